What follows belongs to an exercise in optimizing a design on an open flow for small area, a short achievable clock period and few clock cycles per item; a production flow would make more cautious choices. The RTL was checked by simulation tests, not by an equivalence proof against the original design. Order is by start time. A run may have started before the one above it ended, and the first run may already hold edits. Some runs may be left out. An edit can pass the tests and still lose a function that they never use. Power and IR drop assume default switching activity.

$ cat flow/constraint.sdc
create_clock -name core_clock -period 10.0 [get_ports {clk}]
set_input_delay 2.0000 -clock core_clock [delete_from_list [all_inputs] [get_ports {clk}]]
set_output_delay 2.0000 -clock core_clock [all_outputs]
set_load 0.01 [all_outputs]
$ cat flow/config.mk
export PLATFORM = sky130hd
export DESIGN_NAME = periodic_timer_table
export DESIGN_NICKNAME = periodic_timer_table
export VERILOG_FILES = /design/flow/design.v
export SDC_FILE = /design/flow/constraint.sdc
export NUM_CORES = 4
export LEC_CHECK = 0
export CAP_MARGIN = 30
export CORE_MARGIN = 2
export CORE_UTILIZATION = 40
export SLEW_MARGIN = 20
$ cat flow/run.sh
#!/bin/bash
# synth_recipe.tcl (not shown) runs the flow's synth.tcl, then flattens the netlist and writes it again
# the make line also repeats each setting of config.mk as NAME=value (left out here)
make -C /OpenROAD-flow-scripts/flow DESIGN_CONFIG=/design/flow/config.mk WORK_HOME=/design/flow/orfs CLKGATE_MAP_FILE= SYNTH_SCRIPT=/design/flow/synth_recipe.tcl finish
$ cat flow/design.v
module periodic_timer_table #(
  parameter int TABLE_DEPTH   = 16,
  parameter int MS_PER_SECOND = 1000
) (
  input  logic        clk,
  input  logic        rst,
  input  logic        cmd_valid,
  output logic        cmd_ready,
  input  logic [2:0]  cmd_kind,
  input  logic [15:0] cmd_owner,
  input  logic [7:0]  cmd_method,
  input  logic        cmd_match_method,
  input  logic [31:0] cmd_interval_ms,
  input  logic        cmd_repeat_req,
  input  logic [31:0] cmd_schedule_s,
  input  logic [15:0] cmd_timer_id,
  output logic        rsp_valid,
  input  logic        rsp_ready,
  output logic [2:0]  rsp_status,
  output logic [15:0] rsp_result_id,
  output logic [15:0] rsp_result_owner,
  output logic [7:0]  rsp_result_method,
  output logic        rsp_last,
  input  logic        psel,
  input  logic        penable,
  input  logic        pwrite,
  input  logic [2:0]  paddr,
  input  logic [31:0] pwdata,
  output logic [31:0] prdata,
  output logic        pready
);
  localparam int MAX_RESULTS       = 16;
  localparam logic [15:0] CHECK_PERIOD_RST = 16'd1000;
  localparam logic REG_CHECK_PERIOD = 1'b0;
  typedef enum logic [2:0] {
    K_TICK         = 3'd0,
    K_PUSH_REL     = 3'd1,
    K_PUSH_ABS     = 3'd2,
    K_CANCEL_ID    = 3'd3,
    K_CANCEL_OWNER = 3'd4,
    K_SET_INTERVAL = 3'd5
  } kind_t;
  typedef enum logic [2:0] {
    ST_FIRED        = 3'd0,
    ST_PUSHED       = 3'd1,
    ST_FULL         = 3'd2,
    ST_CANCELLED    = 3'd3,
    ST_NOT_FOUND    = 3'd4,
    ST_INTERVAL_SET = 3'd5,
    ST_OWNER_NULL   = 3'd6
  } status_t;
  typedef enum logic [2:0] {
    S_IDLE, S_EXEC, S_SCAN, S_PEND, S_SEL, S_FIRE, S_EMIT, S_RESP
  } state_t;
  typedef struct packed {
    logic [47:0] deadline;
    logic [31:0] interval;
    logic        rpt;
    logic [15:0] owner;
    logic [7:0]  method;
    logic [15:0] id;
  } entry_t;
  function automatic logic [47:0] sat_add(input logic [47:0] a, input logic [31:0] b);
    logic [48:0] s;
    s = {1'b0, a} + {17'b0, b};
    sat_add = s[48] ? {48{1'b1}} : s[47:0];
  endfunction
  localparam int IW = $clog2(TABLE_DEPTH);
  localparam int CW = $clog2(TABLE_DEPTH + 1);
  localparam int FW = $clog2(MAX_RESULTS + 1);
  state_t state;
  state_t state_next;
  logic [15:0] period, countdown, next_id;
  logic [47:0] now_ms;
  logic [CW-1:0] seq, seq_m1, scan_idx, pend_cnt;
  logic [FW-1:0] fire_cnt;
  logic [TABLE_DEPTH-1:0] valid, pending;
  logic [IW-1:0] order [TABLE_DEPTH];
  kind_t       req_kind;
  logic [15:0] req_owner, req_tid;
  logic [7:0]  req_method;
  logic        req_mm, req_repeat;
  logic [31:0] req_interval, req_sched;
  logic [47:0] op_deadline;
  logic        found;
  logic [15:0] push_id;
  logic          issuing, scanning, scan_end, d_vld;
  logic [IW-1:0] rd_addr, d_idx;
  logic [120:0]  mem [TABLE_DEPTH];   
  entry_t        rdata;
  logic          best_vld;
  logic [IW-1:0] best_idx, best_ord;
  entry_t        best_ent;
  logic          fire_last;
  logic          mem_we, ord_rm, ord_nw, ord_push, hit, out_load, better;
  logic [IW-1:0] mem_waddr, ord_idx, r_ord;
  entry_t        mem_wdata;
  logic          dv;
  logic        o_valid, o_last;
  status_t     o_status;
  status_t     resp_status;
  logic [15:0] o_id, o_owner;
  logic [7:0]  o_method;
  logic cfg_we;
  assign pready = 1'b1;
  assign cfg_we = psel && penable && pwrite && (paddr[2] == REG_CHECK_PERIOD);
  assign prdata = (paddr[2] == REG_CHECK_PERIOD) ? {16'b0, period} : 32'b0;
  assign cmd_ready         = (state == S_IDLE);
  assign rsp_valid         = o_valid;
  assign rsp_status        = o_status;
  assign rsp_result_id     = o_id;
  assign rsp_result_owner  = o_owner;
  assign rsp_result_method = o_method;
  assign rsp_last          = o_last;
  assign seq_m1   = seq - CW'(1);
  assign scanning = (state == S_SCAN) || (state == S_PEND) || (state == S_SEL);
  assign issuing  = scanning && (scan_idx < CW'(TABLE_DEPTH));
  assign rd_addr  = scan_idx[IW-1:0];
  assign scan_end = scanning && !issuing && !d_vld;
  assign dv       = valid[d_idx];
  assign r_ord    = order[ord_idx];
  assign better = !best_vld || (rdata.deadline < best_ent.deadline) ||
                  ((rdata.deadline == best_ent.deadline) && (r_ord > best_ord));
  always_ff @(posedge clk) begin
    if (mem_we) mem[mem_waddr] <= mem_wdata;
    rdata <= mem[rd_addr];
  end
  always_ff @(posedge clk) begin
    if (rst) state <= S_IDLE;
    else     state <= state_next;
  end
  always_comb begin
    state_next = state;
    out_load   = 1'b0;
    case (state)
      S_IDLE: if (cmd_valid) state_next = S_EXEC;
      S_EXEC: begin
        case (req_kind)
          K_TICK:         state_next = (countdown <= 16'd1) ? S_PEND : S_IDLE;
          K_PUSH_REL, K_PUSH_ABS, K_CANCEL_ID, K_SET_INTERVAL: state_next = S_SCAN;
          K_CANCEL_OWNER: state_next = (req_owner == 16'd0) ? S_RESP : S_SCAN;
          default:        state_next = S_IDLE;
        endcase
      end
      S_SCAN: if (scan_end) state_next = S_RESP;
      S_PEND: if (scan_end) state_next = (pend_cnt == '0) ? S_IDLE : S_SEL;
      S_SEL:  if (scan_end) state_next = S_FIRE;
      S_FIRE: state_next = S_EMIT;
      S_EMIT: begin
        if (!o_valid || rsp_ready) begin
          out_load   = 1'b1;
          state_next = fire_last ? S_IDLE : S_SEL;
        end
      end
      S_RESP: begin
        if (!o_valid || rsp_ready) begin
          out_load   = 1'b1;
          state_next = S_IDLE;
        end
      end
      default: state_next = S_IDLE;
    endcase
  end
  always_comb begin
    mem_we    = 1'b0;
    mem_waddr = d_idx;
    mem_wdata = rdata;
    ord_rm    = 1'b0;
    ord_nw    = 1'b0;
    ord_push  = 1'b0;
    ord_idx   = d_idx;
    hit       = 1'b0;
    if (state == S_SCAN && d_vld) begin
      case (req_kind)
        K_PUSH_REL, K_PUSH_ABS: begin
          if (!found && !dv) begin
            hit                = 1'b1;
            ord_push           = 1'b1;
            mem_we             = 1'b1;
            mem_wdata.deadline = op_deadline;
            mem_wdata.interval = (req_kind == K_PUSH_REL) ? req_interval : 32'd0;
            mem_wdata.rpt      = (req_kind == K_PUSH_REL) ? req_repeat : 1'b0;
            mem_wdata.owner    = req_owner;
            mem_wdata.method   = req_method;
            mem_wdata.id       = next_id;
          end
        end
        K_CANCEL_ID: begin
          if (!found && dv && rdata.id == req_tid) begin
            hit    = 1'b1;
            ord_rm = 1'b1;
          end
        end
        K_CANCEL_OWNER: begin
          if (dv && rdata.owner == req_owner && (!req_mm || rdata.method == req_method)) begin
            hit    = 1'b1;
            ord_rm = 1'b1;
          end
        end
        K_SET_INTERVAL: begin
          if (!found && dv && rdata.id == req_tid) begin
            hit                = 1'b1;
            mem_we             = 1'b1;
            mem_wdata.interval = req_interval;
            mem_wdata.deadline = op_deadline;
            ord_nw             = 1'b1;
          end
        end
        default: ;
      endcase
    end
    if (state == S_FIRE) begin
      ord_idx   = best_idx;
      mem_waddr = best_idx;
      if (best_ent.rpt) begin
        mem_we             = 1'b1;
        mem_wdata          = best_ent;
        mem_wdata.deadline = sat_add(now_ms, best_ent.interval);
        ord_nw             = 1'b1;
      end else begin
        ord_rm = 1'b1;
      end
    end
  end
  always_comb begin
    case (req_kind)
      K_PUSH_REL, K_PUSH_ABS: resp_status = found ? ST_PUSHED : ST_FULL;
      K_CANCEL_ID:    resp_status = found ? ST_CANCELLED : ST_NOT_FOUND;
      K_CANCEL_OWNER: resp_status = (req_owner == 16'd0) ? ST_OWNER_NULL :
                                    (found ? ST_CANCELLED : ST_NOT_FOUND);
      K_SET_INTERVAL: resp_status = found ? ST_INTERVAL_SET : ST_NOT_FOUND;
      default:        resp_status = ST_NOT_FOUND;
    endcase
  end
  always_ff @(posedge clk) begin
    if (rst) begin
      valid   <= '0;
      seq     <= '0;
      next_id <= '0;
    end else begin
      if (ord_rm) begin
        valid[ord_idx] <= 1'b0;
        seq            <= seq_m1;
      end
      if (ord_push) begin
        valid[ord_idx] <= 1'b1;
        seq            <= seq + CW'(1);
        next_id        <= next_id + 16'd1;
      end
    end
  end
  always_ff @(posedge clk) begin
    for (int j = 0; j < TABLE_DEPTH; j++) begin
      if ((ord_rm || ord_nw) && valid[j] && order[j] > r_ord && IW'(j) != ord_idx)
        order[j] <= order[j] - IW'(1);
    end
    if (ord_nw)   order[ord_idx] <= seq_m1[IW-1:0];
    if (ord_push) order[ord_idx] <= seq[IW-1:0];
  end
  always_ff @(posedge clk) begin
    if (rst) begin
      now_ms    <= '0;
      countdown <= CHECK_PERIOD_RST;
      period    <= CHECK_PERIOD_RST;
    end else begin
      if (state == S_EXEC && req_kind == K_TICK) begin
        now_ms    <= now_ms + 48'd1;
        countdown <= (countdown <= 16'd1) ? period : countdown - 16'd1;
      end
      if (cfg_we && pwdata[15:0] != 16'd0) begin
        period    <= pwdata[15:0];
        countdown <= pwdata[15:0];
      end
    end
  end
  always_ff @(posedge clk) begin
    if (rst) begin
      d_vld    <= 1'b0;
      scan_idx <= '0;
      found    <= 1'b0;
      best_vld <= 1'b0;
      pend_cnt <= '0;
      fire_cnt <= '0;
    end else begin
      d_vld <= issuing;
      d_idx <= rd_addr;
      if (issuing) scan_idx <= scan_idx + CW'(1);
      if (cmd_valid && cmd_ready) begin
        req_kind     <= kind_t'(cmd_kind);
        req_owner    <= cmd_owner;
        req_method   <= cmd_method;
        req_mm       <= cmd_match_method;
        req_interval <= cmd_interval_ms;
        req_repeat   <= cmd_repeat_req;
        req_sched    <= cmd_schedule_s;
        req_tid      <= cmd_timer_id;
      end
      if (state == S_EXEC) begin
        scan_idx <= '0;
        found    <= 1'b0;
        pend_cnt <= '0;
        fire_cnt <= '0;
        best_vld <= 1'b0;
        if (req_kind == K_PUSH_ABS) op_deadline <= 48'(req_sched) * 48'(MS_PER_SECOND);
        else                        op_deadline <= sat_add(now_ms, req_interval);
      end
      if (hit) begin
        found <= 1'b1;
        if (ord_push) push_id <= next_id;
      end
      if (state == S_PEND && d_vld) begin
        pending[d_idx] <= dv && (rdata.deadline <= now_ms);
        if (dv && rdata.deadline <= now_ms) pend_cnt <= pend_cnt + CW'(1);
      end
      if (state == S_PEND && scan_end) scan_idx <= '0;
      if (state == S_SEL && d_vld && pending[d_idx] && better) begin
        best_vld <= 1'b1;
        best_idx <= d_idx;
        best_ord <= r_ord;
        best_ent <= rdata;
      end
      if (state == S_FIRE) begin
        pending[best_idx] <= 1'b0;
        pend_cnt          <= pend_cnt - CW'(1);
        fire_cnt          <= fire_cnt + FW'(1);
        fire_last         <= (pend_cnt == CW'(1)) || (fire_cnt == FW'(MAX_RESULTS - 1));
      end
      if (state == S_EMIT && out_load) begin
        scan_idx <= '0;
        best_vld <= 1'b0;
      end
    end
  end
  always_ff @(posedge clk) begin
    if (rst) begin
      o_valid <= 1'b0;
    end else if (out_load) begin
      o_valid <= 1'b1;
    end else if (rsp_ready) begin
      o_valid <= 1'b0;
    end
    if (out_load) begin
      if (state == S_EMIT) begin
        o_status <= ST_FIRED;
        o_id     <= best_ent.id;
        o_owner  <= best_ent.owner;
        o_method <= best_ent.method;
        o_last   <= fire_last;
      end else begin
        o_status <= resp_status;
        o_id     <= (resp_status == ST_PUSHED) ? push_id : 16'd0;
        o_owner  <= 16'd0;
        o_method <= 8'd0;
        o_last   <= 1'b1;
      end
    end
  end
endmodule
==> results of run 1 <==
[worst min path at each step]
| stage | end | cells past startpoint |
|---|---|---|
| after floorplan | best_ent[71]$_DFFE_PP_ | 0 |
| after global routing | best_ent[44]$_DFFE_PP_ | 0 |
| after global placement | best_ent[41]$_DFFE_PP_ | 0 |
| final | best_ent[54]$_DFFE_PP_ | 0 |
| after CTS | best_ent[54]$_DFFE_PP_ | 0 |
| after detailed placement | best_ent[44]$_DFFE_PP_ | 0 |
[kinds of logic (layout without fill, tap and decap cells)]
group	count (synthesis)	after routing	synth area share
AO/OA/AOI/OAI	887	887	0.0505
XOR/XNOR	243	243	0.0186
adder cells (fa/ha/maj)	476	476	0.0598
buffers and inverters	662	1246	0.0229
flip-flops	2626	2626	0.666
multiplexers	715	715	0.130
other	2	20	0.0000655
AND/OR/NAND/NOR	1263	1263	0.0526
[worst max-delay path, stage by stage, from the launching register on]
cell and delay (ps):
dfxtp_1 800, inv_1 340, nor3_4 180, buf_4 360
a21oi_2 100, buf_4 240, inv_2 520, mux2i_1 190
mux4_2 500, a21oi_1 410, ha_1 330, nand4_1 220
nand4_1 240, o31ai_1 250, nand2_1 140, o21ai_4 90
buf_4 640
[state kept, by name, indices dropped and copies added (netlist names), 8 cells and up]
register / cells
now_ms: 48
o_method: 8
pending: 16
o_id: 16
best_ent: 121
req_sched: 32
next_id: 16
req_method: 8
countdown: 16
mem: 1936
req_tid: 16
period: 16
valid: 16
order: 64
op_deadline: 48
rdata: 121
o_owner: 16
req_owner: 16
push_id: 16
req_interval: 32
[layer usage]
layer	up-vias	global-route usage
met1	33851	0.300
li1	27651	-
met5	-	0
met4	4	0.0547
met3	431	0.0270
met2	2446	0.325
[cell type report]
cell class              instances  area share
diodes                          3   0.0000572
clock buffers                 388      0.0598
clock inverters               131      0.0109
inverters                     360      0.0112
multi-input cells            3601       0.275
flip-flops and latches       2626       0.581
well taps                    3762      0.0359
repair buffers                367      0.0262
[cell usage in the layout, fill, tap and decap left out, types with 79 or more instances in the layout]
cell                n
a21o_1             81
a21oi_1           255
buf_4             114
clkbuf_1           79
clkbuf_16         294
clkdlybuf4s50_1   193
dfxtp_1           255
edfxtp_1         2367
fa_1              120
ha_1              356
inv_1             339
mux2i_1            95
mux4_2            618
nand2_1           399
nand3_1           101
nand4_1            83
nor2_1            307
o21ai_0           173
xnor2_1           153
xor2_1             88
[stage by stage]
stage	utilization	cells	area (um^2)
floorplan	-	6889	115000
detailed placement	0.426	10674	121000
CTS	0.459	11193	131000
finish	0.461	11238	131000
global placement	0.425	10650	121000
global route	0.461	11236	131000
[report_power, final]
group	internal, mW	leakage, nW	switching, mW	total (mW)
Combinational	3.36	15.9	5.71	9.07
Sequential	13.0	23.5	0.398	13.4
Clock	6.09	4.52	4.39	10.5
==> summary.txt, run 1 <==
- Outcome: finished clean
- Total number of vias: 64383
- Rel. slew slack: 0.296
- Worst Setup Path Type: flop to flop
- DR vias/cell: 5.73
- CP endpoint: best_ent[41]$_DFFE_PP_
- Hold path startpoint: rdata[54]$_DFF_P_
- Fin. max-slew vios: 0
- Core Rows: 196
- Iteration-0 DRC Markers: 7080
- Met3 wire len: 20900 um
- DR WL met2: 142000 um
- Final setup vio count: 0
- Startpoint Class: flop
- Worst skew pair latency: 920 ps
- Core Footprint: 285000 um^2
- WL met1: 134000 um
- Worst slack at placement: 3870 ps
- Pwr dens: 251 nW/um^2
- Crit. End Element: flop
- Most common cell in the netlist: edfxtp_1
- Routed Antenna Nets: 0
- DRC: 0
- Placer congestion estimate: 0.890
- Die width: 539 um
- Mapped Area: 115000 um^2
- Clk sinks: 2626
- Wire length per cell: 27.1 um
- Total Power: 32.9 mW
- Sequential element share of the synthesized area: 0.666
- RSZ-0062 raised after global routing: false
- Syn Inst Count: 6874
- 1st-pass router iterations: 6
- Synth area leader: edfxtp_1
- Hold Crit Class: flop to flop
- Tmin final: 6100 ps
- Syn. warnings: 1
- Synth top area cells: edfxtp_1 62%, mux4_2 12%, dfxtp_1 4.5%
- Most frequent cells after synthesis: 2367 x edfxtp_1, 618 x mux4_2, 400 x nand2_1
- Maximum clock frequency: 164 MHz
- R2R cell count: 16
- EDFF count, synth: 2367
- RR Endpoint: best_ent[41]$_DFFE_PP_
- Max Cap Viol: 0
- Tcrit/Tclk final: 0.610
- Setup TNS: 0 ps
- Hold-fix buffers at CTS: 0
- Final WL: 304000 um
- Synth Register Bits: 2626
- FF-to-FF Start: state[0]$_SDFFE_PP0P_
- Clock Path Buffers: 4
- Layout cell share with drive strength beyond 1: 0.178
- Largest net degree at the start of global routing: 131
- Crit Path Max Fanout: 54
- Post-Syn Area per Cell: 16.7 um^2
- Top layer in use: met5
- Synth Flop Type: edfxtp_1
- Vias in the first global route: 64289
- Critical Path AT: 6570 ps
- Clock Skews: 96.0 ps
- Leakage: 44.0 nW
- Yosys cell types: 92
- Reg2Reg Setup Slack: 3900 ps
- IO Count: 230
- GRT Util Overall: 0.206
- Post-route setup slack: 3900 ps
- CTS H-Tree Depth: 5
- CTS clk-pin slew, worst paths: 60 ps
- GRT overflow: 0
- CTS tree: done
- Clock tree root driver cell: clkbuf_16
- Total CTS buffers: 286
- IR drop worst, VDD: 0.000402 V
- Top cell type's share of synthesized area: 0.620
- Count of final hold-check violations: 0
- Setup bufs post-CTS: 0
- Port-buffer cells: 194
- Worst endpoint required time: 10470 ps
- Post-cts sizing count: 0
- Initial antenna violation count: 11
- Area Growth Syn to Fin: 14.5%
- Fin nets: 7869
- Worst slew pin tran: 1060 ps
- Final HPWL DP: 177000 um
- Fillcell total: 24233
- Post-synth ARST share: 0
- Multi-input gate area: 36100 um^2
- Critical path origin: state[0]$_SDFFE_PP0P_
- Die area: 291000 um^2
- Final hold slack: 438 ps
- FF/Latch Area: 76300 um^2
- Die H: 539 um
- First-pass GRT wire length: 444000 um
- Initial core utilization: 0.402
Testbench counts, summed over its fixed seeds: cycles 115,222, commands 4,808.
==> run 2, diff against run 1 <==
==> flow/design.v (replaced) <==
module periodic_timer_table #(
  parameter int TABLE_DEPTH   = 16,
  parameter int MS_PER_SECOND = 1000
) (
  input  logic        clk,
  input  logic        rst,
  input  logic        cmd_valid,
  output logic        cmd_ready,
  input  logic [2:0]  cmd_kind,
  input  logic [15:0] cmd_owner,
  input  logic [7:0]  cmd_method,
  input  logic        cmd_match_method,
  input  logic [31:0] cmd_interval_ms,
  input  logic        cmd_repeat_req,
  input  logic [31:0] cmd_schedule_s,
  input  logic [15:0] cmd_timer_id,
  output logic        rsp_valid,
  input  logic        rsp_ready,
  output logic [2:0]  rsp_status,
  output logic [15:0] rsp_result_id,
  output logic [15:0] rsp_result_owner,
  output logic [7:0]  rsp_result_method,
  output logic        rsp_last,
  input  logic        psel,
  input  logic        penable,
  input  logic        pwrite,
  input  logic [2:0]  paddr,
  input  logic [31:0] pwdata,
  output logic [31:0] prdata,
  output logic        pready
);
  localparam int N = TABLE_DEPTH;
  localparam logic [15:0] CHECK_PERIOD_RST = 16'd1000;
  localparam logic [2:0] K_TICK = 3'd0, K_PUSH_REL = 3'd1, K_PUSH_ABS = 3'd2,
                         K_CANCEL_ID = 3'd3, K_CANCEL_OWNER = 3'd4, K_SET_INTERVAL = 3'd5;
  localparam logic [2:0] ST_FIRED = 3'd0, ST_PUSHED = 3'd1, ST_FULL = 3'd2,
                         ST_CANCELLED = 3'd3, ST_NOT_FOUND = 3'd4,
                         ST_INTERVAL_SET = 3'd5, ST_OWNER_NULL = 3'd6;
  logic [47:0] dl  [N];
  logic [31:0] iv  [N];
  logic        rpt [N];
  logic [15:0] own [N];
  logic [7:0]  mth [N];
  logic [15:0] tid [N];
  logic [N-1:0] valid;
  logic [N-1:0] prec [N];    
  logic [47:0] now_ms;
  logic [15:0] period, countdown, next_id;
  logic        firing;
  logic [N-1:0] pend;
  logic        o_valid, o_last;
  logic [2:0]  o_status;
  logic [15:0] o_id, o_owner;
  logic [7:0]  o_method;
  assign pready            = 1'b1;
  assign prdata            = paddr[2] ? 32'd0 : {16'd0, period};
  assign rsp_valid         = o_valid;
  assign rsp_status        = o_status;
  assign rsp_result_id     = o_id;
  assign rsp_result_owner  = o_owner;
  assign rsp_result_method = o_method;
  assign rsp_last          = o_last;
  wire out_free = !o_valid || rsp_ready;
  assign cmd_ready = !firing && out_free;
  wire acc      = cmd_valid && cmd_ready;
  wire k_tick   = (cmd_kind == K_TICK);
  wire k_prel   = (cmd_kind == K_PUSH_REL);
  wire k_pabs   = (cmd_kind == K_PUSH_ABS);
  wire k_cid    = (cmd_kind == K_CANCEL_ID);
  wire k_cown   = (cmd_kind == K_CANCEL_OWNER);
  wire k_setiv  = (cmd_kind == K_SET_INTERVAL);
  wire check    = acc && k_tick && (countdown <= 16'd1);
  wire fire_go  = firing && out_free;
  logic [N-1:0] free_oh;
  always_comb begin
    free_oh = '0;
    for (int i = N - 1; i >= 0; i--)
      if (!valid[i]) free_oh = N'(1) << i;
  end
  wire full = &valid;
  logic [N-1:0] id_hit, id_oh, own_hit;
  always_comb begin
    for (int i = 0; i < N; i++) begin
      id_hit[i]  = valid[i] && (tid[i] == cmd_timer_id);
      own_hit[i] = valid[i] && (own[i] == cmd_owner) &&
                   (!cmd_match_method || (mth[i] == cmd_method));
    end
    id_oh = '0;
    for (int i = N - 1; i >= 0; i--)
      if (id_hit[i]) id_oh = N'(1) << i;
  end
  wire id_found  = |id_hit;
  wire own_found = |own_hit;
  wire own_zero  = (cmd_owner == 16'd0);
  logic [N-1:0] first_oh;
  always_comb begin
    for (int i = 0; i < N; i++) begin
      logic blocked;
      blocked = 1'b0;
      for (int j = 0; j < N; j++) begin
        if (j < i)      blocked = blocked | (pend[j] &  prec[j][i]);
        else if (j > i) blocked = blocked | (pend[j] & !prec[i][j]);
      end
      first_oh[i] = pend[i] && !blocked;
    end
  end
  wire fire_last = ((pend & ~first_oh) == '0);
  logic [31:0] f_iv;
  logic        f_rpt;
  logic [15:0] f_own, f_tid;
  logic [7:0]  f_mth;
  always_comb begin
    f_iv = '0; f_rpt = 1'b0; f_own = '0; f_tid = '0; f_mth = '0;
    for (int i = 0; i < N; i++)
      if (first_oh[i]) begin
        f_iv  = f_iv  | iv[i];
        f_rpt = f_rpt | rpt[i];
        f_own = f_own | own[i];
        f_tid = f_tid | tid[i];
        f_mth = f_mth | mth[i];
      end
  end
  wire [31:0] add_iv = firing ? f_iv : cmd_interval_ms;
  wire [48:0] add_s  = {1'b0, now_ms} + {17'd0, add_iv};
  wire [47:0] d_rel  = add_s[48] ? {48{1'b1}} : add_s[47:0];
  wire [47:0] d_abs  = 48'(cmd_schedule_s) * 48'(MS_PER_SECOND);
  wire [47:0] d_new  = (!firing && k_pabs) ? d_abs : d_rel;
  logic [N-1:0] wr_oh;
  always_comb begin
    wr_oh = '0;
    if (fire_go) begin
      if (f_rpt) wr_oh = first_oh;
    end else if (acc) begin
      if ((k_prel || k_pabs) && !full) wr_oh = free_oh;
      if (k_setiv)                     wr_oh = id_oh;
    end
  end
  wire push_do = acc && (k_prel || k_pabs) && !full;
  wire [48:0] cmp_x = firing ? {1'b0, d_new} :
                      (k_tick ? ({1'b0, now_ms} + 49'd2) : {1'b0, d_new});
  logic [N-1:0] ge;
  always_comb
    for (int j = 0; j < N; j++) ge[j] = (cmp_x <= {1'b0, dl[j]});
  always_ff @(posedge clk) begin
    for (int i = 0; i < N; i++) begin
      if (wr_oh[i]) dl[i] <= d_new;
      if (push_do && free_oh[i]) begin
        iv[i]  <= k_prel ? cmd_interval_ms : 32'd0;
        rpt[i] <= k_prel && cmd_repeat_req;
        own[i] <= cmd_owner;
        mth[i] <= cmd_method;
        tid[i] <= next_id;
      end
      if (acc && k_setiv && id_oh[i]) iv[i] <= cmd_interval_ms;
      for (int j = i + 1; j < N; j++) begin
        if (wr_oh[i])      prec[i][j] <= ge[j];
        else if (wr_oh[j]) prec[i][j] <= !ge[i];
      end
    end
  end
  always_ff @(posedge clk) begin
    if (rst) begin
      valid   <= '0;
      next_id <= '0;
      firing  <= 1'b0;
    end else begin
      if (fire_go) begin
        if (!f_rpt) valid <= valid & ~first_oh;
        pend <= pend & ~first_oh;
        if (fire_last) firing <= 1'b0;
      end else if (acc) begin
        if (push_do) begin
          valid   <= valid | free_oh;
          next_id <= next_id + 16'd1;
        end
        if (k_cid) valid <= valid & ~id_oh;
        if (k_cown && !own_zero) valid <= valid & ~own_hit;
        if (check) begin
          pend   <= valid & ~ge;
          firing <= |(valid & ~ge);
        end
      end
    end
  end
  always_ff @(posedge clk) begin
    if (rst) begin
      now_ms    <= '0;
      countdown <= CHECK_PERIOD_RST;
      period    <= CHECK_PERIOD_RST;
    end else begin
      if (acc && k_tick) begin
        now_ms    <= now_ms + 48'd1;
        countdown <= (countdown <= 16'd1) ? period : countdown - 16'd1;
      end
      if (psel && penable && pwrite && !paddr[2] && pwdata[15:0] != 16'd0) begin
        period    <= pwdata[15:0];
        countdown <= pwdata[15:0];
      end
    end
  end
  logic       c_rsp;
  logic [2:0] c_status;
  always_comb begin
    c_rsp    = 1'b1;
    c_status = ST_NOT_FOUND;
    case (cmd_kind)
      K_PUSH_REL, K_PUSH_ABS: c_status = full ? ST_FULL : ST_PUSHED;
      K_CANCEL_ID:    c_status = id_found ? ST_CANCELLED : ST_NOT_FOUND;
      K_CANCEL_OWNER: c_status = own_zero ? ST_OWNER_NULL :
                                 (own_found ? ST_CANCELLED : ST_NOT_FOUND);
      K_SET_INTERVAL: c_status = id_found ? ST_INTERVAL_SET : ST_NOT_FOUND;
      default:        c_rsp = 1'b0;
    endcase
  end
  always_ff @(posedge clk) begin
    if (rst) begin
      o_valid <= 1'b0;
    end else if (fire_go || (acc && c_rsp)) begin
      o_valid <= 1'b1;
    end else if (rsp_ready) begin
      o_valid <= 1'b0;
    end
    if (fire_go) begin
      o_status <= ST_FIRED;
      o_id     <= f_tid;
      o_owner  <= f_own;
      o_method <= f_mth;
      o_last   <= fire_last;
    end else if (acc && c_rsp) begin
      o_status <= c_status;
      o_id     <= (c_status == ST_PUSHED) ? next_id : 16'd0;
      o_owner  <= 16'd0;
      o_method <= 8'd0;
      o_last   <= 1'b1;
    end
  end
endmodule
==> run 2 against run 1 <==
  * Sequential share of layout area is 12 points lower
  * Non-clock buffer count up 956
  * Worst setup slack got worse by 3600 ps
  * First-iteration DRC count increased by 57%
  * Maximum frequency shrank 37%
  * Register-to-register slack lost 3600 ps
  * Critical path type unchanged
  * Largest cell class unchanged
==> summary.txt, run 2 <==
- Iteration-0 DRC Markers: 11139
- Tcrit/Tclk final: 0.972
- Placer congestion estimate: 0.955
- Net Sw Frac: 0.277
- Top cell type's share of synthesized area: 0.533
- Hold path depth: 2
- Final HPWL DP: 300000 um
- GRT busiest layer: met2
- R2R cell count: 42
- Finished Layout Cells: 15286
- IO Count: 230
- Crit-path slowest cell: edfxtp_1
- FF-to-FF Start: pend[4]$_DFFE_PP_
- GRT met2 Usage: 0.451
- Clock Skews: 63.8 ps
- Worst slack at placement: -974 ps
- Tmin final: 9720 ps
- IR drop worst, VDD: 0.000153 V
- Compound-gate portion of the synthesized area: 0.119
- Pwr dens: 175 nW/um^2
- Inst Count DP: 14774
- Layout cell share with drive strength beyond 1: 0.151
- Die area: 302000 um^2
- Fillcell total: 26332
- Crit path top cell by count: buf_4
- Die width: 550 um
- Area Growth Syn to Fin: 19.9%
- Max Cap Viol: 0
- Utilization after layout: 0.482
- Mapped Area: 119000 um^2
- Wire length per cell: 29.0 um
- Post-route setup slack: 277 ps
- Initial antenna violation count: 26
- Largest family of logic cells by synthesized area: compound AO/OA/AOI/OAI gates
- GRT Util Overall: 0.287
- Synth Register Bits: 2230
- Maximum clock frequency: 103 MHz
- Post-Syn Area per Cell: 11.9 um^2
- Internal: 18.0 mW
- Placed standard-cell area: 134000 um^2
- Adder-cell area share of the yosys netlist: 0.113
- Rel. slew slack: 0.240
- Fin. max-slew vios: 0
- Final setup vio count: 0
- Synth area leader: edfxtp_1
- Synth Flop Type: edfxtp_1
- Die H: 550 um
- Most frequent cells in the layout: 2113 x edfxtp_1, 1043 x buf_4, 889 x ha_1
- Worst endpoint required time: 10600 ps
- Total CTS buffers: 262
- 1st-pass router iterations: 6
- Core Rows: 200
- Largest net degree at the start of global routing: 60
- Synth top area cells: edfxtp_1 53%, ha_1 9.3%, xnor2_1 3.9%
- RR Endpoint: prec[1][10]$_DFFE_PP_
- Worst slew pin tran: 1130 ps
- Syn Inst Count: 10016
- Crit. End Element: flop
- Worst skew pair latency: 910 ps
- Most common cell after layout, fill and taps aside: edfxtp_1
- Post-synth ARST share: 0
- Total number of vias: 90399
- XOR/XNOR Fraction of Synth Area: 0.0585
- DR vias/cell: 5.91
- EDFF count, synth: 2113
- Critical Path AT: 10320 ps
- CTS H-Tree Depth: 5
- Reg2Reg Setup Slack: 280 ps
- CTS clk-pin slew, worst paths: 60 ps
- Clock tree root driver cell: clkbuf_16
- CTS tree: done
- Yosys cell types: 101
- Met1 Use GR: 0.389
- Syn. warnings: 8
- Mux contribution to synthesized area: 0.000872
- Hold-fix buffers at CTS: 0
- Initial core utilization: 0.402
- Worst Setup Path Type: flop to flop
- Clock Path Buffers: 4
- First-pass GRT wire length: 631000 um
- Vias in the first global route: 89557
- Final WL: 443000 um
- Most flops, register: dl
- DRC: 0
- Fin nets: 12288
- Hold Crit Class: flop to flop
- Most frequent cells after synthesis: 2113 x edfxtp_1, 889 x ha_1, 850 x inv_1
- Crit Path Max Fanout: 17
- Clock power frac: 0.377
- Biggest regs: dl: 768 flops, iv: 512 flops
- Fin area: 143000 um^2
- Most common cell in the netlist: edfxtp_1
- Hold path startpoint: period[9]$_SDFFE_PP1P_
- Outcome: finished clean
- GRT overflow: 0
- GR Util met3: 0.0508
- Max FFs per register: 768
- Count of final hold-check violations: 0
- Clk sinks: 2230
- Core Footprint: 297000 um^2
- Startpoint Class: flop
- Simple-gate share of the synthesized area: 0.111
- Leakage: 55.3 nW
- CP max stage delay: 610 ps
- Port-buffer cells: 194
- Min-Delay Endpoint: period[9]$_SDFFE_PP1P_
- Sequential Power Share: 0.415
- Logic gate share of total power: 0.208
- Sequential element share of the synthesized area: 0.552
- Routed Antenna Nets: 0
- Net switching power: 6.92 mW
[run 2: changes by cell type in the layout (fill, tap and decap cells not counted), moves of 175 or more]
| cell | before | now |
|---|---|---|
| a21oi_1 | 255 | 505 |
| a22oi_1 | 20 | 279 |
| and2_1 | 41 | 340 |
| buf_4 | 114 | 1043 |
| edfxtp_1 | 2367 | 2113 |
| ha_1 | 356 | 889 |
| inv_1 | 339 | 841 |
| mux4_2 | 618 | 0 |
| nand4_1 | 83 | 282 |
| nor2b_1 | 64 | 239 |
| xnor2_1 | 153 | 530 |
| xor2_1 | 88 | 264 |
[run 2: metal layers]
metal | up-vias | routed length [um]
met4 | 10 | 21300
li1 | 39274 | -
met3 | 1013 | 41400
met2 | 4941 | 200000
met1 | 45161 | 181000
met5 | - | 59
[run 2: cells by family (layout without fill, tap and decap cells)]
kind of cell / after synthesis / in the layout
buffers and inverters: 1354 / 2647
adders and majority gates: 1008 / 1008
DFF: 2230 / 2230
other: 2 / 39
and+or+nand+nor: 2539 / 2540
AOI/OAI and AO/OA: 2078 / 2078
muxes: 10 / 10
xor gates and xnor gates: 795 / 795
[run 2: cell type report]
type	instances	area, um^2	share of cell area
Inverter	864	3260	0.0228
Sequential cell	2230	65800	0.461
Tap cell	3939	4930	0.0345
Antenna cell	22	55.1	0.000386
Multi-Input combinational cell	6448	49100	0.344
Clock buffer	349	7110	0.0498
Timing Repair Buffer	1323	11500	0.0802
Clock inverter	111	1110	0.00776
[run 2: power by group through the flow]
stage	Combinational, mW	Clock, mW	Sequential (mW)
finish	5.19	9.41	10.4
global placement	5.00	0	10.5
detailed placement	5.11	0	10.5
global route	5.69	9.84	10.4
floorplan	2.57	0	10.5
CTS	5.15	9.50	10.4
[run 2: per-stage QoR]
stage | setup TNS, ps | hold WS, ps | power, mW
2_1_floorplan | 0 | 428 | 13.1
3_3_place_gp | -94390 | 450 | 15.5
3_5_place_dp | -95980 | 455 | 15.7
4_1_cts | 0 | 463 | 25.0
5_1_grt | -97.0 | 494 | 25.9
6_report | 0 | 458 | 25.0
[run 2: worst max path at each step]
| stage | from | end | slack [ps] | cells past startpoint |
|---|---|---|---|---|
| after detailed placement | cmd_schedule_s[5] | firing$_SDFFE_PP0P_ | -970 | 30 |
| after floorplan | cmd_schedule_s[4] | prec[4][10]$_DFFE_PP_ | 190 | 26 |
| final | pend[4]$_DFFE_PP_ | prec[1][10]$_DFFE_PP_ | 280 | 42 |
| after global routing | pend[8]$_DFFE_PP_ | prec[4][11]$_DFFE_PP_ | -40 | 37 |
| after CTS | cmd_schedule_s[5] | prec[4][11]$_DFFE_PP_ | 0.3 | 31 |
| after global placement | cmd_schedule_s[5] | prec[4][7]$_DFFE_PP_ | -1260 | 30 |
[run 2: worst max-delay path: cells and delay by family (launching register included)]
family                     cells  cell delay, ps
and+or+nand+nor               10            2050
buffers and inverters         12            2650
adders and majority gates      2             530
AOI/OAI and AO/OA             18            3500
DFF                            1             610
[run 2: what timing repair did]
action | 4_1_cts | 5_1_grt
pin swaps | 1 | 9
gates resized for setup | 9 | 43
setup buffers | 2 | 23
endpoints found under the setup margin | 25 | 132
cloned | 0 | 2
Testbench counts for the RTL of run 2, summed over its fixed seeds: cycles 6,820, commands 4,808.
==> run 3, diff against run 2 <==
==> flow/design.v (replaced) <==
module periodic_timer_table #(
  parameter int TABLE_DEPTH   = 16,
  parameter int MS_PER_SECOND = 1000
) (
  input  logic        clk,
  input  logic        rst,
  input  logic        cmd_valid,
  output logic        cmd_ready,
  input  logic [2:0]  cmd_kind,
  input  logic [15:0] cmd_owner,
  input  logic [7:0]  cmd_method,
  input  logic        cmd_match_method,
  input  logic [31:0] cmd_interval_ms,
  input  logic        cmd_repeat_req,
  input  logic [31:0] cmd_schedule_s,
  input  logic [15:0] cmd_timer_id,
  output logic        rsp_valid,
  input  logic        rsp_ready,
  output logic [2:0]  rsp_status,
  output logic [15:0] rsp_result_id,
  output logic [15:0] rsp_result_owner,
  output logic [7:0]  rsp_result_method,
  output logic        rsp_last,
  input  logic        psel,
  input  logic        penable,
  input  logic        pwrite,
  input  logic [2:0]  paddr,
  input  logic [31:0] pwdata,
  output logic [31:0] prdata,
  output logic        pready
);
  localparam int N = TABLE_DEPTH;
  localparam logic [15:0] CHECK_PERIOD_RST = 16'd1000;
  localparam logic [2:0] K_TICK = 3'd0, K_PUSH_REL = 3'd1, K_PUSH_ABS = 3'd2,
                         K_CANCEL_ID = 3'd3, K_CANCEL_OWNER = 3'd4, K_SET_INTERVAL = 3'd5;
  localparam logic [2:0] ST_FIRED = 3'd0, ST_PUSHED = 3'd1, ST_FULL = 3'd2,
                         ST_CANCELLED = 3'd3, ST_NOT_FOUND = 3'd4,
                         ST_INTERVAL_SET = 3'd5, ST_OWNER_NULL = 3'd6;
  function automatic logic [63:0] add64(input logic [63:0] a, input logic [63:0] b,
                                        input logic cin);
    logic [63:0] p, g, gg, pp;
    p  = a ^ b;
    g  = a & b;
    gg = g;
    pp = p;
    gg[0] = g[0] | (p[0] & cin);
    for (int l = 0; l < 6; l++)
      for (int i = 0; i < 64; i++)
        if (i[l]) begin
          int j;
          j = ((i >> l) << l) - 1;
          gg[i] = gg[i] | (pp[i] & gg[j]);
          pp[i] = pp[i] & pp[j];
        end
    add64 = p ^ {gg[62:0], cin};
  endfunction
  function automatic logic [47:0] sat_add(input logic [47:0] a, input logic [31:0] b);
    logic [63:0] lo, hp;
    lo = add64(64'(a[31:0]), 64'(b), 1'b0);
    hp = add64(64'(a[47:32]), 64'd1, 1'b0);
    if (!lo[32])         sat_add = {a[47:32], lo[31:0]};
    else if (&a[47:32])  sat_add = {48{1'b1}};
    else                 sat_add = {hp[15:0], lo[31:0]};
  endfunction
  logic [47:0] dl  [N];
  logic [31:0] iv  [N];
  logic        rpt [N];
  logic [15:0] own [N];
  logic [7:0]  mth [N];
  logic [15:0] tid [N];
  logic [N-1:0] valid;
  logic [N*N-1:0] prec;
  logic [47:0] now_ms;
  logic [47:0] now_acc;    
  logic [15:0] period, countdown, next_id;
  logic        cd_le1;     
  logic        s1_v;
  logic        s1_tk, s1_pr, s1_pa, s1_ci, s1_co, s1_si;    
  logic        s1_ps, s1_bk, s1_rs;   
  logic [15:0] s1_owner, s1_tid;
  logic [7:0]  s1_method;
  logic        s1_mm, s1_rpt;
  logic [31:0] s1_iv;
  logic [47:0] s1_d;         
  logic        s1_c;         
  logic         firing;
  logic [N-1:0] pend, first_oh;
  logic         ra_v;         
  logic [N-1:0] ra_oh;
  logic [47:0]  ra_d;
  logic [N-1:0] ra_nw;        
  logic        o_valid, o_last, q_valid, q_last;
  logic [2:0]  o_status, q_status;
  logic [15:0] o_id, o_owner, q_id, q_owner;
  logic [7:0]  o_method, q_method;
  assign pready            = 1'b1;
  assign prdata            = paddr[2] ? 32'd0 : {16'd0, period};
  assign rsp_valid         = o_valid;
  assign rsp_status        = o_status;
  assign rsp_result_id     = o_id;
  assign rsp_result_owner  = o_owner;
  assign rsp_result_method = o_method;
  assign rsp_last          = o_last;
  wire t_tick  = s1_tk;
  wire t_push  = s1_ps;
  wire t_prel  = s1_pr;
  wire t_cid   = s1_ci;
  wire t_cown  = s1_co;
  wire t_setiv = s1_si;
  wire t_check = t_tick && cd_le1;
  wire t_rsp   = s1_rs;
  wire s1_go   = s1_v && !firing && (!t_rsp || !q_valid) && !(ra_v && t_check);
  wire s1_tick = s1_go && t_tick;
  wire s1_chk  = s1_go && t_check;
  assign cmd_ready = !s1_v || s1_go;
  wire acc = cmd_valid && cmd_ready;
  logic [N-1:0] free_oh;
  always_comb begin
    free_oh = '0;
    for (int i = N - 1; i >= 0; i--)
      if (!valid[i]) free_oh = N'(1) << i;
  end
  wire full = &valid;
  logic [N-1:0] id_hit, id_oh, own_hit;
  always_comb begin
    for (int i = 0; i < N; i++) begin
      id_hit[i]  = valid[i] && (tid[i] == s1_tid);
      own_hit[i] = valid[i] && (own[i] == s1_owner) &&
                   (!s1_mm || (mth[i] == s1_method));
    end
    id_oh = '0;
    for (int i = N - 1; i >= 0; i--)
      if (id_hit[i]) id_oh = N'(1) << i;
  end
  wire id_found  = |id_hit;
  wire own_found = |own_hit;
  wire own_zero  = (s1_owner == 16'd0);
  function automatic logic [N-1:0] first_of(input logic [N-1:0] set,
                                            input logic [N*N-1:0] pr);
    for (int i = 0; i < N; i++) begin
      logic blocked;
      blocked = 1'b0;
      for (int j = 0; j < N; j++) begin
        if (j < i)      blocked = blocked | (set[j] &  pr[j*N+i]);
        else if (j > i) blocked = blocked | (set[j] & !pr[i*N+j]);
      end
      first_of[i] = set[i] && !blocked;
    end
  endfunction
  wire [N-1:0] pend_rest = pend & ~first_oh;
  wire [N-1:0] first_nx  = first_of(firing ? pend_rest : valid, prec);
  wire         fire_last = (pend_rest == '0);
  wire         fire_go   = firing && !q_valid;
  logic [31:0] f_iv;
  logic        f_rpt;
  logic [15:0] f_own, f_tid;
  logic [7:0]  f_mth;
  always_comb begin
    f_iv = '0; f_rpt = 1'b0; f_own = '0; f_tid = '0; f_mth = '0;
    for (int i = 0; i < N; i++)
      if (first_oh[i]) begin
        f_iv  = f_iv  | iv[i];
        f_rpt = f_rpt | rpt[i];
        f_own = f_own | own[i];
        f_tid = f_tid | tid[i];
        f_mth = f_mth | mth[i];
      end
  end
  wire [63:0] d_lo    = add64(64'(now_acc[31:0]), 64'(cmd_interval_ms), 1'b0);
  wire [47:0] m_x     = 48'(cmd_schedule_s) << 10;
  wire [47:0] m_y     = ~(48'(cmd_schedule_s) << 4);
  wire [47:0] m_z     = ~(48'(cmd_schedule_s) << 3);
  wire [47:0] m_s     = m_x ^ m_y ^ m_z;
  wire [47:0] m_maj   = (m_x & m_y) | (m_x & m_z) | (m_y & m_z);
  wire [47:0] m_c     = {m_maj[46:0], 1'b1};
  wire [47:0] d_abs   = 48'(add64(64'(m_s), 64'(m_c), 1'b1));
  wire [47:0] d_cmd   = (cmd_kind == K_PUSH_ABS) ? d_abs : {16'd0, d_lo[31:0]};
  wire        c_cmd   = (cmd_kind != K_PUSH_ABS) && d_lo[32];
  wire [15:0] hi_p1   = 16'(add64(64'(now_acc[47:32]), 64'd1, 1'b0));
  wire [47:0] s1_dl   = s1_pa ? s1_d :
                        (s1_c ? ((&now_acc[47:32]) ? {48{1'b1}} : {hi_p1, s1_d[31:0]})
                              : {now_acc[47:32], s1_d[31:0]});
  wire [47:0] d_fire  = sat_add(now_ms, f_iv);
  wire push_do = s1_go && t_push && !full;
  wire s1_bank = s1_go && s1_bk;
  wire s1_sel  = s1_v && s1_bk && !firing;    
  wire [N-1:0] s1_wr = push_do ? free_oh : ((s1_go && t_setiv) ? id_oh : '0);
  wire ra_do   = ra_v && !s1_sel;
  wire [N-1:0] wr_oh = s1_bank ? s1_wr : (ra_do ? ra_oh : '0);
  wire [47:0] cmp_x = s1_sel ? s1_dl : (ra_v ? ra_d : now_acc);
  logic [N-1:0] le, ge;
  always_comb
    for (int j = 0; j < N; j++) begin
      logic [63:0] g, l;
      g = 64'(cmp_x & ~dl[j]);
      l = 64'(dl[j] & ~cmp_x);
      for (int w = 1; w < 64; w = w * 2)
        for (int i = 0; i < 64; i = i + 2 * w) begin
          g[i] = g[i + w] | (~l[i + w] & g[i]);
          l[i] = l[i + w] | (~g[i + w] & l[i]);
        end
      le[j] = !g[0];
      ge[j] = !l[0];
    end
  wire [N-1:0] due = valid & ge;
  wire [N-1:0] x_first = ra_do ? (le & ~(ra_nw & ge)) : le;
  always_ff @(posedge clk) begin
    for (int i = 0; i < N; i++) begin
      if (wr_oh[i]) dl[i] <= cmp_x;
      if (push_do && free_oh[i]) begin
        iv[i]  <= t_prel ? s1_iv : 32'd0;
        rpt[i] <= t_prel && s1_rpt;
        own[i] <= s1_owner;
        mth[i] <= s1_method;
        tid[i] <= next_id;
      end
      if (s1_go && t_setiv && id_oh[i]) iv[i] <= s1_iv;
      for (int j = i + 1; j < N; j++) begin
        if (wr_oh[i])      prec[i*N+j] <= x_first[j];
        else if (wr_oh[j]) prec[i*N+j] <= !x_first[i];
      end
    end
  end
  always_ff @(posedge clk) begin
    if (acc) begin
      s1_tk     <= (cmd_kind == K_TICK);
      s1_pr     <= (cmd_kind == K_PUSH_REL);
      s1_pa     <= (cmd_kind == K_PUSH_ABS);
      s1_ci     <= (cmd_kind == K_CANCEL_ID);
      s1_co     <= (cmd_kind == K_CANCEL_OWNER);
      s1_si     <= (cmd_kind == K_SET_INTERVAL);
      s1_ps     <= (cmd_kind == K_PUSH_REL) || (cmd_kind == K_PUSH_ABS);
      s1_bk     <= (cmd_kind == K_PUSH_REL) || (cmd_kind == K_PUSH_ABS) ||
                   (cmd_kind == K_SET_INTERVAL);
      s1_rs     <= (cmd_kind >= K_PUSH_REL) && (cmd_kind <= K_SET_INTERVAL);
      s1_owner  <= cmd_owner;
      s1_method <= cmd_method;
      s1_mm     <= cmd_match_method;
      s1_iv     <= cmd_interval_ms;
      s1_rpt    <= cmd_repeat_req;
      s1_tid    <= cmd_timer_id;
      s1_d      <= d_cmd;
      s1_c      <= c_cmd;
    end
    if (fire_go) begin
      ra_oh <= first_oh;
      ra_d  <= d_fire;
    end
    if (s1_chk)       first_oh <= first_nx & due;
    else if (fire_go) first_oh <= first_nx;
  end
  always_ff @(posedge clk) begin
    if (rst) begin
      s1_v    <= 1'b0;
      valid   <= '0;
      next_id <= '0;
      firing  <= 1'b0;
      ra_v    <= 1'b0;
    end else begin
      if (acc)        s1_v <= 1'b1;
      else if (s1_go) s1_v <= 1'b0;
      if (fire_go && f_rpt)                   ra_v <= 1'b1;
      else if (ra_do || (s1_wr & ra_oh) != '0) ra_v <= 1'b0;
      if (!ra_v || ra_do) ra_nw <= '0;
      else                ra_nw <= ra_nw | s1_wr;
      if (fire_go) begin
        if (!f_rpt) valid <= valid & ~first_oh;
        pend <= pend_rest;
        if (fire_last) firing <= 1'b0;
      end
      if (s1_go) begin
        if (push_do) begin
          valid   <= valid | free_oh;
          next_id <= next_id + 16'd1;
        end
        if (t_cid) valid <= valid & ~id_oh;
        if (t_cown && !own_zero) valid <= valid & ~own_hit;
        if (t_check) begin
          pend   <= due;
          firing <= |due;
        end
      end
    end
  end
  always_ff @(posedge clk) begin
    if (rst) begin
      now_ms    <= '0;
      now_acc   <= '0;
      countdown <= CHECK_PERIOD_RST;
      cd_le1    <= 1'b0;
      period    <= CHECK_PERIOD_RST;
    end else begin
      if (acc && cmd_kind == K_TICK) now_acc <= 48'(add64(64'(now_acc), 64'd1, 1'b0));
      if (s1_tick) begin
        now_ms    <= now_acc;
        countdown <= t_check ? period : countdown - 16'd1;
        cd_le1    <= t_check ? (period <= 16'd1) : (countdown == 16'd2);
      end
      if (psel && penable && pwrite && !paddr[2] && pwdata[15:0] != 16'd0) begin
        period    <= pwdata[15:0];
        countdown <= pwdata[15:0];
        cd_le1    <= (pwdata[15:0] <= 16'd1);
      end
    end
  end
  logic [2:0] c_status;
  always_comb begin
    c_status = ST_NOT_FOUND;
    if (t_push)       c_status = full ? ST_FULL : ST_PUSHED;
    else if (t_cid)   c_status = id_found ? ST_CANCELLED : ST_NOT_FOUND;
    else if (t_cown)  c_status = own_zero ? ST_OWNER_NULL :
                                 (own_found ? ST_CANCELLED : ST_NOT_FOUND);
    else if (t_setiv) c_status = id_found ? ST_INTERVAL_SET : ST_NOT_FOUND;
  end
  wire         n_load   = fire_go || (s1_go && t_rsp);
  wire [2:0]   n_status = fire_go ? ST_FIRED : c_status;
  wire [15:0]  n_id     = fire_go ? f_tid : ((t_push && !full) ? next_id : 16'd0);
  wire [15:0]  n_owner  = fire_go ? f_own : 16'd0;
  wire [7:0]   n_method = fire_go ? f_mth : 8'd0;
  wire         n_last   = fire_go ? fire_last : 1'b1;
  wire o_take = !o_valid || rsp_ready;
  always_ff @(posedge clk) begin
    if (rst) begin
      o_valid <= 1'b0;
      q_valid <= 1'b0;
    end else begin
      if (o_take) begin
        o_valid <= q_valid || n_load;
        q_valid <= 1'b0;
      end else if (n_load) begin
        q_valid <= 1'b1;
      end
    end
    if (o_take) begin
      if (q_valid) begin
        o_status <= q_status;
        o_id     <= q_id;
        o_owner  <= q_owner;
        o_method <= q_method;
        o_last   <= q_last;
      end else begin
        o_status <= n_status;
        o_id     <= n_id;
        o_owner  <= n_owner;
        o_method <= n_method;
        o_last   <= n_last;
      end
    end
    if (!o_take || q_valid) begin
      if (n_load) begin
        q_status <= n_status;
        q_id     <= n_id;
        q_owner  <= n_owner;
        q_method <= n_method;
        q_last   <= n_last;
      end
    end
  end
endmodule
--- a/flow/config.mk
+++ b/flow/config.mk
@@ -8,4 +8,5 @@
 export CAP_MARGIN = 30
 export CORE_MARGIN = 2
 export CORE_UTILIZATION = 40
+export SETUP_SLACK_MARGIN = 5
 export SLEW_MARGIN = 20
==> run 3 against run 2 <==
  * Still clean
  * Final area up 8.5%
  * Critical path depth decreased by 22
  * Wire length grew 23%
  * First-iteration DRC count rose by 50%
  * Via count grew 18%
  * Critical endpoint is now ra_d[8]$_DFFE_PP_
  * Largest cell class unchanged
==> summary.txt, run 3 <==
- Initial antenna violation count: 21
- Post-synth ARST share: 0
- Hold Crit Class: flop to flop
- First-pass GRT wire length: 751000 um
- Largest net degree at the start of global routing: 67
- Iteration-0 DRC Markers: 16704
- Core Rows: 211
- DR vias/cell: 6.52
- Layout cell share with drive strength beyond 1: 0.147
- Most flops, register: dl
- Clock Skews: 84.4 ps
- Critical Path AT: 5960 ps
- Pwr dens: 159 nW/um^2
- GRT overflow: 0
- Crit Path Max Fanout: 62
- Worst slew pin tran: 1150 ps
- Total number of vias: 106799
- Rel. slew slack: 0.234
- 1st-pass router iterations: 6
- Initial core utilization: 0.401
- Tcrit/Tclk final: 0.531
- Top cell type's share of synthesized area: 0.541
- Synth Flop Type: edfxtp_1
- Startpoint Class: flop
- Synth Register Bits: 2549
- Max FFs per register: 768
- Max Cap Viol: 0
- Crit. End Element: flop
- Fin nets: 12085
- Setup TNS: 0 ps
- Cell Chain, Critical Path: buf_12 > a22oi_1 > nand2_1 > or3_4 > ha_4 > nor2b_4 > o21ai_2 > a21boi_2 > o41a_1 > o21ai_2 > a21oi_2 > nand4b_1 > nand3_2 > o311ai_4 > a41o_4 > a31o_4 > buf_12 > nand2_8 > clkbuf_16 > nand2_2
- Hold-fix buffers at CTS: 0
- Tmin final: 5310 ps
- Vias in the first global route: 100579
- GRT Util Overall: 0.311
- Die H: 579 um
- Worst endpoint required time: 10650 ps
- Final WL: 545000 um
- Worst skew pair latency: 960 ps
- Total CTS buffers: 296
- Fin area: 155000 um^2
- Syn. warnings: 7
- RSZ-0062 raised after global routing: true
- CP bufs+invs: 3
- Syn Inst Count: 11426
- Outcome: finished clean
- Utilization after layout: 0.470
- Maximum clock frequency: 188 MHz
- IO Count: 230
- Most frequent cells in the layout: 2383 x edfxtp_1, 876 x nand2_1, 684 x a21oi_1
- Yosys cell types: 135
- Final setup vio count: 0
- Placed standard-cell area: 140000 um^2
- Total Power: 24.7 mW
- CTS tree: done
- Port-buffer cells: 194
- Final HPWL DP: 338000 um
- Placer congestion estimate: 0.965
- Die area: 335000 um^2
- Crit-path slowest cell: edfxtp_1
- Clock Path Buffers: 4
- CTS clk-pin slew, worst paths: 60 ps
- CP max stage delay: 410 ps
- Count of final hold-check violations: 0
- Mapped Area: 132000 um^2
- Core Footprint: 330000 um^2
- Leakage: 53.1 nW
- Die width: 579 um
- Post-Syn Area per Cell: 11.6 um^2
- Delay-heaviest family, CP: compound AO/OA/AOI/OAI gates
- Clock tree root driver cell: clkbuf_16
- Most common cell in the netlist: edfxtp_1
- Wire length per cell: 33.2 um
- Sequential element share of the synthesized area: 0.566
- Most common cell after layout, fill and taps aside: edfxtp_1
- DRC: 0
- Synth top area cells: edfxtp_1 54%, xnor2_1 2.9%, a21oi_1 2.7%
- CTS H-Tree Depth: 5
- Worst slack at placement: 2990 ps
- Synth area leader: edfxtp_1
- Routed Antenna Nets: 0
- Fin. max-slew vios: 0
- Most frequent cells after synthesis: 2383 x edfxtp_1, 931 x nand2_1, 725 x a21oi_1
- Worst Setup Path Type: flop to flop
- IR drop worst, VDD: 0.000132 V
- Area Growth Syn to Fin: 17.2%
- Post-route setup slack: 4690 ps
- Clk sinks: 2549
- Biggest regs: dl: 768 flops, iv: 512 flops
- EDFF count, synth: 2383
run 3: changes by cell type in the layout (fill, tap and decap cells not counted), sizes merged, moves of 226 or more:
| cell | change |
|---|---|
| nor2b | +307 |
| edfxtp | +270 |
| nand2 | +382 |
| buf | -522 |
| ha | -770 |
| inv | -572 |
| maj3 | +247 |
| and2 | -226 |
run 3: cells by family after synthesis:
| group | count (synthesis) | share of synthesized area |
|---|---|---|
| adder cells (fa/ha/maj) | 404 | 0.0358 |
| buffers and inverters | 1104 | 0.0369 |
| multiplexers | 130 | 0.0115 |
| AND/OR/NAND/NOR | 3125 | 0.120 |
| AO/OA/AOI/OAI | 3343 | 0.179 |
| XOR/XNOR | 769 | 0.0510 |
| flip-flops | 2549 | 0.566 |
| other | 2 | 0.0000568 |
run 3: worst register-to-register path, stage by stage (launching register included):
cell	delay, ps
edfxtp_1	410
buf_12	190
a22oi_1	840
nand2_1	90
or3_4	390
ha_4	240
nor2b_4	120
o21ai_2	170
a21boi_2	100
o41a_1	410
o21ai_2	240
a21oi_2	100
nand4b_1	250
nand3_2	160
o311ai_4	140
a41o_4	300
a31o_4	310
buf_12	180
nand2_8	120
clkbuf_16	240
nand2_2	60
run 3: metrics by stage:
stage / hold WS, ps / cells
2_1_floorplan: 436 / 11441
6_report: 460 / 16388
3_5_place_dp: 452 / 15564
5_1_grt: 476 / 16381
3_3_place_gp: 448 / 15539
4_1_cts: 461 / 16262
run 3: cell type report:
class	instances	area [um^2]
clock buffer	394	8100
antenna	9	22.5
timing repair buffer	826	8600
clock inverter	140	1340
sequential	2549	74900
inverter	305	1270
timing repair inverter	4	23.8
fill	29460	175000
tap	4366	5460
multi-input combinational	7795	55200
run 3: timing repair:
item	in CTS	in global routing
gates cloned	23	21
setup buffers	141	93
gates resized for setup	444	318
endpoints found under the setup margin	1360	710
pin swaps	64	90
run 3: final timing paths:
kind	slack (ps)	endpoint	depth (start not counted)	start
min reg2reg	460	now_ms[1]$_SDFFE_PP0P_	2	now_ms[1]$_SDFFE_PP0P_
max reg2reg	4690	ra_d[8]$_DFFE_PP_	20	first_oh[5]$_DFFE_PP_
min	460	now_ms[1]$_SDFFE_PP0P_	2	now_ms[1]$_SDFFE_PP0P_
max	4690	ra_d[8]$_DFFE_PP_	20	first_oh[5]$_DFFE_PP_
run 3: per-layer routing:
layer  up-vias  wire, um  GRT usage
met5         -        33          0
met4         6     31200      0.146
met3      1288     62200     0.0566
met2      7128    239000      0.478
met1     53797    212000      0.425
li1      44580         -          -
run 3: power breakdown:
part | leakage (nW) | internal (mW) | switching, mW | total (mW)
Clock | 4.60 | 6.24 | 4.59 | 10.8
Sequential | 23.4 | 11.7 | 0.0799 | 11.8
Combinational | 25.1 | 0.713 | 1.32 | 2.03
Total | 53.1 | 18.7 | 5.99 | 24.7
Testbench counts for the RTL of run 3, summed over its fixed seeds: cycles 6,942, commands 4,808.
==> run 4, diff against run 3 <==
--- a/flow/config.mk
+++ b/flow/config.mk
@@ -7,6 +7,6 @@
 export LEC_CHECK = 0
 export CAP_MARGIN = 30
 export CORE_MARGIN = 2
-export CORE_UTILIZATION = 40
+export CORE_UTILIZATION = 60
 export SETUP_SLACK_MARGIN = 5
 export SLEW_MARGIN = 20
==> run 4 against run 3 <==
  * Global-route usage increased by 13 points
  * Flip-flop and latch count unchanged
  * Utilization grew 22 points
  * Register-to-register slack better by 120 ps
  * Via count rose by 0.20%
==> summary.txt, run 4 <==
- Area Growth Syn to Fin: 14.0%
- Largest net degree at the start of global routing: 96
- Sequential Power Share: 0.490
- Critical Path AT: 5970 ps
- R2R cell count: 17
- Clock tree root driver cell: clkbuf_16
- Yosys cell types: 135
- Reg2Reg Setup Slack: 4820 ps
- Most common cell after layout, fill and taps aside: edfxtp_1
- Worst Setup Path Type: flop to flop
- Maximum clock frequency: 193 MHz
- Total Power: 24.1 mW
- Most flops, register: dl
- Tcrit/Tclk final: 0.518
- Synth Register Bits: 2549
- Top cell type's share of synthesized area: 0.541
- Total CTS buffers: 294
- Most frequent cells after synthesis: 2383 x edfxtp_1, 931 x nand2_1, 725 x a21oi_1
- Synth Flop Type: edfxtp_1
- Routed Antenna Nets: 0
- Biggest regs: dl: 768 flops, iv: 512 flops
- FF/Latch Area: 74900 um^2
- DRC: 0
- Core Footprint: 219000 um^2
- Sequential element share of the synthesized area: 0.566
- Port-buffer cells: 194
- Setup TNS: 0 ps
- Clk sinks: 2549
- Initial antenna violation count: 26
- Final WL: 511000 um
- Crit Path Max Fanout: 27
- Net Sw Frac: 0.237
- Rel. slew slack: 0.195
- Mapped Area: 132000 um^2
- CP bufs+invs: 5
- First-pass GRT wire length: 714000 um
- RSZ-0062 raised after global routing: true
- Fin area: 151000 um^2
- Logic gate share of total power: 0.080
- Hold path startpoint: now_ms[26]$_SDFFE_PP0P_
- Most frequent cells in the layout: 2383 x edfxtp_1, 908 x nand2_1, 690 x a21oi_1
- Delay-heaviest family, CP: compound AO/OA/AOI/OAI gates
- 1st-pass router iterations: 7
- FF-to-FF Start: s1_v$_SDFFE_PP0P_
- Min-Delay Endpoint: now_ms[26]$_SDFFE_PP0P_
- Synth area leader: edfxtp_1
- Final HPWL DP: 318000 um
- Hold Crit Class: flop to flop
- Clock Path Buffers: 4
- DR vias/cell: 7.26
- Multi-input gate area: 54700 um^2
- Syn Inst Count: 11426
- Final setup vio count: 0
- Fin nets: 11962
- Critical path origin: s1_v$_SDFFE_PP0P_
- Clock power frac: 0.430
- Die H: 473 um
- Leakage: 52.0 nW
- Core Rows: 172
- Outcome: finished clean
- Vias in the first global route: 99850
- Crit-path slowest cell: dfxtp_2
- Most common cell in the netlist: edfxtp_1
- Cell Chain, Critical Path: buf_6 > nand3b_4 > buf_12 > mux2i_4 > buf_6 > a21boi_4 > buf_8 > clkinvlp_4 > nor2_1 > o21ai_0 > a2111o_1 > o221ai_1 > a21oi_1 > nor2b_1 > o2111ai_1 > or4_1 > o31a_1
- GRT Util Overall: 0.442
- Layout cell share with drive strength beyond 1: 0.129
- Post-Syn Area per Cell: 11.6 um^2
- Post-synth ARST share: 0
- Iteration-0 DRC Markers: 17375
- Syn. warnings: 7
- Total number of vias: 107013
- Tmin final: 5180 ps
- Fin. max-slew vios: 0
- Hold path depth: 2
- Net switching power: 5.70 mW
- Clock Skews: 70.8 ps
- Worst slack at placement: 3020 ps
- Initial core utilization: 0.603
- Max Cap Viol: 0
- Placer congestion estimate: 1.02
- Fillcell total: 15859
- Count of final hold-check violations: 0
- Worst endpoint required time: 10780 ps
- CTS tree: done
- IO Count: 230
- GRT overflow: 0
- Post-route setup slack: 4820 ps
- Max FFs per register: 768
- CP max stage delay: 510 ps
- IR drop worst, VDD: 0.000156 V
- Pwr dens: 160 nW/um^2
- Worst slew pin tran: 1200 ps
- CTS clk-pin slew, worst paths: 60 ps
- Crit. End Element: flop
- Crit path top cell by count: buf_6
- RR Endpoint: firing$_SDFF_PP0_
- CTS H-Tree Depth: 5
- EDFF count, synth: 2383
- Internal: 18.4 mW
- Placed standard-cell area: 137000 um^2
- Wire length per cell: 34.7 um
- Die width: 473 um
- Synth top area cells: edfxtp_1 54%, xnor2_1 2.9%, a21oi_1 2.7%
- Worst skew pair latency: 960 ps
- Startpoint Class: flop
- Die area: 224000 um^2
## run 4: cell counts after synthesis
No cell type changed its count.
## run 4: worst max-delay path by stage
stage | to | slack, ps | depth (start not counted)
floorplan | s1_d[41]$_SDFFCE_PN0P_ | 4670 | 16
CTS | firing$_SDFF_PP0_ | 4840 | 19
detailed placement | firing$_SDFF_PP0_ | 3020 | 16
global route | firing$_SDFF_PP0_ | 4800 | 17
finish | firing$_SDFF_PP0_ | 4820 | 17
global placement | prec[191]$_DFFE_PP_ | 3050 | 14
## run 4: area by class of cell
cell class / instances / area share
antenna: 17 / 0.000282
clock buffer: 387 / 0.0533
clock inverter: 117 / 0.00620
inverter: 305 / 0.00824
multi-input combinational: 7794 / 0.363
sequential: 2549 / 0.497
tap: 2871 / 0.0238
timing repair buffer: 707 / 0.0481
timing repair inverter: 3 / 0.0000996
## run 4: stage by stage
step / hold slack (ps) / std cells / util
finish: 464 / 14750 / 0.687
detailed placement: 452 / 14045 / 0.627
global placement: 445 / 14024 / 0.626
CTS: 461 / 14666 / 0.680
floorplan: 436 / 11441 / -
global route: 480 / 14742 / 0.687
## run 4: power by group through the flow
stage	sequential (mW)	clock [mW]	combinational, mW
global placement	12.0	0	1.67
CTS	11.8	10.3	1.81
global route	11.8	10.7	2.00
finish	11.8	10.4	1.92
floorplan	12.0	0	1.09
detailed placement	12.0	0	1.71
## run 4: kinds of logic (layout without fill, tap and decap cells)
family | after synthesis | count (layout) | synth area share
AOI/OAI and AO/OA | 3343 | 3346 | 0.179
and+or+nand+nor | 3125 | 3127 | 0.120
DFF | 2549 | 2549 | 0.566
buffers and inverters | 1104 | 1519 | 0.0369
xor gates and xnor gates | 769 | 769 | 0.0510
adders and majority gates | 404 | 404 | 0.0358
muxes | 130 | 131 | 0.0115
other | 2 | 34 | 0.0000568
## run 4: repair_timing
action                                  4_1_cts  5_1_grt
gates cloned                                 17        9
resized for setup                           362      256
setup buffers                               100       49
hold buffers                                  0        0
endpoints found under the setup margin      972      608
pin swaps                                    40       51
## run 4: tightest hold or removal path: cells and delay by family, from the launching register on
family / cells / cell delay (ps)
AO/OA/AOI/OAI: 1 / 50
AND/OR/NAND/NOR: 1 / 50
flip-flops: 1 / 310
## run 4: per-layer routing
| metal | vias to the layer above | GRT usage | wire (um) |
|---|---|---|---|
| met1 | 52424 | 0.600 | 186000 |
| met3 | 1636 | 0.116 | 72700 |
| met2 | 8619 | 0.645 | 218000 |
| met5 | - | 0 | 98 |
| li1 | 44318 | - | - |
| met4 | 16 | 0.249 | 34600 |
==> run 5, diff against run 4 <==
--- a/flow/design.v
+++ b/flow/design.v
@@ -77,7 +77,7 @@
   logic        s1_v;
   logic        s1_tk, s1_pr, s1_pa, s1_ci, s1_co, s1_si;    
   logic        s1_ps, s1_bk, s1_rs;   
-  logic [15:0] s1_owner, s1_tid;
+  logic [15:0] s1_owner;    
   logic [7:0]  s1_method;
   logic        s1_mm, s1_rpt;
   logic [31:0] s1_iv;
@@ -94,7 +94,9 @@
   logic [15:0] o_id, o_owner, q_id, q_owner;
   logic [7:0]  o_method, q_method;
   assign pready            = 1'b1;
-  assign prdata            = paddr[2] ? 32'd0 : {16'd0, period};
+  logic [15:0] rd_q;
+  always_ff @(posedge clk) rd_q <= paddr[2] ? 16'd0 : period;
+  assign prdata            = {16'd0, rd_q};
   assign rsp_valid         = o_valid;
   assign rsp_status        = o_status;
   assign rsp_result_id     = o_id;
@@ -124,7 +126,7 @@
   logic [N-1:0] id_hit, id_oh, own_hit;
   always_comb begin
     for (int i = 0; i < N; i++) begin
-      id_hit[i]  = valid[i] && (tid[i] == s1_tid);
+      id_hit[i]  = valid[i] && (tid[i] == s1_owner);
       own_hit[i] = valid[i] && (own[i] == s1_owner) &&
                    (!s1_mm || (mth[i] == s1_method));
     end
@@ -233,12 +235,12 @@
       s1_bk     <= (cmd_kind == K_PUSH_REL) || (cmd_kind == K_PUSH_ABS) ||
                    (cmd_kind == K_SET_INTERVAL);
       s1_rs     <= (cmd_kind >= K_PUSH_REL) && (cmd_kind <= K_SET_INTERVAL);
-      s1_owner  <= cmd_owner;
+      s1_owner  <= (cmd_kind == K_CANCEL_ID || cmd_kind == K_SET_INTERVAL) ?
+                   cmd_timer_id : cmd_owner;
       s1_method <= cmd_method;
       s1_mm     <= cmd_match_method;
       s1_iv     <= cmd_interval_ms;
       s1_rpt    <= cmd_repeat_req;
-      s1_tid    <= cmd_timer_id;
       s1_d      <= d_cmd;
       s1_c      <= c_cmd;
     end
--- a/flow/config.mk
+++ b/flow/config.mk
@@ -7,6 +7,6 @@
 export LEC_CHECK = 0
 export CAP_MARGIN = 30
 export CORE_MARGIN = 2
-export CORE_UTILIZATION = 60
+export CORE_UTILIZATION = 65
 export SETUP_SLACK_MARGIN = 5
 export SLEW_MARGIN = 20
==> run 5 against run 4 <==
  * Still clean
  * Non-clock buffer count fell by 19
  * Clock skew decreased by 4.8 ps
  * Maximum frequency is 1.9% higher
  * Critical endpoint unchanged
==> summary.txt, run 5 <==
- Sequential element share of the synthesized area: 0.572
- Max Cap Viol: 0
- IR drop worst, VDD: 0.000180 V
- Layout cell share with drive strength beyond 1: 0.126
- DR vias/cell: 7.45
- CP bufs+invs: 6
- Cell Chain, Critical Path: buf_8 > nand3b_4 > buf_16 > buf_12 > nor2_2 > a221o_1 > clkbuf_8 > clkinvlp_4 > buf_4 > maj3_1 > o21ai_2 > a21oi_1 > o31ai_1 > a21oi_1 > o211ai_1 > nand4b_1 > o41a_1
- Count of final hold-check violations: 0
- Post-synth ARST share: 0
- RSZ-0062 raised after global routing: true
- Crit-path slowest cell: o211ai_1
- Total number of vias: 107616
- Iteration-0 DRC Markers: 19529
- Syn. warnings: 7
- Startpoint Class: flop
- Core Footprint: 200000 um^2
- Total CTS buffers: 288
- Yosys cell types: 127
- Initial antenna violation count: 28
- Setup TNS: 0 ps
- Worst skew pair latency: 960 ps
- Reg2Reg Setup Slack: 4910 ps
- Syn Inst Count: 11339
- Crit Path Max Fanout: 35
- Delay-heaviest family, CP: compound AO/OA/AOI/OAI gates
- IO Count: 230
- Vias in the first global route: 101955
- Tcrit/Tclk final: 0.509
- Most frequent cells after synthesis: 2367 x edfxtp_1, 880 x nand2_1, 817 x a21oi_1
- CTS tree: done
- EDFF count, synth: 2367
- Most flops, register: dl
- Multi-input gate area: 54000 um^2
- Fin nets: 11877
- DRC: 0
- Inst Count DP: 13773
- Final setup vio count: 0
- GRT overflow: 0
- CP max stage delay: 440 ps
- Synth top area cells: edfxtp_1 54%, a21oi_1 3.1%, dfxtp_1 2.8%
- Outcome: finished clean
- Largest net degree at the start of global routing: 84
- Most frequent cells in the layout: 2367 x edfxtp_1, 858 x nand2_1, 784 x a21oi_1
- First-pass GRT wire length: 709000 um
- Rel. slew slack: 0.230
- Mapped Area: 131000 um^2
- Area Growth Syn to Fin: 14.0%
- CTS clk-pin slew, worst paths: 60 ps
- FF/Latch Area: 74700 um^2
- Clk sinks: 2549
- Clock Path Buffers: 4
- Crit path top cell by count: a21oi_1
- Hold-fix buffers at CTS: 0
- Most common cell in the netlist: edfxtp_1
- Tmin final: 5090 ps
- Most common cell after layout, fill and taps aside: edfxtp_1
- Leakage: 51.3 nW
- Worst slew pin tran: 1150 ps
- Post-Syn Area per Cell: 11.5 um^2
- Die H: 452 um
- Port-buffer cells: 194
- Placer congestion estimate: 1.01
- Hold Crit Class: flop to flop
- Biggest regs: dl: 768 flops, iv: 512 flops
- Fillcell total: 12752
- Wire length per cell: 35.1 um
- Synth Flop Type: edfxtp_1
- Maximum clock frequency: 197 MHz
- Final HPWL DP: 320000 um
- Synth Register Bits: 2549
- Routed Antenna Nets: 0
- Clock tree root driver cell: clkbuf_16
- Synth area leader: edfxtp_1
- Top cell type's share of synthesized area: 0.544
- Finished Layout Cells: 14448
- Worst endpoint required time: 10780 ps
- Worst Setup Path Type: flop to flop
- CTS H-Tree Depth: 5
- Clock Skews: 66.0 ps
- Crit. End Element: flop
- 1st-pass router iterations: 10
- Initial core utilization: 0.654
- GRT Util Overall: 0.481
- Fin. max-slew vios: 0
- Die width: 452 um
- Die area: 205000 um^2
- Critical Path AT: 5870 ps
- Final WL: 507000 um
- Pwr dens: 161 nW/um^2
- Max FFs per register: 768
- Core Rows: 164
run 5: cell types whose count changed in the layout (fill, tap and decap cells not counted), moves of 44 or more:
cell / delta
nor2_1: +149
nand2_1: -50
inv_1: -54
xor2_1: +66
a21oi_1: +94
and2_1: -50
xnor2_1: -73
o22ai_1: +45
o21ai_0: +44
run 5: kinds of logic (layout without fill, tap and decap cells):
group	count (synthesis)	after routing	share of synthesized area
compound gates	3302	3305	0.173
simple gates	3124	3129	0.121
flops	2549	2549	0.572
buf+inv	1032	1439	0.0328
xor+xnor	760	760	0.0510
fa+ha+maj	416	416	0.0371
mux	154	154	0.0128
other cells	2	40	0.0000575
run 5: layout make-up:
type / count / area share
flip-flops and latches: 2549 / 0.502
repair inverters: 2 / 0.0000672
inverters: 259 / 0.00719
clock inverters: 124 / 0.00711
diodes: 23 / 0.000387
repair buffers: 688 / 0.0454
clock buffers: 366 / 0.0528
well taps: 2656 / 0.0223
multi-input cells: 7781 / 0.363
run 5: final timing paths:
path / start / to / cells after the start
max: s1_bk$_DFFE_PP_ / firing$_SDFF_PP0_ / 17
min reg2reg: now_ms[14]$_SDFFE_PP0P_ / now_ms[14]$_SDFFE_PP0P_ / 2
min: now_ms[14]$_SDFFE_PP0P_ / now_ms[14]$_SDFFE_PP0P_ / 2
max reg2reg: s1_bk$_DFFE_PP_ / firing$_SDFF_PP0_ / 17
run 5: report_power, final:
| part | leakage, nW | internal (mW) | switching (mW) |
|---|---|---|---|
| clock network | 4.37 | 5.99 | 4.31 |
| logic | 23.5 | 0.674 | 1.30 |
| registers | 23.4 | 11.7 | 0.0767 |
| total | 51.3 | 18.4 | 5.68 |
run 5: stage by stage:
stage / util / power [mW] / hold WS [ps] / cell area, um^2 / setup WS (ps)
after global routing: 0.745 / 24.4 / 479 / 149000 / 4880
after floorplan: - / 13.1 / 431 / 131000 / 4390
after CTS: 0.739 / 23.9 / 463 / 148000 / 4890
after global placement: 0.681 / 13.7 / 444 / 136000 / 3230
final: 0.746 / 24.0 / 461 / 149000 / 4910
after detailed placement: 0.682 / 13.7 / 455 / 136000 / 3160
run 5: worst reg2reg max path, delay by kind of cell (launching register included):
| kind | cells | cell delay, ps |
|---|---|---|
| flip-flops | 1 | 390 |
| AND/OR/NAND/NOR | 3 | 620 |
| AO/OA/AOI/OAI | 7 | 1910 |
| adder cells (fa/ha/maj) | 1 | 340 |
| buffers and inverters | 6 | 1700 |
run 5: repair_timing:
action                                  in CTS  in global routing
setup buffers                               94                 43
gates cloned                                 9                 12
gates resized for setup                    444                202
pin swaps                                   46                 45
endpoints found under the setup margin    1223                660
run 5: routing by layer:
layer	up-vias	global-route usage	wire length, um
met5	-	0	197
met3	2290	0.134	74400
met4	26	0.361	47900
met1	51771	0.602	166000
li1	43786	-	-
met2	9743	0.716	219000
Testbench counts for the RTL of run 5, summed over its fixed seeds: cycles 6,942, commands 4,808.

static timing again, ports no longer ideal:
The flow's constraints put no driver on any port. The routed layouts listed below were extracted and timed again, unchanged, in two steps.
Step 1 assumes that a clkbuf_16 drives the clock port and a buf_2 every other input.
Step 2 times the ports against the registers' clock, not the clock port: input delays grow and output delays shrink by t, the midpoint of the rising clock arrivals with the driver on.
Three values: ideal, step 1, step 2; two values: the first two.
| run | shift t [ns] | slack for setup (ns) | worst data-port slew with drivers (ns) |
|---|---|---|---|
| run 1 | 0.970 | 3.900 / 3.900 / 3.900 | 0.09 |
| run 2 | 0.976 | 0.277 / 0.277 / -0.598 | 0.40 |
| run 3 | 1.030 | 4.694 / 4.694 / 4.073 | 0.17 |
| run 4 | 1.027 | 4.817 / 4.817 / 4.103 | 0.23 |
| run 5 | 1.036 | 4.914 / 4.914 / 4.150 | 0.15 |
Met with ideal ports but missed after step 2: setup timing in run 2. The setup slack of run 2, which loses most, moves by 0.000 ns with the drivers and by -0.875 ns with both steps.
